Context: an optimization exercise on an open-source flow, tuned for a short achievable clock period and few clock cycles per item. The choices shown serve that exercise and are no tape-out recipe.
At most, simulation tests tie the RTL to the original design; equivalence was not proved.
The runs stand in the order in which they began. Some may have run side by side, so a run need not build on the results above it, and the first need not be the original design.
Some runs may be left out. An edit can pass the tests and still lose a function that they never use.
The RTL of runs 2 to 4 was laid out without a check of its function.

$ cat flow/config.mk
export PLATFORM = sky130hd
export DESIGN_NAME = goertzel_multi
export DESIGN_NICKNAME = goertzel_multi
export VERILOG_FILES = /design/flow/design.v
export SDC_FILE = /design/flow/constraint.sdc
export NUM_CORES = 4
export LEC_CHECK = 0
export CAP_MARGIN = 20
export CORE_MARGIN = 2
export CORE_UTILIZATION = 40
export SLEW_MARGIN = 20
$ cat flow/constraint.sdc
create_clock -name core_clock -period 13.0 [get_ports {dsp_clk}]
set_input_delay 2.6000 -clock core_clock [delete_from_list [all_inputs] [get_ports {dsp_clk}]]
set_output_delay 2.6000 -clock core_clock [all_outputs]
set_load 0.01 [all_outputs]
$ cat flow/design.v
module goertzel_multi #(
  parameter int NUM_BINS     = 4,
  parameter int LOG2_SAMPLES = 9,
  parameter int D_W          = 16,
  parameter int S_W          = 8,
  parameter int FRAC         = 14
) (
  input  logic                    dsp_clk,
  input  logic                    rst_n,
  input  logic                    start,
  input  logic                    coef_wr,
  input  logic [2:0]              coef_idx,
  input  logic [D_W-1:0]          coef_val,
  output logic [LOG2_SAMPLES-1:0] sample_address,
  input  logic [S_W-1:0]          sample_data_in,
  output logic                    busy,
  output logic                    mag_valid,
  input  logic                    mag_ready,
  output logic [2:0]              mag_bin,
  output logic [D_W-1:0]          mag_data,
  output logic                    frame_done
);
  localparam int PW = 2 * D_W;
  localparam int W2 = 2 * D_W + 2;
  localparam logic signed [W2-1:0] SAT_HI = {{(W2-D_W+1){1'b0}}, {(D_W-1){1'b1}}};
  localparam logic signed [W2-1:0] SAT_LO = {{(W2-D_W+1){1'b1}}, {(D_W-1){1'b0}}};
  typedef enum logic [2:0] {IDLE, FETCH, ITER, POST, OUT} state_t;
  state_t state_q, state_d;
  logic signed [D_W-1:0]    coef_q [8];
  logic signed [D_W-1:0]    s1_q   [8];
  logic signed [D_W-1:0]    s2_q   [8];
  logic [LOG2_SAMPLES-1:0]  addr_q;
  logic [2:0]               bin_q;
  logic [1:0]               post_cnt_q;
  logic signed [S_W-1:0]    x_q;
  logic signed [W2-1:0]     t_q;
  logic signed [W2-1:0]     e_q;
  logic [D_W-1:0]           mag_q;
  logic                     done_q;
  logic                     last_bin;
  logic                     last_smp;
  logic                     coef_ok;
  logic signed [S_W-1:0]    x_cur;
  logic signed [D_W-1:0]    c_cur;
  logic signed [D_W-1:0]    s1_cur;
  logic signed [D_W-1:0]    s2_cur;
  logic signed [PW-1:0]     cs1;
  logic signed [PW-1:0]     cs1_sh;
  logic signed [W2-1:0]     s0_full;
  logic signed [D_W-1:0]    s0_sat;
  logic signed [W2-1:0]     e_d;
  logic [D_W-1:0]           p_clamp;
  assign last_bin = (bin_q == 3'(NUM_BINS - 1));
  assign last_smp = (addr_q == {LOG2_SAMPLES{1'b1}});
  assign coef_ok  = ({1'b0, coef_idx} < 4'(NUM_BINS));
  assign x_cur  = (bin_q == 3'd0) ? $signed(sample_data_in) : x_q;
  assign c_cur  = coef_q[bin_q];
  assign s1_cur = s1_q[bin_q];
  assign s2_cur = s2_q[bin_q];
  assign cs1     = PW'(c_cur) * PW'(s1_cur);
  assign cs1_sh  = cs1 >>> FRAC;
  assign s0_full = W2'(x_cur) + W2'(cs1_sh) - W2'(s2_cur);
  always_comb begin
    s0_sat = s0_full[D_W-1:0];
    if (s0_full > SAT_HI) begin
      s0_sat = SAT_HI[D_W-1:0];
    end else if (s0_full < SAT_LO) begin
      s0_sat = SAT_LO[D_W-1:0];
    end
  end
  assign e_d = W2'(s1_cur) * W2'(s1_cur) + W2'(s2_cur) * W2'(s2_cur) - t_q * W2'(s2_cur);
  always_comb begin
    p_clamp = e_q[D_W-1:0];
    if (e_q[W2-1]) begin
      p_clamp = '0;
    end else if (|e_q[W2-2:D_W]) begin
      p_clamp = '1;
    end
  end
  always_comb begin
    state_d = state_q;
    case (state_q)
      IDLE:    if (start) state_d = FETCH;
      FETCH:   state_d = ITER;
      ITER:    if (last_bin) state_d = last_smp ? POST : FETCH;
      POST:    if (post_cnt_q == 2'd2) state_d = OUT;
      OUT:     if (mag_ready) state_d = last_bin ? IDLE : POST;
      default: state_d = IDLE;
    endcase
  end
  always_ff @(posedge dsp_clk) begin
    if (!rst_n) begin
      state_q    <= IDLE;
      addr_q     <= '0;
      bin_q      <= '0;
      post_cnt_q <= '0;
      x_q        <= '0;
      t_q        <= '0;
      e_q        <= '0;
      mag_q      <= '0;
      done_q     <= 1'b0;
      for (int i = 0; i < 8; i++) begin
        coef_q[i] <= '0;
        s1_q[i]   <= '0;
        s2_q[i]   <= '0;
      end
    end else begin
      state_q <= state_d;
      done_q  <= (state_q == OUT) && mag_ready && last_bin;
      case (state_q)
        IDLE: begin
          if (coef_wr && coef_ok) coef_q[coef_idx] <= coef_val;
          if (start) begin
            bin_q      <= '0;
            addr_q     <= '0;
            post_cnt_q <= '0;
            for (int i = 0; i < 8; i++) begin
              s1_q[i] <= '0;
              s2_q[i] <= '0;
            end
          end
        end
        FETCH: bin_q <= '0;
        ITER: begin
          if (bin_q == 3'd0) x_q <= $signed(sample_data_in);
          s2_q[bin_q] <= s1_cur;
          s1_q[bin_q] <= s0_sat;
          if (last_bin) begin
            bin_q  <= '0;
            addr_q <= addr_q + 1'b1;   
          end else begin
            bin_q <= bin_q + 1'b1;
          end
        end
        POST: begin
          post_cnt_q <= (post_cnt_q == 2'd2) ? 2'd0 : post_cnt_q + 1'b1;
          case (post_cnt_q)
            2'd0:    t_q <= W2'(cs1_sh);
            2'd1:    e_q <= e_d;
            default: mag_q <= p_clamp;
          endcase
        end
        OUT: begin
          if (mag_ready) bin_q <= last_bin ? 3'd0 : bin_q + 1'b1;
        end
        default: ;
      endcase
    end
  end
  assign sample_address = addr_q;
  assign busy           = (state_q != IDLE);
  assign mag_valid      = (state_q == OUT);
  assign mag_bin        = bin_q;
  assign mag_data       = mag_q;
  assign frame_done     = done_q;
endmodule
$ cat flow/run.sh
#!/bin/bash
# synth_recipe.tcl (not shown) runs the flow's synth.tcl, then flattens the netlist and writes it again
# the make line also repeats each setting of config.mk as NAME=value (left out here)
make -C /OpenROAD-flow-scripts/flow DESIGN_CONFIG=/design/flow/config.mk WORK_HOME=/design/flow/orfs CLKGATE_MAP_FILE= SYNTH_SCRIPT=/design/flow/synth_recipe.tcl finish
==> flow_metrics.tcl, run 1 <==
set metrics [dict create \
    antenna_found_initial 1 \
    drc 0 \
    synth_area_leaders "fa_1 39%, edfxtp_1 19%, inv_1 8.1%" \
    worstSetupPathType "flop to flop" \
    final_net_count 7238 \
    cts.sinks 481 \
    die_w_um 390 \
    overflow 0 \
    coreArea_um2 148000 \
    syn2layout_area_growth_pct 8.80 \
    path_buf_inv 6 \
    hold_viol 0 \
    first_global_vias 42600 \
    initial_core_util 0.403 \
    clk_pin_slew_ns 0.07 \
    syn_inst 5638 \
    cpPeakStageDelay_ns 0.73 \
    avgRoutedWirePerCell_um 21.3 \
    ys_seq_area_frac 0.226 \
    slew_violations 0 \
    cts_resized 0 \
    crit_family "adder cells" \
    cp-start-kind "flop" \
    maxSlewHeadroom 0.230 \
    dr.pass1.iters 5 \
    yosysMostFrequentCell "inv_1" \
    cts_tree "done" \
    setup_viol 0 \
    postCtsHoldBufs 0 \
    grt_use_met2 0.384 \
    multi_input_area_um2 40700 \
    layout.area.seq_um2 13500 \
    yosysUniqueCellTypes 80 \
    yosysTopAreaCell "fa_1" \
    drv_cap 0 \
    min_path_type "flop to flop" \
    htreeDepth 2 \
    placementRows 141 \
    tightest_slew_ns 1.15 \
    yosysWarnings 1 \
    port_buffers 62 \
    clockBufferDepth 3 \
    fin_worst_skew_ns 0.0598 \
    path_common_cell "fa_1" \
    cts_buffers 53 \
    worstPathMaxFanout 27 \
    netlist.area_leader.share 0.393 \
    max_freq_mhz 83.4 \
    syn_area_um2 59500 \
    worstPathRequired_ns 13.48 \
    dp_hpwl_um 129000 \
    synthFlopType "edfxtp_1" \
    diodes 0 \
    ant_nets 0 \
    async_flop_share 0 \
    avgSynthCellArea_um2 10.6 \
    grt_usage 0.226 \
    cp.arrival_ns 12.47 \
    drt_wl_total_um 164000 \
    clkLatencyLatePin_ns 0.66 \
    synth_edf_count 384 \
    die_area_um2 152000 \
    drive_above_1_share 0.0672 \
    grt_first_pass_wirelength_um 258000 \
    crit_slowest_cell "mux2i_1" \
    grt_setup_unrepaired "no" \
    dr.first_iter.drc_count 2648 \
    gr-max-usage-layer "met2" \
    use_met3 0.0325 \
    outcome "no timing/DRC/antenna violations" \
    viasPerCell 5.10 \
    fin_crit_sh 0.922 \
    worstSetupEndpointType "flop" \
    vias 39200 \
    synth_common_cells "1292 x inv_1, 1167 x fa_1, 625 x nor2_1" \
    synth-seq-cells 481 \
    fin_crit_ns 11.99 \
    gp_congestion 0.907 \
    tns_ns 0 \
    globalRouteMet1Util 0.296 \
    cts_root_buffer "clkbuf_16" \
    io_pins 63 \
    fill_cells 14000 \
    grt_max_degree 73 \
    die_h_um 390 \
    postCtsSetupRepairBufs 0 \
]
[stage by stage]
step	hold slack (ns)	setup slack (ns)	util	cells	cell area [um^2]
2_1_floorplan	0.427	2.34	-	5701	59700
3_3_place_gp	0.438	1.43	0.427	7596	63100
3_5_place_dp	0.444	1.20	0.427	7596	63100
4_1_cts	0.452	1.19	0.439	7691	64800
5_1_grt	0.467	0.290	0.439	7691	64800
6_report	0.450	1.01	0.439	7691	64800
[placed cells by master (no fill, tap or decap), types with 8 or more instances in the layout]
cell type,n
a211oi_1,20
a21o_1,37
a21oi_1,124
and2_1,238
and3_1,33
buf_4,125
clkbuf_1,14
clkbuf_16,53
clkdlybuf4s50_1,61
clkinv_1,12
clkinv_2,8
conb_1,64
dfxtp_1,94
edfxtp_1,384
fa_1,1167
ha_1,318
inv_1,1290
mux2_2,24
mux2i_1,36
mux2i_2,8
mux2i_4,13
mux4_2,94
nand2_1,450
nand2b_1,25
nand3_1,42
nand4_1,16
nor2_1,625
nor2b_1,32
nor3_1,35
o21a_1,11
o21ai_0,56
o21bai_1,8
or2_2,20
or3_1,12
xnor2_1,74
xor2_1,25
[worst register-to-register path: cells and delay by family, from the launching register on]
kind | cells | cell delay [ns]
AOI/OAI and AO/OA | 10 | 3.00
muxes | 3 | 1.56
DFF | 1 | 0.72
adders and majority gates | 9 | 4.12
xor gates and xnor gates | 1 | 0.14
buffers and inverters | 6 | 0.57
and+or+nand+nor | 6 | 1.70
[worst paths after layout]
path	slack, ns	to	from	cells after the start
hold reg to reg	0.45	e_q[27]	e_q[27]	2
setup / recovery	1.01	s1_q[3][2]	flop	35
hold / removal	0.45	e_q[27]	e_q[27]	2
setup reg to reg	1.01	s1_q[3][2]	flop	35
[metal layers]
layer  vias up  routed length, um
met5         -                  0
met4         0               6630
met1     20400              65900
li1      17300                  -
met2      1295              80700
met3       247              10800
[final cells by class]
type                            count  area share
Multi-Input combinational cell   3699       0.629
Sequential cell                   481       0.208
Inverter                         1298      0.0753
Tap cell                         1930      0.0373
Timing Repair Buffer              188      0.0243
Clock buffer                       67      0.0213
Clock inverter                     28     0.00471
[sequential cells by signal, indices dropped and copies added (netlist names), named ones only]
name,flops
s2_q,128
state_q,3
t_q,18
e_q,34
bin_q,3
addr_q,9
s1_q,128
mag_q,16
post_cnt_q,2
done_q,1
x_q,8
coef_q,128
[kinds of logic (layout without fill, tap and decap cells)]
kind of cell               count (synthesis)  count (layout)  synth area share
other                                      1              64         0.0000630
xor gates and xnor gates                  99              99            0.0146
AOI/OAI and AO/OA                        320             320            0.0348
muxes                                    177             177            0.0506
adders and majority gates               1485            1485             0.459
and+or+nand+nor                         1554            1554             0.117
DFF                                      481             481             0.226
buffers and inverters                   1521            1581            0.0969
Testbench counts, summed over its fixed seeds: cycles 61,848, frames 24.
Power of run 1 is not shown: default switching activity piles up to over one toggle a cycle in this logic, so the estimate is an artifact.
==> run 2, diff against run 1 <==
==> flow/design.v (replaced) <==
module goertzel_multi #(
  parameter int NUM_BINS     = 4,
  parameter int LOG2_SAMPLES = 9,
  parameter int D_W          = 16,
  parameter int S_W          = 8,
  parameter int FRAC         = 14
) (
  input  logic                    dsp_clk,
  input  logic                    rst_n,
  input  logic                    start,
  input  logic                    coef_wr,
  input  logic [2:0]              coef_idx,
  input  logic [D_W-1:0]          coef_val,
  output logic [LOG2_SAMPLES-1:0] sample_address,
  input  logic [S_W-1:0]          sample_data_in,
  output logic                    busy,
  output logic                    mag_valid,
  input  logic                    mag_ready,
  output logic [2:0]              mag_bin,
  output logic [D_W-1:0]          mag_data,
  output logic                    frame_done
);
  localparam int NB  = 4;
  localparam int ND  = 8;            
  localparam int CNT_POST = 514;     
  localparam int CNT_LOAD = 515;     
  localparam logic [17:0] W_K = 18'(-4 * 21845);
  logic                    busy_q;
  logic [9:0]              cnt_q;
  logic [LOG2_SAMPLES-1:0] addr_q;
  logic                    clr_q;      
  logic                    xz_q;       
  logic                    mvalid_q;
  logic [2:0]              bin_q;
  logic                    done_q;
  logic [D_W-1:0]          mag_q [NB];
  logic [D_W-1:0]          coef_q [NB];
  logic [ND-1:0]           one_q  [NB];
  logic [ND-1:0]           two_q  [NB];
  logic [ND-1:0]           neg_q  [NB];
  logic                    accept;
  logic                    last_out;
  assign accept   = mvalid_q && mag_ready;
  assign last_out = (bin_q == 3'(NB - 1));
  function automatic logic [3*ND-1:0] booth_recode(input logic [15:0] c);
    logic b0, b1, b2;
    for (int i = 0; i < ND; i++) begin
      b0 = (i == 0) ? 1'b0 : c[2*i-1];
      b1 = c[2*i];
      b2 = c[2*i+1];
      booth_recode[i]      = b1 ^ b0;                              
      booth_recode[ND+i]   = (b2 & ~b1 & ~b0) | (~b2 & b1 & b0);   
      booth_recode[2*ND+i] = b2 & ~(b1 & b0);                      
    end
  endfunction
  function automatic logic [63:0] csa(input logic [31:0] a, input logic [31:0] b,
                                      input logic [31:0] c);
    csa = {((a & b) | (a & c) | (b & c)) << 1, a ^ b ^ c};
  endfunction
  always_ff @(posedge dsp_clk) begin
    if (!rst_n) begin
      busy_q   <= 1'b0;
      cnt_q    <= '0;
      addr_q   <= '0;
      mvalid_q <= 1'b0;
      bin_q    <= '0;
      done_q   <= 1'b0;
      for (int b = 0; b < NB; b++) begin
        coef_q[b] <= '0;
        one_q[b]  <= '0;
        two_q[b]  <= '0;
        neg_q[b]  <= '0;
      end
    end else begin
      done_q <= 1'b0;
      if (!busy_q) begin
        if (coef_wr && !coef_idx[2]) begin
          for (int b = 0; b < NB; b++) begin
            if (coef_idx[1:0] == 2'(b)) begin
              coef_q[b] <= coef_val;
              {neg_q[b], two_q[b], one_q[b]} <= booth_recode(coef_val);
            end
          end
        end
        if (start) begin
          busy_q <= 1'b1;
          cnt_q  <= 10'd1;
          addr_q <= 9'd1;
        end
      end else begin
        if (cnt_q != 10'(CNT_LOAD + 1)) cnt_q <= cnt_q + 1'b1;
        addr_q <= addr_q + 1'b1;
        if (cnt_q == 10'(CNT_LOAD)) begin
          mvalid_q <= 1'b1;
          bin_q    <= '0;
        end
        if (accept) begin
          if (last_out) begin
            mvalid_q <= 1'b0;
            busy_q   <= 1'b0;
            done_q   <= 1'b1;
            cnt_q    <= '0;
            addr_q   <= '0;
            bin_q    <= '0;
          end else begin
            bin_q <= bin_q + 1'b1;
          end
        end
      end
    end
  end
  always_ff @(posedge dsp_clk) begin
    clr_q <= !rst_n || !busy_q || (accept && last_out);
    xz_q  <= busy_q && (cnt_q == 10'(CNT_POST - 2));
  end
  logic signed [S_W-1:0] x_in;
  assign x_in = $signed(sample_data_in);
  logic [33:0] p_val [NB];
  for (genvar b = 0; b < NB; b++) begin : g_bin
    logic signed [15:0] s1_q, s2_q;
    logic [17:0]        w_q;          
    logic signed [17:0] u_q;          
    logic signed [31:0] sq_q;         
    logic signed [15:0] s2p_q;        
    logic [16:0] row [ND];
    logic signed [16:0] s1x;
    assign s1x = 17'(s1_q);
    for (genvar i = 0; i < ND; i++) begin : g_row
      logic [16:0] m, e;
      assign m = ({17{one_q[b][i]}} & s1x) | ({17{two_q[b][i]}} & {s1x[15:0], 1'b0});
      assign e = m ^ {17{neg_q[b][i]}};
      assign row[i] = {~e[16], e[15:0]};
    end
    logic [13:0] nlo;
    for (genvar i = 0; i < 7; i++) begin : g_nlo
      assign nlo[2*i]   = neg_q[b][i];
      assign nlo[2*i+1] = 1'b0;
    end
    logic [31:0] r [9];
    for (genvar i = 0; i < ND; i++) begin : g_r
      assign r[i] = 32'({15'd0, row[i]}) << (2 * i);
    end
    assign r[8] = {w_q, nlo};
    logic [31:0] l1 [6];
    logic [31:0] l2 [4];
    logic [31:0] l3 [3];
    logic [31:0] l4 [2];
    assign {l1[1], l1[0]} = csa(r[0], r[1], r[2]);
    assign {l1[3], l1[2]} = csa(r[3], r[4], r[5]);
    assign {l1[5], l1[4]} = csa(r[6], r[7], r[8]);
    assign {l2[1], l2[0]} = csa(l1[0], l1[1], l1[2]);
    assign {l2[3], l2[2]} = csa(l1[3], l1[4], l1[5]);
    assign {l3[1], l3[0]} = csa(l2[0], l2[1], l2[2]);
    assign l3[2] = l2[3];
    assign {l4[1], l4[0]} = csa(l3[0], l3[1], l3[2]);
    logic [31:0] tot;
    assign tot = l4[0] + l4[1];
    logic        ovf;
    logic [15:0] s0;
    assign ovf = (tot[31] != tot[30]) || (tot[30] != tot[29]);
    assign s0  = ovf ? {tot[31], {15{~tot[31]}}} : tot[29:14];
    always_ff @(posedge dsp_clk) begin
      s1_q  <= clr_q ? 16'sd0 : $signed(s0);
      s2_q  <= s1_q;
      w_q   <= 18'(xz_q ? 8'sd0 : x_in) - 18'(s1_q) + 18'(neg_q[b][7]) + W_K;
      u_q   <= $signed(tot[31:14]);
      sq_q  <= s1_q * s1_q;
      s2p_q <= s2_q;
    end
    assign p_val[b] = 34'(sq_q) - 34'(s2p_q) * 34'(u_q);
  end
  function automatic logic [D_W-1:0] clamp(input logic [33:0] p);
    if (p[33]) clamp = '0;
    else if (|p[32:16]) clamp = '1;
    else clamp = p[15:0];
  endfunction
  always_ff @(posedge dsp_clk) begin
    if (busy_q && cnt_q == 10'(CNT_LOAD)) begin
      for (int b = 0; b < NB; b++) mag_q[b] <= clamp(p_val[b]);
    end else if (accept) begin
      for (int b = 0; b < NB - 1; b++) mag_q[b] <= mag_q[b+1];
    end
  end
  assign sample_address = addr_q;
  assign busy           = busy_q;
  assign mag_valid      = mvalid_q;
  assign mag_bin        = bin_q;
  assign mag_data       = mag_q[0];
  assign frame_done     = done_q;
endmodule
==> run 2 against run 1 <==
Still clean on timing, DRC and antenna. Critical path depth shrank 14. Clock skew decreased by 0.012 ns. Sequential cell count increased by 162. Final cell count is 130% higher.
==> flow_metrics.tcl, run 2 <==
set metrics [dict create \
    yosys.area_share.simple 0.114 \
    ys_seq_area_frac 0.104 \
    layout_commonest_cell "inv_1" \
    clockBufferDepth 4 \
    synth_adder_area_share 0.518 \
    dr.first_iter.drc_count 5559 \
    async_flop_share 0 \
    final_net_count 17300 \
    viasPerCell 5.05 \
    tns_ns 0 \
    clkLatencyLatePin_ns 0.82 \
    tightest_slew_ns 1.12 \
    critPathCapture "mag_q[1][2]" \
    largest_reg_flops 124 \
    min_path_type "flop to flop" \
    maxSlewHeadroom 0.253 \
    clk_pin_slew_ns 0.06 \
    hold_viol 0 \
    timing.rr.start "g_bin[1].s2p_q[1]" \
    final_cell_mix "2915 x inv_1, 2660 x fa_1, 1141 x nand2_1" \
    yosysWarnings 31 \
    reg_top3 "g_bin.sq_q: 124 flops, g_bin.u_q: 72 flops, g_bin.w_q: 72 flops" \
    netlist.area_leader.share 0.409 \
    initial_core_util 0.402 \
    syn2layout_area_growth_pct 5.82 \
    cp.arrival_ns 9.07 \
    outcome "no timing/DRC/antenna violations" \
    avgSynthCellArea_um2 9.43 \
    synth-seq-cells 643 \
    placementRows 209 \
    postCtsSetupRepairBufs 0 \
    dp_hpwl_um 271000 \
    postCtsHoldBufs 0 \
    synth_xor_area_frac 0.0645 \
    first_global_vias 95100 \
    grt_max_degree 86 \
    die_w_um 574 \
    slew_violations 0 \
    htreeDepth 3 \
    gp_congestion 0.865 \
    synth_comb_area_leader "adder cells" \
    drive_above_1_share 0.0273 \
    worstSetupEndpointType "flop" \
    ant_nets 0 \
    coreArea_um2 324000 \
    avgRoutedWirePerCell_um 18.6 \
    dr.pass1.iters 6 \
    syn_inst 13800 \
    fin_worst_skew_ns 0.0479 \
    cts_tree "done" \
    grt_usage 0.205 \
    port_buffers 62 \
    synth_common_cells "2915 x inv_1, 2660 x fa_1, 1142 x nand2_1" \
    max_freq_mhz 117 \
    synthMuxAreaShare 0.00193 \
    synth_compound_area_frac 0.0938 \
    cts_root_buffer "clkbuf_16" \
    drv_cap 0 \
    reg2reg_setup_slack_ns 4.45 \
    cp-startpoint "g_bin[1].s2p_q[1]" \
    fin_crit_ns 8.55 \
    die_h_um 574 \
    synth_area_leaders "fa_1 41%, ha_1 11%, dfxtp_1 8.9%" \
    cp-start-kind "flop" \
    cts.sinks 643 \
    yosysUniqueCellTypes 98 \
    cts_resized 0 \
    syn_area_um2 130000 \
    rr_worst_depth 21 \
    regMostFlops "g_bin.sq_q" \
    grt_first_pass_wirelength_um 537000 \
    worstPathMaxFanout 18 \
    io_pins 63 \
    vias 90200 \
    overflow 0 \
    yosysMostFrequentCell "inv_1" \
    grt_setup_unrepaired "no" \
    synthFlopType "dfxtp_1" \
    die_area_um2 330000 \
    cts_buffers 84 \
    drt_wl_total_um 332000 \
    synth_edf_count 64 \
    setup_viol 0 \
    antenna_found_initial 19 \
    worstSetupPathType "flop to flop" \
    worstPathRequired_ns 13.51 \
    yosysTopAreaCell "fa_1" \
    drc 0 \
    fin_crit_sh 0.658 \
    rr_endpoint "mag_q[1][2]" \
]
-- run 2: changes by cell type in the layout (fill, tap and decap cells not counted), sizes merged, moves of 242 or more --
cell,before,now
a21oi,124,366
a22oi,2,483
and2,238,816
dfxtp,97,579
edfxtp,384,64
fa,1167,2660
ha,318,1128
inv,1296,2932
nand2,450,1142
xnor2,74,744
-- run 2: cells by family (layout without fill, tap and decap cells) --
family / count (synthesis) / after routing
compound gates: 1787 / 1787
xor+xnor: 956 / 956
fa+ha+maj: 3788 / 3788
buf+inv: 3584 / 3291
flops: 643 / 643
mux: 24 / 24
other cells: 1 / 10
simple gates: 3026 / 3026
-- run 2: through the flow --
stage	instance area [um^2]	hold WS [ns]	cells	worst slack, ns	util
floorplan	130000	0.310	13800	5.74	-
global placement	135000	0.310	17700	4.43	0.416
detailed placement	135000	0.312	17700	4.12	0.416
CTS	138000	0.316	17800	4.09	0.425
global route	138000	0.322	17800	3.71	0.425
finish	138000	0.312	17900	4.45	0.425
-- run 2: how the worst min path moves through the flow --
stage                      startpoint                 end  cells after the start
floorplan           g_bin[0].s2_q[10]  g_bin[0].s2p_q[10]                      0
CTS                  g_bin[1].s2_q[9]   g_bin[1].s2p_q[9]                      0
finish               g_bin[1].s2_q[9]   g_bin[1].s2p_q[9]                      0
global placement     g_bin[2].s2_q[6]   g_bin[2].s2p_q[6]                      0
global route         g_bin[1].s2_q[9]   g_bin[1].s2p_q[9]                      0
detailed placement  g_bin[0].s2_q[10]  g_bin[0].s2p_q[10]                      0
-- run 2: worst max-delay path, cell delays in order, from the launching register on --
cell and delay [ns]:
dfxtp_1 0.74, nand2_1 0.77, fa_1 0.78, inv_1 0.06
fa_1 0.53, fa_1 0.45, fa_1 0.50, fa_1 0.49
inv_1 0.04, ha_1 0.37, a21o_1 0.23, a21oi_1 0.20
o21ai_0 0.14, o41ai_2 0.50, mux2i_1 0.13, a2111oi_0 0.65
nand4_1 0.17, a2111oi_0 0.43, nand3_1 0.19, nor4_4 0.49
buf_6 0.25, a311oi_1 0.11
-- run 2: layer usage --
metal,GRT usage,part of all wire
met1,0.275,0.43
met5,0,0.00017
met4,0.0508,0.025
met2,0.354,0.49
met3,0.0221,0.048
-- run 2: final cells by class --
class | instances | area (um^2)
well taps | 4325 | 5410
inverters | 2945 | 11100
repair buffers | 199 | 1660
flip-flops and latches | 643 | 13500
multi-input cells | 9587 | 103000
fillers | 31700 | 186000
clock inverters | 38 | 445
clock buffers | 109 | 2410
diodes | 4 | 10.0
Power of run 2 is left out for the same reason.
==> run 3, diff against run 2 <==
--- a/flow/design.v
+++ b/flow/design.v
@@ -24,5 +24,8 @@
   localparam int ND  = 8;            
-  localparam int CNT_POST = 514;     
-  localparam int CNT_LOAD = 515;     
+  localparam int XREG = 0;           
+  localparam int FIRST = 2 + XREG;   
+  localparam int CNT_POST = FIRST + 512;   
+  localparam int CNT_LOAD = FIRST + 514;   
   localparam logic [17:0] W_K = 18'(-4 * 21845);
+  localparam logic [33:0] P_K = 34'(-(64'd21845 << 16) - (64'd21845 << 18));
   logic                    busy_q;
@@ -31,2 +34,3 @@
   logic                    clr_q;      
+  logic                    clr2_q;
   logic                    xz_q;       
@@ -58,2 +62,6 @@
     csa = {((a & b) | (a & c) | (b & c)) << 1, a ^ b ^ c};
+  endfunction
+  function automatic logic [67:0] csa34(input logic [33:0] a, input logic [33:0] b,
+                                        input logic [33:0] c);
+    csa34 = {((a & b) | (a & c) | (b & c)) << 1, a ^ b ^ c};
   endfunction
@@ -112,7 +120,10 @@
   always_ff @(posedge dsp_clk) begin
-    clr_q <= !rst_n || !busy_q || (accept && last_out);
-    xz_q  <= busy_q && (cnt_q == 10'(CNT_POST - 2));
-  end
-  logic signed [S_W-1:0] x_in;
-  assign x_in = $signed(sample_data_in);
+    clr2_q <= !rst_n || !busy_q || (accept && last_out);
+    clr_q  <= (XREG == 0) ? (!rst_n || !busy_q || (accept && last_out))
+                          : (!rst_n || clr2_q || (busy_q && cnt_q == 10'd1));
+    xz_q   <= busy_q && (cnt_q == 10'(CNT_POST - 2));
+  end
+  logic signed [S_W-1:0] x_in, x_q;
+  always_ff @(posedge dsp_clk) x_q <= $signed(sample_data_in);
+  assign x_in = (XREG != 0) ? x_q : $signed(sample_data_in);
   logic [33:0] p_val [NB];
@@ -122,4 +133,2 @@
     logic signed [17:0] u_q;          
-    logic signed [31:0] sq_q;         
-    logic signed [15:0] s2p_q;        
     logic [16:0] row [ND];
@@ -161,2 +170,5 @@
     assign s0  = ovf ? {tot[31], {15{~tot[31]}}} : tot[29:14];
+    logic [15:0]        s1c_q;        
+    logic [ND-1:0]      aone_q, atwo_q, aneg_q;    
+    logic [ND-1:0]      bone_q, btwo_q, bneg_q;    
     always_ff @(posedge dsp_clk) begin
@@ -166,6 +178,56 @@
       u_q   <= $signed(tot[31:14]);
-      sq_q  <= s1_q * s1_q;
-      s2p_q <= s2_q;
-    end
-    assign p_val[b] = 34'(sq_q) - 34'(s2p_q) * 34'(u_q);
+      s1c_q <= s1_q;
+      {aneg_q, atwo_q, aone_q} <= booth_recode(s1_q);
+      {bneg_q, btwo_q, bone_q} <= booth_recode(s2_q);
+    end
+    logic [33:0] q [18];
+    logic signed [16:0] ax;
+    logic signed [18:0] ux;
+    assign ax = 17'($signed(s1c_q));
+    assign ux = 19'(u_q);
+    for (genvar i = 0; i < ND; i++) begin : g_prow
+      logic [16:0] ma, ea;
+      logic [18:0] mb, eb;
+      logic        nb;
+      assign ma = ({17{aone_q[i]}} & ax) | ({17{atwo_q[i]}} & {ax[15:0], 1'b0});
+      assign ea = ma ^ {17{aneg_q[i]}};
+      assign nb = ~bneg_q[i];
+      assign mb = ({19{bone_q[i]}} & ux) | ({19{btwo_q[i]}} & {ux[17:0], 1'b0});
+      assign eb = mb ^ {19{nb}};
+      assign q[i]      = 34'({~ea[16], ea[15:0]}) << (2 * i);
+      assign q[ND + i] = 34'({~eb[18], eb[17:0]}) << (2 * i);
+      assign q[16][2*i]   = aneg_q[i];
+      assign q[16][2*i+1] = 1'b0;
+      assign q[17][2*i]   = nb;
+      assign q[17][2*i+1] = 1'b0;
+    end
+    assign q[16][33:16] = P_K[33:16];
+    assign q[17][33:16] = '0;
+    logic [33:0] k1 [12];
+    logic [33:0] k2 [8];
+    logic [33:0] k3 [6];
+    logic [33:0] k4 [4];
+    logic [33:0] k5 [3];
+    logic [33:0] k6 [2];
+    for (genvar j = 0; j < 6; j++) begin : g_k1
+      assign {k1[2*j+1], k1[2*j]} = csa34(q[3*j], q[3*j+1], q[3*j+2]);
+    end
+    for (genvar j = 0; j < 4; j++) begin : g_k2
+      assign {k2[2*j+1], k2[2*j]} = csa34(k1[3*j], k1[3*j+1], k1[3*j+2]);
+    end
+    assign {k3[1], k3[0]} = csa34(k2[0], k2[1], k2[2]);
+    assign {k3[3], k3[2]} = csa34(k2[3], k2[4], k2[5]);
+    assign k3[4] = k2[6];
+    assign k3[5] = k2[7];
+    assign {k4[1], k4[0]} = csa34(k3[0], k3[1], k3[2]);
+    assign {k4[3], k4[2]} = csa34(k3[3], k3[4], k3[5]);
+    assign {k5[1], k5[0]} = csa34(k4[0], k4[1], k4[2]);
+    assign k5[2] = k4[3];
+    assign {k6[1], k6[0]} = csa34(k5[0], k5[1], k5[2]);
+    logic [33:0] ps_q, pc_q;
+    always_ff @(posedge dsp_clk) begin
+      ps_q <= k6[0];
+      pc_q <= k6[1];
+    end
+    assign p_val[b] = ps_q + pc_q;
   end
==> flow/flow/run.sh (new file) <==
#!/bin/bash
set -euo pipefail
bash standard.sh SETUP_SLACK_MARGIN=8.5 finish > standard_flow.log 2>&1
==> flow/standard.sh (new file) <==
#!/bin/bash
# synth_recipe.tcl (not shown) runs the flow's synth.tcl, then flattens the netlist and writes it again
# the make line also repeats each setting of config.mk as NAME=value (left out here)
make -C /OpenROAD-flow-scripts/flow DESIGN_CONFIG=/design/flow/config.mk WORK_HOME=/design/flow/orfs CLKGATE_MAP_FILE= SYNTH_SCRIPT=/design/flow/synth_recipe.tcl "${@:-finish}"
removed: flow/run.sh
==> run 3 against run 2 <==
Hold slack improved by 0.073 ns. Critical path depth rose by 3. Worst setup slack improved by 2.6 ns. First-iteration DRC count rose by 34%. Via count fell by 3.2%. Sequential cell count rose by 264. Die area fell by 15%. Register-to-register slack improved by 2.6 ns.
==> flow_metrics.tcl, run 3 <==
set metrics [dict create \
    crit_slowest_cell "fa_1" \
    clk_pin_slew_ns 0.07 \
    initial_core_util 0.402 \
    syn_area_um2 111000 \
    viasPerCell 5.65 \
    worstSetupEndpointType "flop" \
    dp.cells 14800 \
    clkLatencyLatePin_ns 0.82 \
    ant_nets 0 \
    yosysMostFrequentCell "inv_1" \
    dr.first_iter.drc_count 7447 \
    yosysTopAreaCell "fa_1" \
    avgSynthCellArea_um2 9.27 \
    crit_family "adder cells" \
    htreeDepth 3 \
    cp-start-kind "flop" \
    layout_commonest_cell "inv_1" \
    largest_reg_flops 136 \
    overflow 0 \
    synthFlopType "dfxtp_1" \
    gp_congestion 0.900 \
    outcome "no timing/DRC/antenna violations" \
    dp_slack_ns 5.46 \
    drive_above_1_share 0.153 \
    synth_common_cells "1804 x inv_1, 1588 x xnor2_1, 1500 x a22oi_1" \
    postCtsHoldBufs 0 \
    tns_ns 0 \
    timing.rr.start "g_bin[1].s1_q[12]" \
    worstSetupPathType "flop to flop" \
    port_buffers 62 \
    grt_usage 0.242 \
    setup_viol 0 \
    async_flop_share 0 \
    grt_max_degree 78 \
    path_buf_inv 6 \
    final_cells 15500 \
    regMostFlops "g_bin.ps_q" \
    hold_start "g_bin[0].s1_q[15]" \
    io_pins 63 \
    fin_crit_ns 5.95 \
    synth-seq-cells 907 \
    die_w_um 531 \
    clockBufferDepth 3 \
    cp_cell_sequence "buf_12, a22oi_2, xnor2_2, fa_1, inv_2, fa_1, fa_1, fa_1, inv_2, ha_4, a21oi_2, o21ai_2, nand2b_4, o311a_4, o21ai_4, nor4b_4, a211oi_4, o41ai_2, buf_4, buf_12, xor2_4, nand4b_1, buf_6, a21oi_2" \
    drt_wl_total_um 348000 \
    max_freq_mhz 168 \
    antenna_found_initial 18 \
    cp.arrival_ns 6.66 \
    path_common_cell "fa_1" \
    cts_buffers 110 \
    final_cell_mix "1763 x inv_1, 1529 x xnor2_1, 1407 x a22oi_1" \
    slew_violations 0 \
    dr.pass1.iters 6 \
    fin_worst_skew_ns 0.0646 \
    die_h_um 531 \
    synth_area_leaders "fa_1 25%, dfxtp_1 15%, xnor2_1 13%" \
    vias 87300 \
    placementRows 193 \
    worstPathRequired_ns 13.72 \
    syn_inst 12000 \
    cpPeakStageDelay_ns 0.55 \
    maxSlewHeadroom 0.175 \
    cts_tree "done" \
    final_net_count 14100 \
    reg_top3 "g_bin.ps_q: 136 flops, g_bin.pc_q: 128 flops" \
    cts_root_buffer "clkbuf_16" \
    first_global_vias 90900 \
    cts.sinks 907 \
    ys_seq_area_frac 0.169 \
    hold_viol 0 \
    grt_setup_unrepaired "yes" \
    grt_first_pass_wirelength_um 537000 \
    avgRoutedWirePerCell_um 22.5 \
    drc 0 \
    min_path_type "flop to flop" \
    yosysWarnings 59 \
    syn2layout_area_growth_pct 14.4 \
    fin_crit_sh 0.458 \
    dp_hpwl_um 247000 \
    drv_cap 0 \
    worstPathMaxFanout 7 \
    synth_edf_count 64 \
    netlist.area_leader.share 0.250 \
    cp-startpoint "g_bin[1].s1_q[12]" \
    yosysUniqueCellTypes 105 \
    tightest_slew_ns 1.24 \
    die_area_um2 282000 \
    coreArea_um2 276000 \
    post-route-worst-setup-slack_ns 7.05 \
]
## run 3: what timing repair did
item | in CTS | in global routing
endpoints found under the setup margin | 383 | 306
gates cloned | 26 | 4
endpoints found under the hold margin | 0 | 0
pin swaps | 253 | 179
resized for setup | 920 | 426
setup buffers | 261 | 110
## run 3: cell type report
class | instances | area, um^2
repair buffers | 580 | 6250
fillers | 25600 | 149000
inverters | 1829 | 6920
diodes | 6 | 15.0
well taps | 3705 | 4640
repair inverters | 1 | 7.51
multi-input cells | 8218 | 85600
flip-flops and latches | 907 | 19800
clock buffers | 138 | 3050
clock inverters | 70 | 830
## run 3: metal layers
layer | GRT usage | vias to the layer above | wire (um)
met1 | 0.327 | 44000 | 148000
met4 | 0.0840 | 12 | 12100
met3 | 0.0523 | 726 | 30600
met5 | 0 | - | 86
met2 | 0.382 | 3887 | 157000
li1 | - | 38700 | -
## run 3: worst paths after layout
kind	endpoint	slack (ns)	cells past startpoint
worst min-delay path	g_bin[0].s2_q[15]	0.38	0
worst min register to register	g_bin[0].s2_q[15]	0.38	0
worst max register to register	g_bin[1].s1_q[3]	7.05	24
worst max-delay path	g_bin[1].s1_q[3]	7.05	24
## run 3: cell families (layout without fill, tap and decap cells)
group           after synthesis  in the layout  synth area share
buf+inv                    2868           2618            0.0973
fa+ha+maj                  2399           2399             0.364
flops                       907            907             0.169
compound gates             2629           2629             0.165
simple gates               1301           1304            0.0555
xor+xnor                   1868           1868             0.147
other cells                   0              6                 0
mux                          18             18           0.00164
## run 3: metrics by stage
step	hold slack (ns)	util	instance area, um^2
final	0.385	0.460	127000
after global routing	0.396	0.460	127000
after CTS	0.386	0.450	124000
after detailed placement	0.378	0.415	115000
after global placement	0.380	0.415	115000
after floorplan	0.353	-	113000
Power of run 3 is left out for the same reason.
==> run 4, diff against run 3 <==
==> flow/run.sh (new file) <==
#!/bin/bash
# synth_recipe.tcl (not shown) runs the flow's synth.tcl, then flattens the netlist and writes it again
# the make line also repeats each setting of config.mk as NAME=value (left out here)
make -C /OpenROAD-flow-scripts/flow DESIGN_CONFIG=/design/flow/config.mk WORK_HOME=/design/flow/orfs CLKGATE_MAP_FILE= SYNTH_SCRIPT=/design/flow/synth_recipe.tcl finish
--- a/flow/config.mk
+++ b/flow/config.mk
@@ -9,3 +9,4 @@
 export CORE_MARGIN = 2
-export CORE_UTILIZATION = 40
+export CORE_UTILIZATION = 55
+export SETUP_SLACK_MARGIN = 5
 export SLEW_MARGIN = 20
removed: flow/flow/run.sh
removed: flow/standard.sh
==> run 4 against run 3 <==
Still clean. Via count down 4.1%. Synthesized cell count unchanged. Area after synthesis is the same. Sequential share of layout area grew 0.63 points. Critical path depth shrank 5. Register-to-register slack got worse by 1.5 ns. Hold slack improved by 0.024 ns. Global-route usage grew 8.0 points. Sequential cell count stayed put. Highest routed layer unchanged.
==> flow_metrics.tcl, run 4 <==
set metrics [dict create \
    outcome "no timing/DRC/antenna violations" \
    grt_setup_unrepaired "no" \
    synthFlopType "dfxtp_1" \
    fin_worst_skew_ns 0.0385 \
    setup_viol 0 \
    avgRoutedWirePerCell_um 23.6 \
    grt_usage 0.322 \
    netlist.area_leader.share 0.250 \
    dp_hpwl_um 250000 \
    drc 0 \
    clk_pin_slew_ns 0.07 \
    final_cell_mix "1803 x inv_1, 1587 x xnor2_1, 1500 x a22oi_1" \
    worstPathMaxFanout 15 \
    tns_ns 0 \
    post-route-worst-setup-slack_ns 5.59 \
    dr.pass1.iters 6 \
    layout_commonest_cell "inv_1" \
    coreArea_um2 200000 \
    rr_endpoint "g_bin[3].s1_q[14]" \
    die_area_um2 206000 \
    initial_core_util 0.555 \
    timing.rr.start "neg_q[3][2]" \
    path_buf_inv 2 \
    crit_family "compound AO/OA/AOI/OAI gates" \
    final_net_count 13700 \
    postCtsSetupRepairBufs 0 \
    largest_reg_flops 136 \
    reg_top3 "g_bin.ps_q: 136 flops, g_bin.pc_q: 128 flops" \
    dr.first_iter.drc_count 8122 \
    globalRouteMet1Util 0.460 \
    gr-max-usage-layer "met2" \
    dpl-instance-area_um2 112000 \
    syn2layout_area_growth_pct 4.45 \
    worstSetupEndpointType "flop" \
    max_freq_mhz 135 \
    synth_common_cells "1804 x inv_1, 1588 x xnor2_1, 1500 x a22oi_1" \
    regMostFlops "g_bin.ps_q" \
    worstPathRequired_ns 13.67 \
    viasPerCell 5.97 \
    grt_use_met2 0.492 \
    cts_tree "done" \
    maxSlewHeadroom 0.206 \
    yosysUniqueCellTypes 105 \
    vias 83700 \
    clkLatencyLatePin_ns 0.78 \
    cts_resized 0 \
    reg2reg_setup_slack_ns 5.59 \
    die_h_um 453 \
    clockBufferDepth 3 \
    drt_wl_total_um 331000 \
    fin_crit_ns 7.41 \
    path_common_cell "fa_1" \
    die_w_um 453 \
    yosysTopAreaCell "fa_1" \
    drive_above_1_share 0.0379 \
    synth_edf_count 64 \
    synth-seq-cells 907 \
    async_flop_share 0 \
    min_path_cells 0 \
    io_pins 63 \
    synth_area_leaders "fa_1 25%, dfxtp_1 15%, xnor2_1 13%" \
    grt_max_degree 76 \
    grt_first_pass_wirelength_um 515000 \
    slew_violations 0 \
    layout.area.seq_um2 18800 \
    hold_viol 0 \
    first_global_vias 85500 \
    cts_buffers 107 \
    hold_start "g_bin[2].s1_q[4]" \
    yosysMostFrequentCell "inv_1" \
    rr_worst_depth 19 \
    gp_congestion 0.902 \
    cts_root_buffer "clkbuf_16" \
    port_buffers 62 \
    postCtsHoldBufs 0 \
    ys_seq_area_frac 0.169 \
    use_met3 0.0599 \
    min_path_type "flop to flop" \
    overflow 0 \
    tightest_slew_ns 1.19 \
    worstSetupPathType "flop to flop" \
    htreeDepth 3 \
    avgSynthCellArea_um2 9.27 \
    fill_cells 17700 \
    fin_crit_sh 0.570 \
    syn_inst 12000 \
    cp_cell_sequence "clkinv_1, xnor2_1, fa_1, inv_1, fa_1, fa_1, ha_1, ha_1, a31oi_1, nor2_1, a211oi_1, o31ai_1, o41ai_2, o211ai_2, a211oi_1, xnor2_1, o21bai_1, nand2_1, o31ai_1" \
    crit_slowest_cell "dfxtp_1" \
    fin_util 0.579 \
    syn_area_um2 111000 \
    cts.sinks 907 \
    yosysWarnings 59 \
    ant_nets 0 \
    dp_slack_ns 5.54 \
    placementRows 164 \
    stdcell_area_um2 116000 \
    hold_path_end "g_bin[2].s2_q[4]" \
    drv_cap 0 \
    cpPeakStageDelay_ns 0.91 \
    multi_input_area_um2 81600 \
    cp-start-kind "flop" \
    antenna_found_initial 20 \
    cp.arrival_ns 8.08 \
]
-- run 4: layout make-up --
class / instances / share of cell area
antenna: 10 / 0.000216
clock buffer: 125 / 0.0245
clock inverter: 75 / 0.00809
inverter: 1829 / 0.0592
multi-input combinational: 8215 / 0.703
sequential: 907 / 0.162
tap: 2656 / 0.0286
timing repair buffer: 202 / 0.0144
-- run 4: kinds of logic (layout without fill, tap and decap cells) --
family / Yosys count / count (layout) / synth area share
AOI/OAI and AO/OA: 2629 / 2629 / 0.165
other: 0 / 10 / 0
adders and majority gates: 2399 / 2399 / 0.364
buffers and inverters: 2868 / 2231 / 0.0973
and+or+nand+nor: 1301 / 1301 / 0.0555
xor gates and xnor gates: 1868 / 1868 / 0.147
DFF: 907 / 907 / 0.169
muxes: 18 / 18 / 0.00164
-- run 4: layer usage --
metal / wire length (um) / up-vias
met2: 145000 / 3566
met5: 27 / -
met1: 146000 / 41600
met4: 11700 / 4
li1: - / 37900
met3: 27600 / 584
-- run 4: through the flow --
stage	std cells	hold slack (ns)
4_1_cts	14000	0.405
3_5_place_dp	13800	0.401
2_1_floorplan	12000	0.352
6_report	14000	0.409
5_1_grt	14000	0.417
3_3_place_gp	13800	0.392
-- run 4: worst max-delay path by stage --
stage,startpoint,endpoint,slack [ns],depth (start not counted)
3_3_place_gp,neg_q[3][2],g_bin[3].s1_q[14],5.55,19
2_1_floorplan,neg_q[1][5],g_bin[1].s1_q[2],6.74,22
3_5_place_dp,neg_q[3][2],g_bin[3].s1_q[14],5.54,19
5_1_grt,neg_q[3][2],g_bin[3].s1_q[14],5.13,19
4_1_cts,neg_q[3][2],g_bin[3].s1_q[1],5.51,19
6_report,neg_q[3][2],g_bin[3].s1_q[14],5.59,19
-- run 4: worst register-to-register path, cell delays in order (launching register included) --
cell and delay [ns]:
dfxtp_1 0.91, clkinv_1 0.49, xnor2_1 0.27, fa_1 0.54, inv_1 0.06, fa_1 0.49
fa_1 0.43, ha_1 0.29, ha_1 0.31, a31oi_1 0.15, nor2_1 0.05, a211oi_1 0.67
o31ai_1 0.26, o41ai_2 0.42, o211ai_2 0.26, a211oi_1 0.39, xnor2_1 0.15, o21bai_1 0.69
nand2_1 0.23, o31ai_1 0.23
Power of run 4 is left out for the same reason.
==> run 5, diff against run 4 <==
--- a/flow/design.v
+++ b/flow/design.v
@@ -24,3 +24,3 @@
   localparam int ND  = 8;            
-  localparam int XREG = 0;           
+  localparam int XREG = 1;           
   localparam int FIRST = 2 + XREG;   
@@ -130,8 +130,14 @@
   for (genvar b = 0; b < NB; b++) begin : g_bin
-    logic signed [15:0] s1_q, s2_q;
+    logic [15:0]        s1_q;         
+    logic               ov_q;         
+    logic               sg_q;         
+    logic signed [15:0] s1s;          
+    logic signed [15:0] s2_q;         
     logic [17:0]        w_q;          
     logic signed [17:0] u_q;          
+    logic [31:0]        dp_q, dn_q;   
+    assign s1s = ov_q ? {sg_q, {15{~sg_q}}} : s1_q;
     logic [16:0] row [ND];
     logic signed [16:0] s1x;
-    assign s1x = 17'(s1_q);
+    assign s1x = 17'($signed(s1_q));
     for (genvar i = 0; i < ND; i++) begin : g_row
@@ -166,6 +172,14 @@
     assign tot = l4[0] + l4[1];
-    logic        ovf;
-    logic [15:0] s0;
-    assign ovf = (tot[31] != tot[30]) || (tot[30] != tot[29]);
-    assign s0  = ovf ? {tot[31], {15{~tot[31]}}} : tot[29:14];
+    logic [31:0] zoff, cx, altp, altn;
+    assign zoff = {18'(neg_q[b][7]) + W_K, nlo};
+    assign cx   = 32'($signed(coef_q[b]));
+    assign altp = {w_q, nlo} + dp_q;
+    assign altn = {w_q, nlo} + dn_q;
+    logic [17:0] y;
+    logic        ovt, ovp, ovn, ovf;
+    assign ovt = (tot[31] != tot[30]) || (tot[30] != tot[29]);
+    assign ovp = (altp[31] != altp[30]) || (altp[30] != altp[29]);
+    assign ovn = (altn[31] != altn[30]) || (altn[30] != altn[29]);
+    assign y   = !ov_q ? tot[31:14] : sg_q ? altn[31:14] : altp[31:14];
+    assign ovf = !ov_q ? ovt : sg_q ? ovn : ovp;
     logic [15:0]        s1c_q;        
@@ -174,8 +188,12 @@
     always_ff @(posedge dsp_clk) begin
-      s1_q  <= clr_q ? 16'sd0 : $signed(s0);
-      s2_q  <= s1_q;
-      w_q   <= 18'(xz_q ? 8'sd0 : x_in) - 18'(s1_q) + 18'(neg_q[b][7]) + W_K;
-      u_q   <= $signed(tot[31:14]);
-      s1c_q <= s1_q;
-      {aneg_q, atwo_q, aone_q} <= booth_recode(s1_q);
+      s1_q  <= clr_q ? 16'd0 : y[15:0];
+      ov_q  <= clr_q ? 1'b0 : ovf;
+      sg_q  <= y[17];
+      s2_q  <= s1s;
+      w_q   <= 18'(xz_q ? 8'sd0 : x_in) - 18'(s1s) + 18'(neg_q[b][7]) + W_K;
+      u_q   <= $signed(y);
+      dp_q  <= (cx << 15) - cx - zoff;
+      dn_q  <= 32'd0 - (cx << 15) - zoff;
+      s1c_q <= s1s;
+      {aneg_q, atwo_q, aone_q} <= booth_recode(s1s);
       {bneg_q, btwo_q, bone_q} <= booth_recode(s2_q);
==> flow/flow/run.sh (new file) <==
#!/bin/bash
set -euo pipefail
bash standard.sh SETUP_SLACK_MARGIN=9.5 finish > standard_flow.log 2>&1
==> flow/standard.sh (new file) <==
#!/bin/bash
# synth_recipe.tcl (not shown) runs the flow's synth.tcl, then flattens the netlist and writes it again
# the make line also repeats each setting of config.mk as NAME=value (left out here)
make -C /OpenROAD-flow-scripts/flow DESIGN_CONFIG=/design/flow/config.mk WORK_HOME=/design/flow/orfs CLKGATE_MAP_FILE= SYNTH_SCRIPT=/design/flow/synth_recipe.tcl "${@:-finish}"
--- a/flow/config.mk
+++ b/flow/config.mk
@@ -9,4 +9,3 @@
 export CORE_MARGIN = 2
-export CORE_UTILIZATION = 55
-export SETUP_SLACK_MARGIN = 5
+export CORE_UTILIZATION = 40
 export SLEW_MARGIN = 20
removed: flow/run.sh
==> run 5 against run 4 <==
Still clean. Cell area rose by 50%. Area after synthesis rose by 23%. Worst setup slack better by 1.8 ns. Clock-buffer cell count is 82 higher. Clock skew grew 0.030 ns. Maximum frequency grew 32%. Wire length up 39%. Sequential cell count rose by 321. Die area grew 68%. Critical path depth up 4. Sequential share of layout area is 0.87 points lower. Critical path type unchanged. Largest cell class unchanged. Highest routed layer unchanged.
==> flow_metrics.tcl, run 5 <==
set metrics [dict create \
    avgSynthCellArea_um2 9.11 \
    cp.arrival_ns 6.35 \
    final_cell_mix "1743 x inv_1, 1656 x xnor2_1, 1350 x ha_1" \
    min_path_type "flop to flop" \
    outcome "no timing/DRC/antenna violations" \
    synth_compound_area_frac 0.175 \
    crit_slowest_cell "fa_1" \
    reg_top3 "g_bin.ps_q: 136 flops, g_bin.dp_q: 128 flops, g_bin.pc_q: 128 flops" \
    maxSlewHeadroom 0.354 \
    cp.depth 23 \
    fin_crit_ns 5.60 \
    tightest_slew_ns 0.962 \
    ant_nets 0 \
    worstPathMaxFanout 21 \
    slew_violations 0 \
    synth-seq-cells 1228 \
    cp-start-kind "flop" \
    rr_endpoint "g_bin[0].sg_q" \
    synth_area_leaders "fa_1 20%, dfxtp_1 17%, ha_1 14%" \
    synth_common_cells "1977 x inv_1, 1885 x xnor2_1, 1497 x a22oi_1" \
    coreArea_um2 340000 \
    syn_area_um2 136000 \
    synthMuxAreaShare 0.00279 \
    reg2reg_setup_slack_ns 7.40 \
    dr.first_iter.drc_count 9888 \
    cts_tree "done" \
    yosysUniqueCellTypes 100 \
    yosys.area_share.simple 0.0714 \
    die_area_um2 346000 \
    dr.pass1.iters 8 \
    first_global_vias 113000 \
    async_flop_share 0 \
    synth_comb_area_leader "adder cells" \
    synthFlopType "dfxtp_1" \
    vias 114000 \
    die_h_um 588 \
    worstSetupPathType "flop to flop" \
    initial_core_util 0.402 \
    critPathCapture "g_bin[0].sg_q" \
    cp-startpoint "g_bin[0].s1_q[11]" \
    cp_cell_sequence "buf_8, a22oi_2, xnor2_1, fa_1, inv_2, fa_1, fa_1, fa_1, inv_2, ha_4, a2111o_1, nor2_2, a21oi_4, o311ai_4, o211ai_1, buf_4, a221oi_2, buf_4, o21ai_4, a21oi_2, o21ai_2, xor2_1, o221a_2" \
    yosysTopAreaCell "fa_1" \
    io_pins 63 \
    htreeDepth 4 \
    dp_hpwl_um 302000 \
    cts.sinks 1228 \
    synth_edf_count 64 \
    dp_slack_ns 6.47 \
    synth_adder_area_share 0.339 \
    path_common_cell "fa_1" \
    rr_worst_depth 23 \
    worstPathRequired_ns 13.75 \
    cpPeakStageDelay_ns 0.53 \
    drive_above_1_share 0.286 \
    path_buf_inv 5 \
    grt_max_degree 113 \
    grt_usage 0.252 \
    stdcell_area_um2 174000 \
    viasPerCell 5.56 \
    drt_wl_total_um 461000 \
    fin_worst_skew_ns 0.0684 \
    clockBufferDepth 4 \
    die_w_um 588 \
    grt_setup_unrepaired "yes" \
    fill_cells 30100 \
    fin_crit_sh 0.431 \
    overflow 0 \
    cts_root_buffer "clkbuf_16" \
    port_buffers 62 \
    max_freq_mhz 179 \
    worstSetupEndpointType "flop" \
    tns_ns 0 \
    layout_commonest_cell "inv_1" \
    cts_buffers 158 \
    setup_viol 0 \
    dpl-instance-area_um2 143000 \
    drc 0 \
    clk_pin_slew_ns 0.06 \
    largest_reg_flops 136 \
    ys_seq_area_frac 0.185 \
    clkLatencyLatePin_ns 0.87 \
    antenna_found_initial 21 \
    timing.rr.start "g_bin[0].s1_q[11]" \
    final_net_count 18700 \
    placementRows 214 \
    gp_congestion 0.885 \
    yosysWarnings 59 \
    regMostFlops "g_bin.ps_q" \
    synth_xor_area_frac 0.141 \
    hold_viol 0 \
    yosysMostFrequentCell "inv_1" \
    syn2layout_area_growth_pct 27.6 \
    syn_inst 15000 \
    avgRoutedWirePerCell_um 22.6 \
    crit_family "adder cells" \
    post-route-worst-setup-slack_ns 7.40 \
    grt_first_pass_wirelength_um 682000 \
    drv_cap 0 \
    netlist.area_leader.share 0.204 \
]
run 5: routing by layer:
layer	wire length, um	up-vias	global-route usage	part of all wire
met1	189000	55900	0.330	0.41
met2	210000	4843	0.409	0.46
met4	23800	10	0.109	0.052
li1	-	51600	-	-
met3	38000	1297	0.0443	0.082
met5	69	-	0	0.00015
run 5: layout make-up:
cell class	instances	area (um^2)	area share
diodes	7	17.5	0.000101
clock buffers	207	4480	0.0258
clock inverters	71	857	0.00492
inverters	2018	7780	0.0447
multi-input cells	10600	110000	0.632
flip-flops and latches	1228	26700	0.153
well taps	4536	5680	0.0326
repair buffers	1722	18500	0.106
run 5: through the flow:
step	util	hold WS, ns	std cells
after global routing	0.512	0.456	20400
final	0.512	0.441	20400
after global placement	0.420	0.419	18700
after floorplan	-	0.371	15000
after detailed placement	0.420	0.409	18700
after CTS	0.487	0.444	20000
run 5: repair_timing:
| action | in CTS | in global routing |
|---|---|---|
| hold buffers | 0 | 0 |
| pin swaps | 824 | 827 |
| setup buffers | 1026 | 406 |
| gates resized for setup | 2373 | 1072 |
| setup endpoints to repair | 724 | 666 |
| gates cloned | 42 | 14 |
run 5: logic make-up after synthesis:
logic type | Yosys count
AO/OA/AOI/OAI | 3437
XOR/XNOR | 2195
adder cells (fa/ha/maj) | 2868
buffers and inverters | 3117
flip-flops | 1228
multiplexers | 37
AND/OR/NAND/NOR | 2101
run 5: tightest hold or removal path, stage by stage, from the launching register on:
cell and delay, ns:
dfxtp_1 0.31, nor2b_1 0.04, o41ai_1 0.06
run 5: worst min-delay path by stage:
stage                                  end   startpoint  cells after the start
after floorplan           g_bin[0].dn_q[1]  neg_q[0][0]                      0
after global placement               clr_q       clr2_q                      2
after detailed placement             clr_q       clr2_q                      2
after CTS                            clr_q       clr2_q                      2
after global routing                 clr_q       clr2_q                      2
final                                clr_q       clr2_q                      2
Testbench counts for the RTL of run 5, summed over its fixed seeds: cycles 12,528, frames 24.
Power of run 5 is left out for the same reason.
==> run 6, diff against run 5 <==
--- a/flow/design.v
+++ b/flow/design.v
@@ -61,3 +61,3 @@
                                       input logic [31:0] c);
-    csa = {((a & b) | (a & c) | (b & c)) << 1, a ^ b ^ c};
+    csa = {(((a ^ b) & c) | (~(a ^ b) & a)) << 1, a ^ b ^ c};
   endfunction
==> run 6 against run 5 <==
First-iteration DRC count up 17%. Register-to-register slack improved by 0.36 ns. Critical endpoint is now g_bin[0].ov_q. Largest cell class unchanged. Cell area grew 4.8%. Via count increased by 6.0%. Final cell count grew 4.0%. Clock-buffer cell count shrank 3. Critical path type unchanged. Worst setup slack improved by 0.36 ns.
==> flow_metrics.tcl, run 6 <==
set metrics [dict create \
    reg_top3 "g_bin.ps_q: 136 flops, g_bin.dp_q: 128 flops, g_bin.pc_q: 128 flops" \
    fin_crit_ns 5.24 \
    fin_worst_skew_ns 0.111 \
    coreArea_um2 343000 \
    drive_above_1_share 0.335 \
    netlist.area_leader.share 0.169 \
    vias 120000 \
    grt_usage 0.261 \
    wl_met2_um 217000 \
    synth_common_cells "2439 x xnor2_1, 1511 x a22oi_1, 1505 x inv_1" \
    hold_viol 0 \
    outcome "no timing/DRC/antenna violations" \
    die_w_um 590 \
    cp.arrival_ns 5.97 \
    maxSlewHeadroom 0.0873 \
    largest_reg_flops 136 \
    synthFlopType "dfxtp_1" \
    die_h_um 590 \
    first_global_vias 118000 \
    worstPathMaxFanout 6 \
    overflow 0 \
    synth_adder_area_share 0.307 \
    fin_crit_sh 0.403 \
    ant_nets 0 \
    grt_max_degree 93 \
    final_cells 21300 \
    final_cell_mix "2073 x xnor2_1, 1404 x buf_4, 1316 x ha_1" \
    syn_inst 15300 \
    cts_buffers 157 \
    layout_commonest_cell "xnor2_1" \
    yosysWarnings 59 \
    drv_cap 0 \
    cts.sinks 1228 \
    dpl-instance-area_um2 145000 \
    io_pins 63 \
    final_net_count 19100 \
    tightest_slew_ns 1.36 \
    routedLengthMet1_um 199000 \
    initial_core_util 0.401 \
    grt_first_pass_wirelength_um 712000 \
    dp_hpwl_um 311000 \
    synth_compound_area_frac 0.177 \
    die_area_um2 349000 \
    dp.cells 19000 \
    fin_util 0.532 \
    syn_area_um2 138000 \
    dr.first_iter.drc_count 11600 \
    synth_xor_area_frac 0.185 \
    placementRows 215 \
    drc 0 \
    clkLatencyLatePin_ns 0.93 \
    clk_pin_slew_ns 0.07 \
    clockBufferDepth 4 \
    dr.pass1.iters 9 \
    gp_congestion 0.894 \
    ys_seq_area_frac 0.183 \
    async_flop_share 0 \
    regMostFlops "g_bin.ps_q" \
    avgRoutedWirePerCell_um 22.9 \
    max_freq_mhz 191 \
    tns_ns 0 \
    syn2layout_area_growth_pct 32.6 \
    synthMuxAreaShare 0.00245 \
    highest_layer "met5" \
    cp-start-kind "flop" \
    viasPerCell 5.67 \
    port_buffers 62 \
    postCtsHoldBufs 0 \
    cts_tree "done" \
    cts_root_buffer "clkbuf_16" \
    synth_edf_count 64 \
    yosysUniqueCellTypes 100 \
    slew_violations 0 \
    setup_viol 0 \
    grt_setup_unrepaired "yes" \
    synth_comb_area_leader "adder cells" \
    yosysMostFrequentCell "xnor2_1" \
    drt_wl_total_um 486000 \
    yosys.area_share.simple 0.0724 \
    synth-seq-cells 1228 \
    avgSynthCellArea_um2 9.00 \
    worstSetupPathType "flop to flop" \
    worstPathRequired_ns 13.74 \
    wl_met3_um 42800 \
    worstSetupEndpointType "flop" \
    synth_area_leaders "dfxtp_1 17%, xnor2_1 16%, fa_1 15%" \
    stdcell_area_um2 182000 \
    min_path_type "flop to flop" \
    antenna_found_initial 20 \
    yosysTopAreaCell "dfxtp_1" \
    htreeDepth 4 \
]
## run 6: routing by layer
layer | GRT usage | up-vias
met2 | 0.419 | 5632
met3 | 0.0463 | 1422
li1 | - | 54500
met5 | 0 | -
met1 | 0.342 | 58900
met4 | 0.117 | 10
## run 6: final timing paths
check / cells past startpoint / startpoint / slack, ns / endpoint
max: 23 / g_bin[0].s1_q[5] / 7.76 / g_bin[0].ov_q
min: 2 / clr2_q / 0.42 / clr_q
min reg2reg: 2 / clr2_q / 0.42 / clr_q
max reg2reg: 23 / g_bin[0].s1_q[5] / 7.76 / g_bin[0].ov_q
## run 6: cell families (layout without fill, tap and decap cells)
group | count (synthesis) | after routing
AO/OA/AOI/OAI | 3522 | 3522
XOR/XNOR | 2903 | 2903
adder cells (fa/ha/maj) | 2831 | 2831
buffers and inverters | 2640 | 4034
AND/OR/NAND/NOR | 2135 | 2136
flip-flops | 1228 | 1228
multiplexers | 32 | 32
other | 0 | 9
## run 6: worst max-delay path, stage by stage, from the launching register on
cell      delay (ns)
dfxtp_4         0.38
buf_6           0.15
a22oi_2         0.23
xnor2_2         0.18
xnor2_2         0.14
xnor2_2         0.28
xor2_1          0.28
xnor2_2         0.11
buf_4           0.17
xnor2_4         0.15
maj3_2          0.34
ha_4            0.28
nand3_2         0.11
a21oi_4         0.16
o21ai_4         0.11
o221a_4         0.28
o31ai_4         0.28
nand4_1         0.18
o221ai_2        0.12
o41ai_2         0.10
xnor2_1         0.27
mux4_2          0.55
nand2_2         0.08
a41oi_2         0.11
## run 6: layout make-up
type / count / area, um^2
clock inverter: 77 / 1040
tap: 4557 / 5700
multi-input combinational: 11400 / 116000
inverter: 1535 / 6010
timing repair buffer: 2218 / 22800
sequential: 1228 / 26800
antenna: 9 / 22.5
fill: 29400 / 160000
clock buffer: 204 / 4370
## run 6: through the flow
stage | worst slack, ns | hold WS [ns]
after floorplan | 8.17 | 0.384
after global placement | 6.89 | 0.414
after detailed placement | 6.89 | 0.415
after CTS | 7.94 | 0.429
after global routing | 7.52 | 0.458
final | 7.76 | 0.423
## run 6: repair_timing
item | in CTS | in global routing
endpoints found under the setup margin | 698 | 570
setup buffers | 1463 | 443
gates resized for setup | 2887 | 1173
pin swaps | 1160 | 965
cloned | 45 | 18
Testbench counts for the RTL of run 6, summed over its fixed seeds: cycles 12,528, frames 24.
Power of run 6 is left out for the same reason.
==> run 7, diff against run 6 <==
--- a/flow/design.v
+++ b/flow/design.v
@@ -131,4 +131,7 @@
     logic [15:0]        s1_q;         
+    logic [1:0]         yh_q;         
     logic               ov_q;         
     logic               sg_q;         
+    assign ov_q = (yh_q[1] != yh_q[0]) || (yh_q[0] != s1_q[15]);
+    assign sg_q = yh_q[1];
     logic signed [15:0] s1s;          
@@ -178,8 +181,8 @@
     logic [17:0] y;
-    logic        ovt, ovp, ovn, ovf;
-    assign ovt = (tot[31] != tot[30]) || (tot[30] != tot[29]);
-    assign ovp = (altp[31] != altp[30]) || (altp[30] != altp[29]);
-    assign ovn = (altn[31] != altn[30]) || (altn[30] != altn[29]);
-    assign y   = !ov_q ? tot[31:14] : sg_q ? altn[31:14] : altp[31:14];
-    assign ovf = !ov_q ? ovt : sg_q ? ovn : ovp;
+    logic [17:0] ya;
+    logic        selt, sela;
+    assign ya   = sg_q ? altn[31:14] : altp[31:14];
+    assign selt = !ov_q && !clr_q;
+    assign sela = ov_q && !clr_q;
+    assign y    = ({18{!ov_q}} & tot[31:14]) | ({18{ov_q}} & ya);
     logic [15:0]        s1c_q;        
@@ -188,5 +191,4 @@
     always_ff @(posedge dsp_clk) begin
-      s1_q  <= clr_q ? 16'd0 : y[15:0];
-      ov_q  <= clr_q ? 1'b0 : ovf;
-      sg_q  <= y[17];
+      s1_q  <= ({16{selt}} & tot[29:14]) | ({16{sela}} & ya[15:0]);
+      yh_q  <= ({2{selt}} & tot[31:30]) | ({2{sela}} & ya[17:16]);
       s2_q  <= s1s;
==> run 7 against run 6 <==
Still clean on timing, DRC and antenna. Wire length up 0.34%. Critical endpoint is now g_bin[1].yh_q[1]. Maximum frequency fell by 0.28%. Largest cell class unchanged. Die area fell by 0.66%.
==> flow_metrics.tcl, run 7 <==
set metrics [dict create \
    overflow 0 \
    clkLatencyLatePin_ns 0.96 \
    antenna_found_initial 17 \
    worstSetupEndpointType "flop" \
    grt_use_met2 0.404 \
    syn_area_um2 137000 \
    coreArea_um2 340000 \
    cts_tree "done" \
    max_freq_mhz 190 \
    synthFlopType "dfxtp_1" \
    gr-max-usage-layer "met2" \
    ant_nets 0 \
    drv_cap 0 \
    synth_area_leaders "dfxtp_1 17%, xnor2_1 15%, fa_1 15%" \
    whs_ns 0.418 \
    fill_cells 29300 \
    yosysMostFrequentCell "xnor2_1" \
    slew_violations 0 \
    htreeDepth 4 \
    final_net_count 18700 \
    grt_max_degree 100 \
    fin_worst_skew_ns 0.102 \
    tightest_slew_ns 1.17 \
    placementRows 214 \
    min_path_type "flop to flop" \
    avgSynthCellArea_um2 8.91 \
    first_global_vias 114000 \
    cts_root_buffer "clkbuf_16" \
    synth_common_cells "2416 x xnor2_1, 1639 x inv_1, 1512 x a22oi_1" \
    die_area_um2 346000 \
    viasPerCell 5.66 \
    fin_crit_sh 0.404 \
    clk_pin_slew_ns 0.07 \
    grt_setup_unrepaired "yes" \
    dr.first_iter.drc_count 10900 \
    async_flop_share 0 \
    fin_crit_ns 5.25 \
    globalRouteMet1Util 0.354 \
    avgRoutedWirePerCell_um 23.4 \
    io_pins 63 \
    hold_viol 0 \
    fin_util 0.525 \
    yosysWarnings 59 \
    dr.pass1.iters 10 \
    ys_seq_area_frac 0.185 \
    path_common_cell "xnor2_1" \
    drt_wl_total_um 488000 \
    grt_first_pass_wirelength_um 708000 \
    die_w_um 588 \
    gp_congestion 0.918 \
    reg_top3 "g_bin.ps_q: 136 flops, g_bin.dp_q: 128 flops, g_bin.pc_q: 128 flops" \
    die_h_um 588 \
    worstSetupPathType "flop to flop" \
    setup_viol 0 \
    drive_above_1_share 0.322 \
    tns_ns 0 \
    use_met3 0.0576 \
    initial_core_util 0.402 \
    cts.sinks 1232 \
    cts_buffers 160 \
    port_buffers 62 \
    final_cell_mix "2067 x xnor2_1, 1409 x inv_1, 1227 x ha_1" \
    cp.arrival_ns 6.03 \
    maxSlewHeadroom 0.217 \
    yosysTopAreaCell "dfxtp_1" \
    syn_inst 15300 \
    largest_reg_flops 136 \
    worstPathRequired_ns 13.78 \
    synth_edf_count 64 \
    netlist.area_leader.share 0.171 \
    grt_usage 0.264 \
    cp-start-kind "flop" \
    drc 0 \
    clockBufferDepth 4 \
    regMostFlops "g_bin.ps_q" \
    layout.area.seq_um2 26800 \
    layout_commonest_cell "xnor2_1" \
    crit_slowest_cell "a21oi_1" \
    synth-seq-cells 1232 \
    dp_hpwl_um 318000 \
    vias 118000 \
    worstPathMaxFanout 10 \
    outcome "no timing/DRC/antenna violations" \
    yosysUniqueCellTypes 86 \
    cpPeakStageDelay_ns 0.51 \
    syn2layout_area_growth_pct 30.7 \
    multi_input_area_um2 114000 \
    cp_cell_sequence "buf_12, a22oi_2, xnor2_1, buf_4, nand2_1, a21oi_1, xnor2_4, xnor2_4, xnor2_2, xnor2_1, ha_1, a21oi_2, o21ai_2, a31o_2, o211ai_1, a31oi_2, o2111ai_2, a31oi_4, o41ai_4, o21bai_1, xnor2_1, a2111oi_1" \
]
run 7: cell types whose count changed in the layout (fill, tap and decap cells not counted), sizes merged, moves of 90 or more:
cell	change
buf	-338
inv	+166
nor2	+137
mux2	+104
o21ai	-95
ha	-90
run 7: kinds of logic (layout without fill, tap and decap cells):
group	count (synthesis)	in the layout	share of synthesized area
compound gates	3301	3302	0.167
xor+xnor	2835	2835	0.182
fa+ha+maj	2752	2752	0.302
buf+inv	2823	3825	0.0778
flops	1232	1232	0.185
mux	134	134	0.0108
other cells	0	11	0
simple gates	2254	2258	0.0749
run 7: area by class of cell:
cell class                 instances  area share
antenna                           11    0.000154
sequential                      1232       0.150
inverter                        1672      0.0363
timing repair buffer            1868       0.114
tap                             4536      0.0318
multi-input combinational      11300       0.638
clock buffer                     193      0.0244
clock inverter                    92     0.00531
run 7: what timing repair did:
| action | 4_1_cts | 5_1_grt |
|---|---|---|
| pin swaps | 1018 | 850 |
| hold buffers | 0 | 0 |
| endpoints found under the hold margin | 0 | 0 |
| gates resized for setup | 2783 | 1142 |
| setup buffers | 1128 | 418 |
| cloned | 49 | 15 |
| endpoints found under the setup margin | 718 | 677 |
run 7: final timing paths:
check,from,endpoint,slack (ns),cells after the start
hold reg to reg,clr2_q,clr_q,0.42,2
setup / recovery,g_bin[1].s1_q[2],g_bin[1].yh_q[1],7.75,22
hold / removal,clr2_q,clr_q,0.42,2
setup reg to reg,g_bin[1].s1_q[2],g_bin[1].yh_q[1],7.75,22
run 7: worst max-delay path: cells and delay by family, from the launching register on:
family	cells	cell delay (ns)
AOI/OAI and AO/OA	12	2.82
xor gates and xnor gates	6	1.19
adders and majority gates	1	0.28
buffers and inverters	2	0.35
DFF	1	0.38
and+or+nand+nor	1	0.06
run 7: metal layers:
metal / part of all wire / up-vias
met4: 0.053 / 12
met2: 0.44 / 5630
met1: 0.41 / 57900
met5: 0.00016 / -
met3: 0.098 / 1310
li1: - / 53400
run 7: per-stage QoR:
stage | area, um^2 | std cells | setup WS [ns]
3_3_place_gp | 144000 | 19000 | 7.10
2_1_floorplan | 145000 | 15300 | 8.15
3_5_place_dp | 144000 | 19000 | 7.13
6_report | 179000 | 20900 | 7.75
5_1_grt | 179000 | 20900 | 7.52
4_1_cts | 169000 | 20400 | 8.06
Testbench counts for the RTL of run 7, summed over its fixed seeds: cycles 12,528, frames 24.
Power of run 7 is left out for the same reason.
==> run 8, diff against run 7 <==
--- a/flow/design.v
+++ b/flow/design.v
@@ -174,3 +174,3 @@
     logic [31:0] tot;
-    assign tot = l4[0] + l4[1];
+    goertzel_multi_add32 u_add (.a(l4[0]), .b(l4[1]), .s(tot));
     logic [31:0] zoff, cx, altp, altn;
@@ -272 +272,8 @@
 endmodule
+module goertzel_multi_add32 (
+  input  logic [31:0] a,
+  input  logic [31:0] b,
+  output logic [31:0] s
+);
+  assign s = a + b;
+endmodule
--- a/flow/config.mk
+++ b/flow/config.mk
@@ -11 +11,2 @@
 export SLEW_MARGIN = 20
+export SYNTH_HIERARCHICAL = 1
==> run 8 against run 7 <==
First-iteration DRC count grew 8.5%. Utilization up 1.6 points. Sequential share of layout area decreased by 0.78 points. Critical endpoint is now g_bin[3].s1_q[7]. Hold slack better by 0.058 ns. Sequential cell count stayed put. Maximum frequency grew 16%. Die area up 2.3%. Non-clock buffer count is 436 higher.
==> flow_metrics.tcl, run 8 <==
set metrics [dict create \
    outcome "no timing/DRC/antenna violations" \
    layout.area.seq_um2 26900 \
    cts_root_buffer "clkbuf_16" \
    fill_cells 29600 \
    syn2layout_area_growth_pct 35.1 \
    fin_worst_skew_ns 0.0388 \
    avgRoutedWirePerCell_um 23.2 \
    cp.arrival_ns 5.23 \
    maxSlewHeadroom 0.232 \
    worstPathMaxFanout 11 \
    final_cell_mix "2017 x xnor2_1, 1488 x buf_4, 1359 x inv_1" \
    die_w_um 595 \
    first_global_vias 122000 \
    final_net_count 19600 \
    placementRows 217 \
    viasPerCell 5.70 \
    cts_buffers 154 \
    stdcell_area_um2 189000 \
    drc 0 \
    grt_first_pass_wirelength_um 745000 \
    dr.pass1.iters 8 \
    clkLatencyLatePin_ns 0.87 \
    layout_commonest_cell "xnor2_1" \
    overflow 0 \
    port_buffers 62 \
    tightest_slew_ns 1.15 \
    grt_max_degree 50 \
    die_h_um 595 \
    dp_hpwl_um 327000 \
    drv_cap 0 \
    slew_violations 0 \
    multi_input_area_um2 120000 \
    post-route-worst-setup-slack_ns 8.48 \
    setup_viol 0 \
    antenna_found_initial 10 \
    htreeDepth 4 \
    grt_usage 0.270 \
    min_path_type "flop to flop" \
    die_area_um2 354000 \
    vias 125000 \
    max_freq_mhz 221 \
    initial_core_util 0.401 \
    io_pins 63 \
    gp_congestion 0.914 \
    dp_slack_ns 7.55 \
    clockBufferDepth 4 \
    dpl-instance-area_um2 148000 \
    hold_viol 0 \
    syn_inst 15800 \
    fin_crit_ns 4.52 \
    ant_nets 0 \
    worstSetupEndpointType "flop" \
    fin_crit_sh 0.348 \
    avgSynthCellArea_um2 8.85 \
    worstPathRequired_ns 13.71 \
    tns_ns 0 \
    grt_setup_unrepaired "yes" \
    cts.sinks 1232 \
    reg_top3 "g_bin.ps_q: 136 flops, g_bin.dp_q: 128 flops, g_bin.pc_q: 128 flops" \
    drive_above_1_share 0.362 \
    coreArea_um2 349000 \
    regMostFlops "g_bin.ps_q" \
    syn_area_um2 140000 \
    whs_ns 0.477 \
    cp-start-kind "flop" \
    yosysWarnings 123 \
    drt_wl_total_um 509000 \
    dr.first_iter.drc_count 11800 \
    cts_tree "done" \
    largest_reg_flops 136 \
    clk_pin_slew_ns 0.06 \
    worstSetupPathType "flop to flop" \
    postCtsHoldBufs 0 \
]
## run 8: path summary, 6_finish.rpt
check,start,to,slack (ns),cells after the start
setup / recovery,one_q[3][3],g_bin[3].s1_q[7],8.48,19
hold / removal,g_bin[2].yh_q[1],g_bin[2].s1c_q[15],0.48,0
setup reg to reg,one_q[3][3],g_bin[3].s1_q[7],8.48,19
hold reg to reg,g_bin[2].yh_q[1],g_bin[2].s1c_q[15],0.48,0
## run 8: final cells by class
class | count | area share
Clock buffer | 192 | 0.0224
Antenna cell | 7 | 0.0000928
Tap cell | 4599 | 0.0305
Timing Repair inverter | 1 | 0.0000464
Multi-Input combinational cell | 11800 | 0.638
Sequential cell | 1232 | 0.142
Clock inverter | 88 | 0.00677
Timing Repair Buffer | 2304 | 0.126
Inverter | 1641 | 0.0339
## run 8: worst max-delay path, cell delays in order, from the launching register on
cell and delay, ns:
dfxtp_4 0.46, a22oi_2 0.13, xnor2_2 0.25, xnor2_1 0.20, xnor2_2 0.13, buf_4 0.15
xnor2_1 0.21, xor2_1 0.16, maj3_1 0.42, maj3_1 0.41, ha_4 0.31, nand4_1 0.19
o311ai_4 0.42, o2bb2ai_4 0.14, buf_6 0.14, buf_6 0.12, xnor2_4 0.12, o21ai_2 0.09
o41ai_4 0.13, nor2b_1 0.17
## run 8: routing by layer
layer  vias up  share of wire  GRT usage
li1      56400              -          -
met1     61000           0.41      0.363
met2      5941           0.43      0.414
met3      1394          0.095     0.0539
met4         2          0.058      0.125
met5         -       0.000022    0.00149
## run 8: through the flow
step	utilization	instances
5_1_grt	0.541	21900
6_report	0.542	21900
3_5_place_dp	0.425	19500
2_1_floorplan	-	15800
3_3_place_gp	0.424	19500
4_1_cts	0.514	21400
## run 8: what timing repair did
item	4_1_cts	5_1_grt
gates resized for setup	2999	1248
setup buffers	1571	437
pin swaps	1105	1003
cloned	57	13
endpoints found under the setup margin	736	639
Testbench counts for the RTL of run 8, summed over its fixed seeds: cycles 12,528, frames 24.
Power of run 8 is left out for the same reason.
==> run 9, diff against run 8 <==
==> flow/flow/run.sh (replaced) <==
#!/bin/bash
set -euo pipefail
bash standard.sh SETUP_SLACK_MARGIN=11 finish > standard_flow.log 2>&1
==> run 9 against run 8 <==
Area after synthesis did not move. Worst setup slack got worse by 0.051 ns. Critical endpoint is now g_bin[1].s1_q[9]. Utilization rose by 2.4 points. Hold slack got worse by 0.022 ns. Maximum frequency fell by 1.1%. Highest routed layer unchanged. Global-route usage rose by 1.0 points. Sequential cell count did not move.
==> flow_metrics.tcl, run 9 <==
set metrics [dict create \
    coreArea_um2 349000 \
    grt_first_pass_wirelength_um 767000 \
    syn_inst 15800 \
    final_net_count 19800 \
    cp_cell_sequence "buf_8, a22oi_1, xnor2_1, xnor3_2, xnor2_2, xnor2_2, inv_2, maj3_2, inv_1, a22oi_1, o21a_1, ha_4, nand2_1, o211ai_1, a21oi_2, buf_4, buf_4, a21boi_2, xnor2_2, mux2_4, nor2b_1" \
    avgRoutedWirePerCell_um 24.2 \
    path_buf_inv 5 \
    cts_root_buffer "clkbuf_16" \
    setup_viol 0 \
    clkLatencyLatePin_ns 0.90 \
    regMostFlops "g_bin.ps_q" \
    io_pins 63 \
    grt_use_met2 0.432 \
    use_met3 0.0541 \
    worstSetupEndpointType "flop" \
    cp.arrival_ns 5.30 \
    final_cells 22000 \
    syn_area_um2 140000 \
    htreeDepth 4 \
    drt_wl_total_um 534000 \
    syn2layout_area_growth_pct 41.0 \
    gp_congestion 0.904 \
    drc 0 \
    crit_slowest_cell "xnor3_2" \
    cpPeakStageDelay_ns 0.45 \
    clockBufferDepth 4 \
    tightest_slew_ns 0.856 \
    slew_violations 0 \
    crit_family "XOR/XNOR gates" \
    vias 127000 \
    dr.first_iter.drc_count 12300 \
    min_path_type "flop to flop" \
    cts_tree "done" \
    worstPathMaxFanout 7 \
    worstPathRequired_ns 13.73 \
    dp_hpwl_um 330000 \
    avgSynthCellArea_um2 8.85 \
    largest_reg_flops 136 \
    drv_cap 0 \
    overflow 0 \
    fin_crit_sh 0.352 \
    maxSlewHeadroom 0.426 \
    globalRouteMet1Util 0.379 \
    yosysWarnings 123 \
    placementRows 217 \
    reg_top3 "g_bin.ps_q: 136 flops, g_bin.dp_q: 128 flops, g_bin.pc_q: 128 flops" \
    fin_util 0.565 \
    final_cell_mix "1976 x xnor2_1, 1439 x buf_4, 1303 x inv_1" \
    clk_pin_slew_ns 0.07 \
    path_common_cell "xnor2_2" \
    gr-max-usage-layer "met2" \
    fill_cells 28600 \
    cts.sinks 1232 \
    ant_nets 0 \
    viasPerCell 5.75 \
    cts_buffers 156 \
    outcome "no timing/DRC/antenna violations" \
    drive_above_1_share 0.419 \
    layout_commonest_cell "xnor2_1" \
    post-route-worst-setup-slack_ns 8.43 \
    hold_viol 0 \
    dp.cells 19500 \
    initial_core_util 0.401 \
    port_buffers 62 \
    tns_ns 0 \
    cp-start-kind "flop" \
    antenna_found_initial 17 \
    fin_crit_ns 4.57 \
    worstSetupPathType "flop to flop" \
    die_w_um 595 \
    grt_usage 0.280 \
    dp_slack_ns 7.55 \
    max_freq_mhz 219 \
    grt_setup_unrepaired "yes" \
    grt_max_degree 41 \
    postCtsHoldBufs 0 \
    fin_worst_skew_ns 0.0681 \
    die_h_um 595 \
    first_global_vias 122000 \
    die_area_um2 354000 \
    dr.pass1.iters 6 \
]
==> run 9: repair_timing <==
item,in CTS,in global routing
cloned,96,8
pin swaps,1332,1251
gates resized for setup,3510,1685
setup buffers,1643,503
setup endpoints to repair,1100,1012
==> run 9: per-layer routing <==
layer / wire [um] / part of all wire / vias up
met5: 54 / 0.00010 / -
met4: 32000 / 0.060 / 8
met3: 49800 / 0.093 / 1592
met2: 231000 / 0.43 / 6012
met1: 221000 / 0.41 / 62400
li1: - / - / 56800
==> run 9: worst paths after layout <==
check / start / to / slack (ns) / cells after the start
setup / recovery: g_bin[1].s1_q[6] / g_bin[1].s1_q[9] / 8.43 / 21
hold / removal: clr2_q / clr_q / 0.45 / 1
setup reg to reg: g_bin[1].s1_q[6] / g_bin[1].s1_q[9] / 8.43 / 21
hold reg to reg: clr2_q / clr_q / 0.45 / 1
==> run 9: per-stage QoR <==
| step | hold WS (ns) | cell area (um^2) |
|---|---|---|
| 2_1_floorplan | 0.379 | 154000 |
| 3_3_place_gp | 0.405 | 150000 |
| 3_5_place_dp | 0.403 | 150000 |
| 4_1_cts | 0.443 | 185000 |
| 5_1_grt | 0.461 | 197000 |
| 6_report | 0.454 | 197000 |
==> run 9: cell type report <==
type | count | area (um^2) | area share
Antenna cell | 11 | 27.5 | 0.000140
Clock buffer | 193 | 4270 | 0.0217
Inverter | 1641 | 6490 | 0.0329
Multi-Input combinational cell | 11800 | 126000 | 0.638
Timing Repair Buffer | 2442 | 26700 | 0.135
Clock inverter | 82 | 902 | 0.00458
Timing Repair inverter | 8 | 185 | 0.000939
Sequential cell | 1232 | 27000 | 0.137
Tap cell | 4599 | 5750 | 0.0292
Power of run 9 is left out for the same reason.
==> run 10, diff against run 9 <==
--- a/flow/design.v
+++ b/flow/design.v
@@ -142,11 +142,2 @@
     assign s1s = ov_q ? {sg_q, {15{~sg_q}}} : s1_q;
-    logic [16:0] row [ND];
-    logic signed [16:0] s1x;
-    assign s1x = 17'($signed(s1_q));
-    for (genvar i = 0; i < ND; i++) begin : g_row
-      logic [16:0] m, e;
-      assign m = ({17{one_q[b][i]}} & s1x) | ({17{two_q[b][i]}} & {s1x[15:0], 1'b0});
-      assign e = m ^ {17{neg_q[b][i]}};
-      assign row[i] = {~e[16], e[15:0]};
-    end
     logic [13:0] nlo;
@@ -156,19 +147,7 @@
     end
-    logic [31:0] r [9];
-    for (genvar i = 0; i < ND; i++) begin : g_r
-      assign r[i] = 32'({15'd0, row[i]}) << (2 * i);
-    end
-    assign r[8] = {w_q, nlo};
-    logic [31:0] l1 [6];
-    logic [31:0] l2 [4];
-    logic [31:0] l3 [3];
     logic [31:0] l4 [2];
-    assign {l1[1], l1[0]} = csa(r[0], r[1], r[2]);
-    assign {l1[3], l1[2]} = csa(r[3], r[4], r[5]);
-    assign {l1[5], l1[4]} = csa(r[6], r[7], r[8]);
-    assign {l2[1], l2[0]} = csa(l1[0], l1[1], l1[2]);
-    assign {l2[3], l2[2]} = csa(l1[3], l1[4], l1[5]);
-    assign {l3[1], l3[0]} = csa(l2[0], l2[1], l2[2]);
-    assign l3[2] = l2[3];
-    assign {l4[1], l4[0]} = csa(l3[0], l3[1], l3[2]);
+    goertzel_multi_tree u_tree (
+      .s1(s1_q), .one(one_q[b]), .two(two_q[b]), .neg(neg_q[b]), .wrow({w_q, nlo}),
+      .sa(l4[0]), .sb(l4[1])
+    );
     logic [31:0] tot;
@@ -279 +258,41 @@
 endmodule
+module goertzel_multi_tree (
+  input  logic [15:0] s1,
+  input  logic [7:0]  one,
+  input  logic [7:0]  two,
+  input  logic [7:0]  neg,
+  input  logic [31:0] wrow,
+  output logic [31:0] sa,
+  output logic [31:0] sb
+);
+  localparam int ND = 8;
+  function automatic logic [63:0] csa(input logic [31:0] a, input logic [31:0] b,
+                                      input logic [31:0] c);
+    csa = {(((a ^ b) & c) | (~(a ^ b) & a)) << 1, a ^ b ^ c};
+  endfunction
+  logic [16:0] row [ND];
+  logic signed [16:0] s1x;
+  assign s1x = 17'($signed(s1));
+  for (genvar i = 0; i < ND; i++) begin : g_row
+    logic [16:0] m, e;
+    assign m = ({17{one[i]}} & s1x) | ({17{two[i]}} & {s1x[15:0], 1'b0});
+    assign e = m ^ {17{neg[i]}};
+    assign row[i] = {~e[16], e[15:0]};
+  end
+  logic [31:0] r [9];
+  for (genvar i = 0; i < ND; i++) begin : g_r
+    assign r[i] = 32'({15'd0, row[i]}) << (2 * i);
+  end
+  assign r[8] = wrow;
+  logic [31:0] l1 [6];
+  logic [31:0] l2 [4];
+  logic [31:0] l3 [3];
+  assign {l1[1], l1[0]} = csa(r[0], r[1], r[2]);
+  assign {l1[3], l1[2]} = csa(r[3], r[4], r[5]);
+  assign {l1[5], l1[4]} = csa(r[6], r[7], r[8]);
+  assign {l2[1], l2[0]} = csa(l1[0], l1[1], l1[2]);
+  assign {l2[3], l2[2]} = csa(l1[3], l1[4], l1[5]);
+  assign {l3[1], l3[0]} = csa(l2[0], l2[1], l2[2]);
+  assign l3[2] = l2[3];
+  assign {sb, sa} = csa(l3[0], l3[1], l3[2]);
+endmodule
==> flow/flow/run.sh (replaced) <==
#!/bin/bash
set -euo pipefail
bash standard.sh SETUP_SLACK_MARGIN=9.5 finish > standard_flow.log 2>&1
==> run 10 against run 9 <==
Critical endpoint is now g_bin[3].s1_q[5]. Largest cell class unchanged. Clock skew increased by 0.022 ns. Still clean. Sequential share of layout area grew 0.78 points. Non-clock buffer count shrank 348. Highest routed layer unchanged.
==> flow_metrics.tcl, run 10 <==
set metrics [dict create \
    hold_path_end "clr_q" \
    reg_top3 "g_bin.ps_q: 136 flops, g_bin.dp_q: 128 flops, g_bin.pc_q: 128 flops" \
    cp-start-kind "flop" \
    avgRoutedWirePerCell_um 23.3 \
    cts_tree "done" \
    clk_pin_slew_ns 0.06 \
    maxSlewHeadroom 0.285 \
    die_w_um 599 \
    gp_congestion 0.921 \
    worstSetupEndpointType "flop" \
    grt_max_degree 80 \
    multi_input_area_um2 120000 \
    fin_util 0.526 \
    tightest_slew_ns 1.06 \
    io_pins 63 \
    antenna_found_initial 25 \
    final_net_count 19300 \
    worstPathRequired_ns 13.83 \
    setup_viol 0 \
    dr.pass1.iters 6 \
    outcome "no timing/DRC/antenna violations" \
    whs_ns 0.458 \
    min_path_type "flop to flop" \
    fin_crit_ns 4.78 \
    drv_cap 0 \
    fin_crit_sh 0.368 \
    htreeDepth 4 \
    worstPathMaxFanout 7 \
    slew_violations 0 \
    clockBufferDepth 4 \
    dr.first_iter.drc_count 11300 \
    ant_nets 0 \
    rr_worst_depth 20 \
    hold_start "clr2_q" \
    vias 123000 \
    grt_usage 0.267 \
    syn_area_um2 142000 \
    placementRows 218 \
    port_buffers 62 \
    die_area_um2 359000 \
    max_freq_mhz 209 \
    syn2layout_area_growth_pct 30.9 \
    layout.area.seq_um2 26900 \
    die_h_um 599 \
    largest_reg_flops 136 \
    first_global_vias 121000 \
    post-route-worst-setup-slack_ns 8.22 \
    reg2reg_setup_slack_ns 8.22 \
    coreArea_um2 353000 \
    tns_ns 0 \
    drc 0 \
    regMostFlops "g_bin.ps_q" \
    fill_cells 30300 \
    drive_above_1_share 0.328 \
    timing.rr.start "one_q[3][3]" \
    syn_inst 15700 \
    rr_endpoint "g_bin[3].s1_q[5]" \
    dp_slack_ns 7.50 \
    dp_hpwl_um 328000 \
    hold_viol 0 \
    grt_setup_unrepaired "yes" \
    cp.arrival_ns 5.61 \
    min_path_cells 2 \
    clkLatencyLatePin_ns 0.94 \
    cts_buffers 163 \
    overflow 0 \
    yosysWarnings 85 \
    layout_commonest_cell "xnor2_1" \
    worstSetupPathType "flop to flop" \
    avgSynthCellArea_um2 9.02 \
    viasPerCell 5.67 \
    initial_core_util 0.402 \
    cts.sinks 1232 \
    final_cell_mix "1935 x xnor2_1, 1368 x inv_1, 1358 x buf_4" \
    fin_worst_skew_ns 0.0897 \
    drt_wl_total_um 507000 \
    grt_first_pass_wirelength_um 743000 \
    cts_root_buffer "clkbuf_16" \
]
-- run 10: how the worst max path moves through the flow --
stage | startpoint | depth (start not counted) | slack [ns] | end
floorplan | g_bin[1].s1_q[5] | 18 | 8.51 | g_bin[1].s1_q[15]
global placement | g_bin[0].s1_q[8] | 17 | 7.62 | g_bin[0].s1_q[15]
detailed placement | g_bin[0].s1_q[8] | 17 | 7.50 | g_bin[0].s1_q[15]
CTS | g_bin[1].s1_q[13] | 18 | 8.24 | g_bin[1].s1_q[15]
global route | one_q[3][3] | 20 | 8.03 | g_bin[3].s1_q[5]
finish | one_q[3][3] | 20 | 8.22 | g_bin[3].s1_q[5]
-- run 10: cell type report --
type                       instances  share of cell area
clock inverter                    88             0.00524
sequential                      1232               0.145
clock buffer                     206              0.0240
tap                             4730              0.0319
multi-input combinational      11800               0.645
antenna                            8            0.000108
timing repair inverter             1           0.0000472
timing repair buffer            2094               0.116
inverter                        1610              0.0331
-- run 10: worst max-delay path, stage by stage, from the launching register on --
cell,delay [ns]
dfxtp_4,0.39
a22oi_2,0.26
xnor2_2,0.15
xnor3_1,0.42
xnor3_2,0.41
or3_4,0.34
a31o_1,0.22
a2111oi_4,0.37
xnor2_1,0.18
ha_2,0.35
a21oi_4,0.21
o21bai_1,0.11
a21oi_2,0.19
o311ai_4,0.16
buf_4,0.17
a21o_1,0.16
a21oi_2,0.14
xnor2_1,0.13
nand2_1,0.08
o21ai_2,0.08
and2_1,0.13
-- run 10: stage by stage --
step                instances  instance area [um^2]
global placement        19600                148000
detailed placement      19600                148000
finish                  21800                186000
floorplan               15800                150000
global route            21800                186000
CTS                     21300                176000
-- run 10: timing repair --
item	in CTS	in global routing
gates resized for setup	2798	1174
cloned	39	11
hold buffers	0	0
pin swaps	1160	971
endpoints found under the setup margin	732	621
setup buffers	1326	494
-- run 10: routing by layer --
| layer | up-vias | track usage | part of all wire |
|---|---|---|---|
| met2 | 5712 | 0.428 | 0.45 |
| li1 | 55900 | - | - |
| met4 | 14 | 0.119 | 0.056 |
| met1 | 60400 | 0.351 | 0.41 |
| met5 | - | 0.000134 | 0.00020 |
| met3 | 1459 | 0.0478 | 0.087 |
Testbench counts for the RTL of run 10, summed over its fixed seeds: cycles 12,528, frames 24.
Power of run 10 is left out for the same reason.
==> run 11, diff against run 10 <==
--- a/flow/design.v
+++ b/flow/design.v
@@ -142,2 +142,11 @@
     assign s1s = ov_q ? {sg_q, {15{~sg_q}}} : s1_q;
+    logic [16:0] row [ND];
+    logic signed [16:0] s1x;
+    assign s1x = 17'($signed(s1_q));
+    for (genvar i = 0; i < ND; i++) begin : g_row
+      logic [16:0] m, e;
+      assign m = ({17{one_q[b][i]}} & s1x) | ({17{two_q[b][i]}} & {s1x[15:0], 1'b0});
+      assign e = m ^ {17{neg_q[b][i]}};
+      assign row[i] = {~e[16], e[15:0]};
+    end
     logic [13:0] nlo;
@@ -147,9 +156,19 @@
     end
+    logic [31:0] r [9];
+    for (genvar i = 0; i < ND; i++) begin : g_r
+      assign r[i] = 32'({15'd0, row[i]}) << (2 * i);
+    end
+    assign r[8] = {w_q, nlo};
+    logic [31:0] l1 [6];
+    logic [31:0] l2 [4];
+    logic [31:0] l3 [3];
     logic [31:0] l4 [2];
-    goertzel_multi_tree u_tree (
-      .s1(s1_q), .one(one_q[b]), .two(two_q[b]), .neg(neg_q[b]), .wrow({w_q, nlo}),
-      .sa(l4[0]), .sb(l4[1])
-    );
-    logic [31:0] tot;
-    goertzel_multi_add32 u_add (.a(l4[0]), .b(l4[1]), .s(tot));
+    assign {l1[1], l1[0]} = csa(r[0], r[1], r[2]);
+    assign {l1[3], l1[2]} = csa(r[3], r[4], r[5]);
+    assign {l1[5], l1[4]} = csa(r[6], r[7], r[8]);
+    assign {l2[1], l2[0]} = csa(l1[0], l1[1], l1[2]);
+    assign {l2[3], l2[2]} = csa(l1[3], l1[4], l1[5]);
+    assign {l3[1], l3[0]} = csa(l2[0], l2[1], l2[2]);
+    assign l3[2] = l2[3];
+    assign {l4[1], l4[0]} = csa(l3[0], l3[1], l3[2]);
     logic [31:0] zoff, cx, altp, altn;
@@ -165,3 +184,5 @@
     assign sela = ov_q && !clr_q;
-    assign y    = ({18{!ov_q}} & tot[31:14]) | ({18{ov_q}} & ya);
+    goertzel_multi_addsel u_add (
+      .a(l4[0]), .b(l4[1]), .alt(ya), .selt(selt), .sela(sela), .y(y)
+    );
     logic [15:0]        s1c_q;        
@@ -170,4 +191,4 @@
     always_ff @(posedge dsp_clk) begin
-      s1_q  <= ({16{selt}} & tot[29:14]) | ({16{sela}} & ya[15:0]);
-      yh_q  <= ({2{selt}} & tot[31:30]) | ({2{sela}} & ya[17:16]);
+      s1_q  <= y[15:0];
+      yh_q  <= y[17:16];
       s2_q  <= s1s;
@@ -251,48 +272,13 @@
 endmodule
-module goertzel_multi_add32 (
+module goertzel_multi_addsel (
   input  logic [31:0] a,
   input  logic [31:0] b,
-  output logic [31:0] s
+  input  logic [17:0] alt,
+  input  logic        selt,
+  input  logic        sela,
+  output logic [17:0] y
 );
+  logic [31:0] s;
   assign s = a + b;
+  assign y = ({18{selt}} & s[31:14]) | ({18{sela}} & alt);
 endmodule
-module goertzel_multi_tree (
-  input  logic [15:0] s1,
-  input  logic [7:0]  one,
-  input  logic [7:0]  two,
-  input  logic [7:0]  neg,
-  input  logic [31:0] wrow,
-  output logic [31:0] sa,
-  output logic [31:0] sb
-);
-  localparam int ND = 8;
-  function automatic logic [63:0] csa(input logic [31:0] a, input logic [31:0] b,
-                                      input logic [31:0] c);
-    csa = {(((a ^ b) & c) | (~(a ^ b) & a)) << 1, a ^ b ^ c};
-  endfunction
-  logic [16:0] row [ND];
-  logic signed [16:0] s1x;
-  assign s1x = 17'($signed(s1));
-  for (genvar i = 0; i < ND; i++) begin : g_row
-    logic [16:0] m, e;
-    assign m = ({17{one[i]}} & s1x) | ({17{two[i]}} & {s1x[15:0], 1'b0});
-    assign e = m ^ {17{neg[i]}};
-    assign row[i] = {~e[16], e[15:0]};
-  end
-  logic [31:0] r [9];
-  for (genvar i = 0; i < ND; i++) begin : g_r
-    assign r[i] = 32'({15'd0, row[i]}) << (2 * i);
-  end
-  assign r[8] = wrow;
-  logic [31:0] l1 [6];
-  logic [31:0] l2 [4];
-  logic [31:0] l3 [3];
-  assign {l1[1], l1[0]} = csa(r[0], r[1], r[2]);
-  assign {l1[3], l1[2]} = csa(r[3], r[4], r[5]);
-  assign {l1[5], l1[4]} = csa(r[6], r[7], r[8]);
-  assign {l2[1], l2[0]} = csa(l1[0], l1[1], l1[2]);
-  assign {l2[3], l2[2]} = csa(l1[3], l1[4], l1[5]);
-  assign {l3[1], l3[0]} = csa(l2[0], l2[1], l2[2]);
-  assign l3[2] = l2[3];
-  assign {sb, sa} = csa(l3[0], l3[1], l3[2]);
-endmodule
==> flow/flow/run.sh (replaced) <==
#!/bin/bash
set -euo pipefail
bash standard.sh SETUP_SLACK_MARGIN=11 finish > standard_flow.log 2>&1
==> run 11 against run 10 <==
Still clean. Hold slack got worse by 0.015 ns. Wire length rose by 1.8%. Worst setup slack improved by 0.082 ns. Global-route usage rose by 0.96 points. Die area fell by 2.8%. Cell area fell by 1.4%. Final cell count fell by 3.0%. Register-to-register slack improved by 0.08 ns. Critical path depth fell by 1. Maximum frequency rose by 1.8%. First-iteration DRC count rose by 12%. Clock skew fell by 0.017 ns. Critical path type unchanged. Highest routed layer unchanged.
==> flow_metrics.tcl, run 11 <==
set metrics [dict create \
    yosysUniqueCellTypes 105 \
    reg2reg_setup_slack_ns 8.30 \
    htreeDepth 4 \
    fin_util 0.534 \
    die_w_um 591 \
    drv_cap 0 \
    drc 0 \
    tightest_slew_ns 1.18 \
    final_cell_mix "2179 x xnor2_1, 1345 x inv_1, 1100 x ha_1" \
    synthFlopType "dfxtp_1" \
    ant_nets 0 \
    die_area_um2 349000 \
    async_flop_share 0 \
    ys_seq_area_frac 0.173 \
    cp_cell_sequence "buf_4, buf_4, a22oi_2, xnor2_2, xor2_1, xnor2_2, nor2_1, o21ai_0, maj3_2, xor2_1, xnor2_2, ha_4, a21oi_4, o311ai_2, a221o_1, o2bb2ai_4, o31ai_4, a2111o_1, o311ai_2" \
    tns_ns 0 \
    worstSetupEndpointType "flop" \
    clockBufferDepth 4 \
    dp_hpwl_um 319000 \
    avgSynthCellArea_um2 8.89 \
    final_net_count 18900 \
    syn_inst 15500 \
    yosysWarnings 123 \
    syn_area_um2 138000 \
    io_pins 63 \
    grt_first_pass_wirelength_um 744000 \
    synth_area_leaders "xnor2_1 16%, dfxtp_1 16%, fa_1 14%" \
    cts_root_buffer "clkbuf_16" \
    yosysTopAreaCell "xnor2_1" \
    whs_ns 0.443 \
    drt_wl_total_um 516000 \
    cp.arrival_ns 5.43 \
    rr_endpoint "g_bin[2].u_q[15]" \
    dr.first_iter.drc_count 12600 \
    antenna_found_initial 20 \
    fin_worst_skew_ns 0.0723 \
    post-route-worst-setup-slack_ns 8.30 \
    largest_reg_flops 136 \
    dr.pass1.iters 7 \
    grt_setup_unrepaired "yes" \
    min_path_cells 2 \
    setup_viol 0 \
    cpPeakStageDelay_ns 0.48 \
    worstPathRequired_ns 13.74 \
    cts_buffers 152 \
    hold_viol 0 \
    synth-seq-cells 1160 \
    rr_worst_depth 19 \
    port_buffers 62 \
    worstPathMaxFanout 6 \
    dp_slack_ns 7.24 \
    crit_slowest_cell "o21ai_0" \
    hold_path_end "clr_q" \
    gp_congestion 0.922 \
    outcome "no timing/DRC/antenna violations" \
    vias 122000 \
    first_global_vias 118000 \
    grt_usage 0.277 \
    grt_max_degree 52 \
    clkLatencyLatePin_ns 0.92 \
    cts_tree "done" \
    synth_edf_count 64 \
    regMostFlops "g_bin.ps_q" \
    netlist.area_leader.share 0.162 \
    overflow 0 \
    placementRows 215 \
    viasPerCell 5.80 \
    layout_commonest_cell "xnor2_1" \
    coreArea_um2 343000 \
    max_freq_mhz 213 \
    cts.sinks 1160 \
    avgRoutedWirePerCell_um 24.5 \
    timing.rr.start "g_bin[2].u_q[11]" \
    cp-start-kind "flop" \
    path_common_cell "xnor2_2" \
    yosysMostFrequentCell "xnor2_1" \
    slew_violations 0 \
    initial_core_util 0.402 \
    worstSetupPathType "flop to flop" \
    fin_crit_ns 4.70 \
    fin_crit_sh 0.361 \
    maxSlewHeadroom 0.212 \
    drive_above_1_share 0.337 \
    syn2layout_area_growth_pct 32.8 \
    min_path_type "flop to flop" \
    clk_pin_slew_ns 0.06 \
    synth_common_cells "2546 x xnor2_1, 1600 x inv_1, 1500 x a22oi_1" \
    die_h_um 591 \
    hold_start "clr2_q" \
    reg_top3 "g_bin.ps_q: 136 flops, g_bin.dp_q: 128 flops, g_bin.pc_q: 128 flops" \
]
## run 11: cell count changes in the layout (fill, tap and decap cells not counted), sizes merged, moves of 39 or more
cell   before   now
xnor2    2298  2546
buf      2029  1802
xor2      426   323
o21ai     523   443
dfxtp    1168  1096
xnor3      80     8
nand2     975   920
xor3       56     7
and2       85    45
a221o       2    41
## run 11: cells by family after synthesis
kind of cell,after synthesis,share of synthesized area
XOR/XNOR,2884,0.185
multiplexers,148,0.0117
flip-flops,1160,0.173
AND/OR/NAND/NOR,2283,0.0775
AO/OA/AOI/OAI,3526,0.180
other,1,0.0000272
adder cells (fa/ha/maj),2746,0.297
buffers and inverters,2753,0.0754
## run 11: worst max path at each step
stage	startpoint	to	slack, ns	cells after the start
5_1_grt	g_bin[0].u_q[10]	g_bin[0].u_q[15]	8.17	19
3_5_place_dp	g_bin[2].u_q[7]	g_bin[2].u_q[11]	7.24	20
2_1_floorplan	one_q[1][5]	g_bin[1].u_q[11]	8.75	20
6_report	g_bin[2].u_q[11]	g_bin[2].u_q[15]	8.30	19
4_1_cts	g_bin[3].u_q[8]	g_bin[3].yh_q[1]	8.48	22
3_3_place_gp	g_bin[2].u_q[7]	g_bin[2].u_q[11]	7.25	20
## run 11: layout make-up
| type | count | area (um^2) |
|---|---|---|
| Clock buffer | 203 | 4310 |
| Clock inverter | 71 | 744 |
| Sequential cell | 1160 | 25000 |
| Fill cell | 29400 | 160000 |
| Multi-Input combinational cell | 11600 | 120000 |
| Tap cell | 4557 | 5700 |
| Timing Repair Buffer | 1857 | 21300 |
| Timing Repair inverter | 1 | 7.51 |
| Antenna cell | 6 | 15.0 |
| Inverter | 1622 | 6280 |
## run 11: timing repair
action / in CTS / in global routing
setup buffers: 1001 / 464
cloned: 121 / 18
endpoints found under the setup margin: 1023 / 921
pin swaps: 1094 / 943
resized for setup: 2698 / 1170
hold buffers: 0 / 0
## run 11: worst max-delay path, delay by kind of cell, from the launching register on
| kind | cells | cell delay, ns |
|---|---|---|
| flip-flops | 1 | 0.41 |
| buffers and inverters | 2 | 0.39 |
| AND/OR/NAND/NOR | 1 | 0.12 |
| AO/OA/AOI/OAI | 9 | 2.04 |
| adder cells (fa/ha/maj) | 2 | 0.53 |
| XOR/XNOR | 5 | 1.06 |
## run 11: metrics by stage
stage | cell area, um^2 | cells
floorplan | 149000 | 15500
global placement | 147000 | 19200
detailed placement | 147000 | 19200
CTS | 173000 | 20600
global route | 183000 | 21100
finish | 183000 | 21100
## run 11: Yosys stat by module, one instance, submodules excluded
| module | times used | area, um^2 | flops+latches | cells inside |
|---|---|---|---|---|
| goertzel_multi | 1 | 131000 | 1160 | 14600 |
| goertzel_multi_addsel | 4 | 1640 | 0 | 229 |
## run 11: layer usage
metal,vias to the layer above,wire [um],GRT usage
li1,54700,-,-
met2,6038,223000,0.424
met5,-,181,0
met3,1591,51900,0.0601
met1,60000,211000,0.371
met4,26,30600,0.130
Testbench counts for the RTL of run 11, summed over its fixed seeds: cycles 12,528, frames 24.
Power of run 11 is not shown: the default activity estimate is doubtful for this run.

-- port drivers added, routing unchanged --
The results above use ideal ports. As a check the final layouts listed here were re-extracted and re-timed, cells and wires unchanged. Step 1 (the two cells are an assumption about what drives the block):
set clk [get_ports {dsp_clk}]
set_driving_cell -lib_cell sky130_fd_sc_hd__clkbuf_16 $clk
set_driving_cell -lib_cell sky130_fd_sc_hd__buf_2 [delete_from_list [all_inputs] $clk]
Step 2 times the ports against the registers' clock, not the clock port: input delays grow and output delays shrink by t, the midpoint of the rising clock arrivals with the driver on. Slacks: no drivers / after step 1 / after step 2; pairs: no drivers / after step 1.
run	t (ns)	setup slack, ns	clock arrival spread, ns	worst register clock-pin slew, ns
run 1	0.701	1.008 / 1.008 / 1.008	0.060 / 0.060	0.07 / 0.07
run 2	0.883	4.447 / 4.447 / 4.447	0.050 / 0.051	0.09 / 0.09
run 3	0.862	7.051 / 7.051 / 7.051	0.076 / 0.076	0.08 / 0.08
run 4	0.863	5.592 / 5.592 / 5.592	0.039 / 0.039	0.08 / 0.08
run 5	0.940	7.403 / 7.403 / 7.403	0.072 / 0.071	0.07 / 0.07
run 6	0.978	7.763 / 7.763 / 7.763	0.114 / 0.114	0.07 / 0.07
run 7	1.021	7.748 / 7.748 / 7.748	0.104 / 0.104	0.08 / 0.08
run 8	0.959	8.480 / 8.480 / 8.480	0.052 / 0.052	0.08 / 0.08
run 9	0.988	8.429 / 8.429 / 8.429	0.084 / 0.085	0.07 / 0.07
run 10	1.000	8.222 / 8.222 / 8.222	0.105 / 0.105	0.07 / 0.07
run 11	0.982	8.305 / 8.305 / 8.305	0.083 / 0.083	0.08 / 0.08
After both steps every run listed still meets setup and hold.
